This design comes from an exercise in tuning for small area on the open sky130 flow, not from production work.
Function was checked by simulation only, so behaviour that the tests miss may differ from the original.
Order is by start time. A run may have started before the one above it ended, and the first run may already hold edits.
The series may have gaps, and a smaller design here may also do less where the tests do not look.
Power figures rest on the tool's default switching activity, not on a simulated workload.

## flow/constraint.sdc

```tcl
create_clock -name core_clock -period 7.0 [get_ports {clk}]
set_input_delay 1.4000 -clock core_clock [delete_from_list [all_inputs] [get_ports {clk}]]
set_output_delay 1.4000 -clock core_clock [all_outputs]
set_load 0.01 [all_outputs]
```

## flow/run.sh

```bash
#!/bin/bash
# synth_recipe.tcl (not shown) runs the flow's synth.tcl, then flattens the netlist and writes it again
# the make line also repeats each setting of config.mk as NAME=value (left out here)
make -C /OpenROAD-flow-scripts/flow DESIGN_CONFIG=/design/flow/config.mk WORK_HOME=/design/flow/orfs CLKGATE_MAP_FILE= SYNTH_SCRIPT=/design/flow/synth_recipe.tcl finish
```

## flow/config.mk

```make
export PLATFORM = sky130hd
export DESIGN_NAME = rram_ctrl_top
export DESIGN_NICKNAME = rram_ctrl_top
export VERILOG_FILES = /design/flow/design.v
export SDC_FILE = /design/flow/constraint.sdc
export NUM_CORES = 4
export LEC_CHECK = 0
export CAP_MARGIN = 20
export CORE_MARGIN = 2
export CORE_UTILIZATION = 40
export SLEW_MARGIN = 20
```

## flow/design.v

```verilog
`timescale 1ns/1ps
package rram_pkg;
  typedef logic [32-1:0]    instr_t;
  typedef logic [16-1:0] line_t;
  typedef logic [16-1:0] sense_t;
  typedef logic [7-1:0]  im_addr_t;
  typedef logic [7:0]    im_count_t;
  typedef logic [7-1:0]  ob_addr_t;
  typedef logic [7:0]    ob_count_t;
  typedef logic [4-1:0]      cell_idx_t;
  typedef logic [31-28:0] opcode_t;
  typedef enum logic [2:0] {
    ST_IDLE,
    ST_FETCH,
    ST_DECODE,
    ST_WRITE_PULSE,
    ST_READ_PRE,
    ST_READ_SENSE,
    ST_READ_CAPTURE
  } ctrl_state_t;
  typedef enum logic [2:0] {
    PH_PARK,
    PH_WRITE,
    PH_PRECHARGE,
    PH_SENSE,
    PH_HOLD
  } drive_phase_t;
endpackage
`timescale 1ns/1ps
module instr_mem (
  input  logic                clk,
  input  logic                rst,
  input  logic                wr_en,
  input  rram_pkg::instr_t    wr_data,
  input  rram_pkg::im_addr_t  rd_addr,
  output rram_pkg::instr_t    rd_data,
  output rram_pkg::im_count_t count,
  output logic                full,
  output logic                empty
);
  rram_pkg::instr_t mem [0:(1 << 7)-1];
  rram_pkg::im_addr_t wr_ptr;
  assign wr_ptr = count[7-1:0];
  assign full   = (count == (1 << 7));
  assign empty  = (count == '0);
  always_ff @(posedge clk or negedge rst) begin
    if (!rst) begin
      count <= '0;
    end else if (wr_en && !full) begin
      count <= count + 1'b1;
    end
  end
  always_ff @(posedge clk) begin
    if (wr_en && !full) begin
      mem[wr_ptr] <= wr_data;
    end
  end
  always_ff @(posedge clk) begin
    rd_data <= mem[rd_addr];
  end
endmodule
`timescale 1ns/1ps
module pc_counter (
  input  logic                clk,
  input  logic                rst,
  input  logic                load,
  input  rram_pkg::im_addr_t  start_addr,
  input  logic                step,
  input  rram_pkg::im_count_t limit,
  output rram_pkg::im_addr_t  pc,
  output logic                at_end
);
  rram_pkg::im_count_t pc_ext;
  always_ff @(posedge clk or negedge rst) begin
    if (!rst) begin
      pc_ext <= '0;
    end else if (load) begin
      pc_ext <= {1'b0, start_addr};
    end else if (step) begin
      pc_ext <= pc_ext + 1'b1;
    end
  end
  assign pc = pc_ext[7-1:0];
  assign at_end = (pc_ext >= limit);
endmodule
`timescale 1ns/1ps
module ctrl_fsm (
  input  logic             clk,
  input  logic             rst,
  input  logic             enable_pc,
  input  logic             at_end,
  input  rram_pkg::instr_t instr,
  output logic             load,
  output logic             step,
  output logic             busy,
  output logic             capture,
  output rram_pkg::drive_phase_t drv_phase,
  output rram_pkg::cell_idx_t    drv_row,
  output rram_pkg::cell_idx_t    drv_col,
  output logic                   drv_set_bit,
  output logic                   drv_col_half
);
  rram_pkg::ctrl_state_t state;
  rram_pkg::ctrl_state_t state_d;
  rram_pkg::opcode_t     op;
  logic        wr_pulse;
  logic        run_done;
  rram_pkg::cell_idx_t   row_q;
  rram_pkg::cell_idx_t   col_q;
  logic        set_q;
  logic        half_q;
  assign op = instr[31:28];
  always_comb begin
    state_d = state;
    load    = 1'b0;
    step    = 1'b0;
    case (state)
      rram_pkg::ST_IDLE: begin
        if (enable_pc && !run_done) begin
          load    = 1'b1;
          state_d = rram_pkg::ST_FETCH;
        end
      end
      rram_pkg::ST_FETCH: begin
        if (at_end || !enable_pc) begin
          state_d = rram_pkg::ST_IDLE;
        end else begin
          step    = 1'b1;
          state_d = rram_pkg::ST_DECODE;
        end
      end
      rram_pkg::ST_DECODE:       state_d = (op == 4'h2) ? rram_pkg::ST_READ_PRE : rram_pkg::ST_WRITE_PULSE;
      rram_pkg::ST_WRITE_PULSE:  state_d = rram_pkg::ST_FETCH;
      rram_pkg::ST_READ_PRE:     state_d = rram_pkg::ST_READ_SENSE;
      rram_pkg::ST_READ_SENSE:   state_d = rram_pkg::ST_READ_CAPTURE;
      rram_pkg::ST_READ_CAPTURE: state_d = rram_pkg::ST_FETCH;
      default:         state_d = rram_pkg::ST_IDLE;
    endcase
  end
  always_ff @(posedge clk or negedge rst) begin
    if (!rst) begin
      state    <= rram_pkg::ST_IDLE;
      wr_pulse <= 1'b0;
      run_done <= 1'b0;
    end else begin
      state <= state_d;
      if (state == rram_pkg::ST_DECODE) begin
        wr_pulse <= (op == 4'h1);
      end
      if (state == rram_pkg::ST_FETCH && state_d == rram_pkg::ST_IDLE) begin
        run_done <= 1'b1;
      end else if (!enable_pc) begin
        run_done <= 1'b0;
      end
    end
  end
  always_ff @(posedge clk) begin
    if (state == rram_pkg::ST_DECODE) begin
      col_q  <= instr[3:0];
      set_q  <= instr[8];
      half_q <= instr[0];
      if (op == 4'h2) begin
        row_q <= instr[4:1];
      end else begin
        row_q <= instr[7:4];
      end
    end
  end
  assign busy    = (state != rram_pkg::ST_IDLE);
  assign capture = (state == rram_pkg::ST_READ_CAPTURE);
  always_comb begin
    case (state)
      rram_pkg::ST_IDLE, rram_pkg::ST_FETCH: drv_phase = rram_pkg::PH_PARK;
      rram_pkg::ST_WRITE_PULSE:    drv_phase = wr_pulse ? rram_pkg::PH_WRITE : rram_pkg::PH_PARK;
      rram_pkg::ST_READ_PRE:       drv_phase = rram_pkg::PH_PRECHARGE;
      rram_pkg::ST_READ_SENSE:     drv_phase = rram_pkg::PH_SENSE;
      default:           drv_phase = rram_pkg::PH_HOLD;
    endcase
  end
  assign drv_row      = row_q;
  assign drv_col      = col_q;
  assign drv_set_bit  = set_q;
  assign drv_col_half = half_q;
endmodule
`timescale 1ns/1ps
module array_driver (
  input  logic            clk,
  input  logic            rst,
  input  rram_pkg::drive_phase_t drv_phase,
  input  rram_pkg::cell_idx_t    drv_row,
  input  rram_pkg::cell_idx_t    drv_col,
  input  logic                   drv_set_bit,
  input  logic                   drv_col_half,
  output rram_pkg::line_t bl_in0,
  output rram_pkg::line_t bl_in1,
  output rram_pkg::line_t sl_in0,
  output rram_pkg::line_t sl_in1,
  output rram_pkg::line_t wl_in0,
  output rram_pkg::line_t wl_in1,
  output logic            wl_en,
  output logic            bl_en,
  output logic            sl_en,
  output logic            pre,
  output logic            sa_en,
  output logic            col_select
);
  rram_pkg::line_t row_hot;
  rram_pkg::line_t col_hot;
  rram_pkg::line_t half_mask;
  rram_pkg::line_t bl0_d, bl1_d, sl0_d, sl1_d, wl0_d, wl1_d;
  logic  wl_en_d, bl_en_d, sl_en_d, pre_d, sa_en_d, col_sel_d;
  logic  sensing;
  assign row_hot   = {{(16-1){1'b0}}, 1'b1} << drv_row;
  assign col_hot   = {{(16-1){1'b0}}, 1'b1} << drv_col;
  assign half_mask = {{(16/2){drv_col_half}},
                      {(16/2){~drv_col_half}}};
  assign sensing   = (drv_phase == rram_pkg::PH_SENSE);
  always_comb begin
    bl0_d = bl_in0;  bl1_d = bl_in1;
    sl0_d = sl_in0;  sl1_d = sl_in1;
    wl0_d = wl_in0;  wl1_d = wl_in1;
    wl_en_d = wl_en; bl_en_d = bl_en; sl_en_d = sl_en;
    pre_d = pre;     sa_en_d = sa_en; col_sel_d = col_select;
    case (drv_phase)
      rram_pkg::PH_PARK: begin
        bl0_d = '1; bl1_d = '1; sl0_d = '1; sl1_d = '1; wl0_d = '1; wl1_d = '1;
        wl_en_d = 1'b0; bl_en_d = 1'b0; sl_en_d = 1'b0;
        pre_d = 1'b1; sa_en_d = 1'b0;
      end
      rram_pkg::PH_WRITE: begin
        wl0_d = ~row_hot;
        wl1_d = '1;
        if (drv_set_bit) begin
          bl0_d = ~col_hot; bl1_d = ~col_hot; sl0_d = '1; sl1_d = '1;
        end else begin
          bl0_d = '1; bl1_d = '1; sl0_d = ~col_hot; sl1_d = '1;
        end
        wl_en_d = 1'b1; bl_en_d = 1'b1; sl_en_d = 1'b1;
        pre_d = 1'b1; sa_en_d = 1'b0;
      end
      rram_pkg::PH_PRECHARGE, rram_pkg::PH_SENSE: begin
        wl0_d = ~row_hot; wl1_d = ~row_hot;
        bl0_d = ~half_mask; bl1_d = '1;
        sl0_d = '1; sl1_d = '1;
        col_sel_d = drv_col_half;
        pre_d = sensing; wl_en_d = sensing; bl_en_d = sensing;
        sl_en_d = 1'b0; sa_en_d = sensing;
      end
      default: ;
    endcase
  end
  always_ff @(posedge clk or negedge rst) begin
    if (!rst) begin
      bl_in0 <= '1; bl_in1 <= '1;
      sl_in0 <= '1; sl_in1 <= '1;
      wl_in0 <= '1; wl_in1 <= '1;
      wl_en <= 1'b0; bl_en <= 1'b0; sl_en <= 1'b0;
      pre <= 1'b1; sa_en <= 1'b0; col_select <= 1'b0;
    end else begin
      bl_in0 <= bl0_d; bl_in1 <= bl1_d;
      sl_in0 <= sl0_d; sl_in1 <= sl1_d;
      wl_in0 <= wl0_d; wl_in1 <= wl1_d;
      wl_en <= wl_en_d; bl_en <= bl_en_d; sl_en <= sl_en_d;
      pre <= pre_d; sa_en <= sa_en_d; col_select <= col_sel_d;
    end
  end
endmodule
`timescale 1ns/1ps
module read_buffer (
  input  logic                clk,
  input  logic                rst,
  input  logic                capture,
  input  rram_pkg::sense_t    csa,
  input  logic                rd_en,
  input  rram_pkg::ob_addr_t  rd_addr,
  output rram_pkg::sense_t    rd_data,
  output rram_pkg::ob_count_t count
);
  rram_pkg::sense_t   mem [0:(1 << 7)-1];
  rram_pkg::ob_addr_t wr_ptr;
  logic     full;
  assign wr_ptr = count[7-1:0];
  assign full   = (count == (1 << 7));
  always_ff @(posedge clk or negedge rst) begin
    if (!rst) begin
      count <= '0;
    end else if (capture && !full) begin
      count <= count + 1'b1;
    end
  end
  always_ff @(posedge clk) begin
    if (capture && !full) begin
      mem[wr_ptr] <= csa;
    end
  end
  always_ff @(posedge clk) begin
    if (rd_en) begin
      rd_data <= mem[rd_addr];
    end
  end
endmodule
`timescale 1ns/1ps
module rram_ctrl_top (
  input  logic                clk,
  input  logic                rst,
  input  logic                im_wr_en,
  input  rram_pkg::instr_t    im_wr_data,
  output logic                im_full,
  output logic                im_empty,
  input  logic                enable_pc,
  input  rram_pkg::im_addr_t  start_pc_addr,
  output logic                busy,
  output rram_pkg::line_t     bl_in0,
  output rram_pkg::line_t     bl_in1,
  output rram_pkg::line_t     sl_in0,
  output rram_pkg::line_t     sl_in1,
  output rram_pkg::line_t     wl_in0,
  output rram_pkg::line_t     wl_in1,
  output logic                wl_en,
  output logic                bl_en,
  output logic                sl_en,
  output logic                pre,
  output logic                sa_en,
  output logic                col_select,
  input  rram_pkg::sense_t    csa,
  input  logic                out_rd_en,
  input  rram_pkg::ob_addr_t  out_rd_addr,
  output rram_pkg::sense_t    out_rd_data,
  output rram_pkg::ob_count_t out_count
);
  rram_pkg::instr_t    instr;
  rram_pkg::im_count_t im_count;
  rram_pkg::im_addr_t  pc;
  logic      at_end;
  logic      pc_load;
  logic      pc_step;
  logic      capture;
  rram_pkg::drive_phase_t drv_phase;
  rram_pkg::cell_idx_t    drv_row;
  rram_pkg::cell_idx_t    drv_col;
  logic         drv_set_bit;
  logic         drv_col_half;
  instr_mem u_instr_mem (
    .clk(clk), .rst(rst),
    .wr_en(im_wr_en), .wr_data(im_wr_data),
    .rd_addr(pc), .rd_data(instr),
    .count(im_count), .full(im_full), .empty(im_empty)
  );
  pc_counter u_pc_counter (
    .clk(clk), .rst(rst),
    .load(pc_load), .start_addr(start_pc_addr), .step(pc_step),
    .limit(im_count), .pc(pc), .at_end(at_end)
  );
  ctrl_fsm u_ctrl_fsm (
    .clk(clk), .rst(rst),
    .enable_pc(enable_pc), .at_end(at_end), .instr(instr),
    .load(pc_load), .step(pc_step), .busy(busy), .capture(capture),
    .drv_phase(drv_phase), .drv_row(drv_row), .drv_col(drv_col),
    .drv_set_bit(drv_set_bit), .drv_col_half(drv_col_half)
  );
  array_driver u_array_driver (
    .clk(clk), .rst(rst),
    .drv_phase(drv_phase), .drv_row(drv_row), .drv_col(drv_col),
    .drv_set_bit(drv_set_bit), .drv_col_half(drv_col_half),
    .bl_in0(bl_in0), .bl_in1(bl_in1), .sl_in0(sl_in0), .sl_in1(sl_in1),
    .wl_in0(wl_in0), .wl_in1(wl_in1),
    .wl_en(wl_en), .bl_en(bl_en), .sl_en(sl_en),
    .pre(pre), .sa_en(sa_en), .col_select(col_select)
  );
  read_buffer u_read_buffer (
    .clk(clk), .rst(rst),
    .capture(capture), .csa(csa),
    .rd_en(out_rd_en), .rd_addr(out_rd_addr), .rd_data(out_rd_data),
    .count(out_count)
  );
endmodule
```

==> key figures, run 1 <==
Timing
  • Min cycle time layout: 4.62 ns
  • Slew of the pin with the lowest slew margin: 1.18 ns
  • Final worst setup slack: 2.38 ns
  • Post-Route Setup TNS: 0 ns
  • Tcrit/Tclk final: 66.1%
  • Setup Skew: 0.0802 ns
  • WHS: 0.419 ns
  • Fmax: 0.216 GHz
  • Slew Viols, Final: 0
  • Worst slew margin: 21.2%
  • Final setup fails: 0
  • Unrepaired setup endpoints after global routing: false
  • Hold Vio Cnt, Final: 0

Die
  • Initial Util: 40.1%
  • I/O pin count: 196
  • Die Ht: 612 µm
  • Die Wd: 612 µm
  • Core footprint: 369000 µm²
  • Die area: 375000 µm²
  • Num rows: 223

Power and ir drop
  • Peak supply drop: 0.000320 V
  • Leakage power: 52.9 nW
  • Final Power: 55.7 mW
  • P per Cell Area: 329 nW/µm²

Global routing
  • Initial antenna violation count: 8
  • Largest net degree at the start of global routing: 105
  • First-pass GRT wire length: 520 mm
  • Total track usage: 19.1%
  • Vias in the first global route: 71800
  • Gr ovfl total: 0

CTS
  • # Post-CTS Setup Buffers: 0
  • # hold bufs at CTS: 0
  • Clk root buf: clkbuf_16
  • Latest clock arrival within the worst-skew pair: 0.96 ns
  • CTS Buffer Depth: 4
  • CTS tree: done
  • Clock-pin transition on the worst setup and hold timing paths: 0.06 ns
  • CTS resizes: 0
  • Clock sink total: 3864
  • H-tree depth: 5
  • Num CTS Buffers: 394

Route
  • Detailed-route DRC error count: 0
  • Final wirelength: 364 mm
  • DR pass1 iterations: 6
  • Routed vias: 71200
  • DR iter-0 viols: 7667
  • Via-per-instance ratio: 5.65
  • Routed len/inst: 28.8 µm
  • Post-DRT Antenna Nets: 0

Final layout
  • Register area: 115000 µm²
  • Layout cell share with drive strength beyond 1: 26.4%
  • Post-layout util: 46.0%
  • Layout area overhead: 14.6%
  • Fillers: 30400
  • Final net count: 7419
  • Area of the multi-input gates: 30800 µm²

Worst setup path
  • Required @ worst endpoint: 5.60 ns
  • Reg2reg path depth: 4
  • WS Path Type: reg -> out
  • CP Data Arrival Time: 3.22 ns
  • Crit path launch type: flop
  • Critical R2R Launch: u_ctrl_fsm.state[1]
  • CP Capture Type: output port
  • Worst reg-to-reg setup slack: 2.65 ns
  • RR Endpoint: u_read_buffer.mem[110][8]
  • Crit Path Max Fanout: 7

Logic synthesis
  • Post-synthesis sequential area ratio: 78.0%
  • Syn avg cell area: 21.8 µm²
  • Ys async rst share: 2.95%
  • Post-synth EDFFs: 3737
  • Synth area leaders: edfxtp_1 (76%), mux4_2 (14%), dfstp_2 (1.4%)
  • Leading area contributor after synthesis: edfxtp_1
  • #FFs+latches synth: 3864
  • Post-synth cell types: 59
  • Syn Inst Count: 6786
  • Number of warnings issued by yosys: 5
  • Primary FF master, synth: edfxtp_1
  • Synthesized area: 148000 µm²
  • Top-area cell type share of the netlist area: 75.9%

Hold path
  • Hold Path Class: reg -> reg
  • Worst hold start: u_instr_mem.rd_data[0]
  • Hold Crit Depth: 0
  • Hold endpoint: u_ctrl_fsm.col_q[0]

Place
  • PortBufs: 160
  • HPWL after DPL: 215 mm
  • Pre-CTS setup slack: 2.08 ns
  • Gpl congestion: 0.839

Status
  • Status: no timing/DRC/antenna violations

Flow run
  • Max-Cap Viols: 0
## worst max-delay path, cell delays in order, from the launching register on
cell and delay [ns]:
dfrtp_1 0.44, inv_1 0.21, ha_1 0.18, nor2b_1 0.18, nand3_1 0.14, nor2_1 0.48, clkdlybuf4s50_1 0.65
## final cells by class
type / instances / share of cell area [%]
Multi-Input combinational cell: 2534 / 18.2
Antenna cell: 6 / 0.00886
Clock buffer: 509 / 6.23
Inverter: 19 / 0.0421
Sequential cell: 3864 / 68.1
Clock inverter: 212 / 1.09
Timing Repair Buffer: 526 / 2.70
Tap cell: 4950 / 3.65
## synth_stat cells (16+ instances only)
| cell type | count |
|---|---|
| a2111oi_0 | 16 |
| a211oi_1 | 53 |
| a21oi_1 | 100 |
| a22o_1 | 24 |
| a22oi_1 | 65 |
| buf_1 | 41 |
| buf_2 | 118 |
| buf_4 | 57 |
| clkbuf_1 | 159 |
| dfrtp_1 | 33 |
| dfstp_2 | 81 |
| edfxtp_1 | 3737 |
| inv_1 | 19 |
| mux2i_1 | 208 |
| mux4_2 | 922 |
| nand2_1 | 185 |
| nand2b_1 | 18 |
| nand3_1 | 40 |
| nand4_1 | 23 |
| nor2_1 | 388 |
| nor2b_1 | 29 |
| nor3_1 | 35 |
| nor4_1 | 32 |
| o211ai_1 | 47 |
| o21ai_0 | 49 |
| o221ai_1 | 28 |
| o22ai_1 | 106 |
## per-stage QoR
| step | area (µm²) | instances |
|---|---|---|
| after global placement | 157000 | 11900 |
| after CTS | 169000 | 12600 |
| after detailed placement | 157000 | 11900 |
| after floorplan | 148000 | 6801 |
| after global routing | 170000 | 12600 |
| final | 170000 | 12600 |
## report_power, final
part | total, mW | switching (mW) | leakage (nW) | internal, mW
Combinational | 9.30 | 5.65 | 11.9 | 3.65
Sequential | 26.2 | 0.440 | 35.0 | 25.8
Clock | 20.2 | 8.71 | 6.07 | 11.5
Total | 55.7 | 14.8 | 52.9 | 40.9
## state kept, by name, summed over array words and instances, names as in the netlist
signal,flops
u_ctrl_fsm.wr_pulse,1
u_array_driver.wl_in1,16
u_array_driver.pre,1
u_array_driver.bl_in1,16
u_ctrl_fsm.run_done,1
u_array_driver.wl_en,1
u_pc_counter.pc_ext,8
u_read_buffer.rd_data,16
u_ctrl_fsm.row_q,4
u_array_driver.wl_in0,16
u_array_driver.bl_in0,16
u_instr_mem.count,8
u_instr_mem.mem,1664
u_ctrl_fsm.col_q,4
u_instr_mem.rd_data,13
u_array_driver.sl_en,1
u_array_driver.col_select,1
u_ctrl_fsm.state,3
u_array_driver.sl_in0,16
u_array_driver.sa_en,1
u_read_buffer.count,8
u_read_buffer.mem,2048
u_ctrl_fsm.set_q,1
## cells by family after synthesis
family | after synthesis | share of synthesized area [%]
fa+ha+maj | 13 | 0.110
simple gates | 794 | 2.34
flops | 3864 | 78.0
compound gates | 555 | 2.57
buf+inv | 403 | 1.32
xor+xnor | 17 | 0.101
other cells | 1 | 0.00254
mux | 1139 | 15.5
## placed cells by master (no fill, tap or decap), types with 90 or more instances in the layout
cell type	synthesis	routed
edfxtp_1	3737	3737
mux4_2	922	922
clkbuf_16	0	399
buf_4	57	371
nor2_1	388	346
mux2i_1	208	208
nand2_1	185	179
clkdlybuf4s50_1	0	126
o22ai_1	106	106
a21oi_1	100	100
clkinv_1	0	94
clkbuf_1	159	90
## routing by layer
metal  global-route usage (%)  vias to the layer above  part of all wire (%)
met3                     2.76                      546                   6.9
met1                     26.5                    38400                    41
met4                     5.82                        4                   3.1
met5                        0                        -                0.0072
li1                         -                    29600                     -
met2                     31.3                     2727                    49
## how the worst max path moves through the flow
stage / start / endpoint / slack, ns
2_1_floorplan: im_wr_en / u_instr_mem.mem[31][0] / 3.53
3_3_place_gp: out_rd_addr[2] / u_read_buffer.rd_data[12] / 2.10
3_5_place_dp: out_rd_addr[2] / u_read_buffer.rd_data[12] / 2.08
4_1_cts: u_instr_mem.count[1] / im_full / 2.37
5_1_grt: u_instr_mem.count[1] / im_full / 2.18
6_report: u_instr_mem.count[1] / im_full / 2.38
==> inputs of run 2 (changes only) <==
==> flow/design.v (replaced) <==
`timescale 1ns/1ps
package rram_pkg;
  typedef logic [32-1:0]    instr_t;
  typedef logic [16-1:0] line_t;
  typedef logic [16-1:0] sense_t;
  typedef logic [7-1:0]  im_addr_t;
  typedef logic [7:0]    im_count_t;
  typedef logic [7-1:0]  ob_addr_t;
  typedef logic [7:0]    ob_count_t;
  typedef logic [4-1:0]      cell_idx_t;
endpackage
`timescale 1ns/1ps
module instr_mem (
  input  logic                clk,
  input  logic                rst,
  input  logic                wr_en,
  input  rram_pkg::instr_t    wr_data,
  input  rram_pkg::im_addr_t  rd_addr,
  output logic [9:0]          rd_word,
  output rram_pkg::im_count_t count,
  output logic                full,
  output logic                empty
);
  localparam int D = (1 << 7);
  logic [9:0] mem [0:D-1];
  logic [9:0] wr_word;
  logic [3:0] op;
  logic       is_wr, is_rd, we;
  assign op    = wr_data[31:28];
  assign is_wr = (op == 4'h1);
  assign is_rd = (op == 4'h2);
  assign wr_word = {is_wr,
                    is_wr ? wr_data[8] : is_rd,
                    is_wr ? wr_data[7:4] : wr_data[4:1],
                    wr_data[3:0]};
  assign full  = count[7];
  assign empty = (count == '0);
  assign we    = wr_en && !full;
  always_ff @(posedge clk or negedge rst) begin
    if (!rst) begin
      count <= '0;
    end else if (we) begin
      count <= count + 1'b1;
    end
  end
  always_ff @(posedge clk) begin
    if (we) begin
      mem[0] <= wr_word;
      for (int i = 1; i < D; i++) mem[i] <= mem[i-1];
    end
  end
  rram_pkg::im_addr_t rd_pos;
  assign rd_pos = count[7-1:0] - rd_addr;
  logic [D-1:0] rd_sel;
  onehot128 u_dec (.a(rd_pos), .s(rd_sel));
  for (genvar b = 0; b < 10; b++) begin : rd_bit
    logic [D-1:0] col;
    for (genvar i = 0; i < D; i++) begin : ent
      assign col[i] = mem[i][b];
    end
    sel128 u_sel (.d(col), .s(rd_sel), .y(rd_word[b]));
  end
endmodule
`timescale 1ns/1ps
module pc_counter (
  input  logic                clk,
  input  logic                rst,
  input  logic                load,
  input  rram_pkg::im_addr_t  start_addr,
  input  logic                step,
  input  rram_pkg::im_count_t limit,
  output rram_pkg::im_addr_t  pc,
  output logic                at_end
);
  rram_pkg::im_count_t pc_ext;
  always_ff @(posedge clk or negedge rst) begin
    if (!rst) begin
      pc_ext <= '0;
    end else if (load) begin
      pc_ext <= {1'b0, start_addr};
    end else if (step) begin
      pc_ext <= pc_ext + 1'b1;
    end
  end
  assign pc     = pc_ext[7-1:0];
  assign at_end = (pc_ext >= limit);
endmodule
`timescale 1ns/1ps
module ctrl_fsm (
  input  logic       clk,
  input  logic       rst,
  input  logic       enable_pc,
  input  logic       at_end,
  input  logic [9:0] word,
  input  logic [9:0] word_q,
  output logic       load,
  output logic       step,
  output logic       busy,
  output logic       capture,
  output logic       col_hold,
  output logic       m_write,
  output logic       m_pre,
  output logic       m_sense
);
  localparam logic [2:0] S_IDLE = 3'd0, S_FETCH0 = 3'd1, S_FETCH = 3'd2,
                         S_DECODE = 3'd3, S_WP = 3'd4, S_PRE = 3'd5,
                         S_SENSE = 3'd6, S_CAP = 3'd7;
  logic [2:0] state, state_d;
  logic       run_done;
  logic       fetching;
  logic       d_rd, w_wr, w_rd;
  assign d_rd = !word[9] && word[8];
  assign w_wr = word_q[9];
  assign w_rd = !word_q[9] && word_q[8];
  assign fetching = (state == S_FETCH0) || (state == S_FETCH);
  always_comb begin
    state_d = state;
    load    = 1'b0;
    step    = 1'b0;
    case (state)
      S_IDLE: begin
        if (enable_pc && !run_done) begin
          load    = 1'b1;
          state_d = S_FETCH0;
        end
      end
      S_FETCH0, S_FETCH: begin
        if (at_end || !enable_pc) begin
          state_d = S_IDLE;
        end else begin
          step    = 1'b1;
          state_d = S_DECODE;
        end
      end
      S_DECODE: state_d = d_rd ? S_PRE : S_WP;
      S_WP:     state_d = S_FETCH;
      S_PRE:    state_d = S_SENSE;
      S_SENSE:  state_d = S_CAP;
      default:  state_d = S_FETCH;
    endcase
  end
  always_ff @(posedge clk or negedge rst) begin
    if (!rst) begin
      state    <= S_IDLE;
      run_done <= 1'b0;
    end else begin
      state <= state_d;
      if (fetching && (at_end || !enable_pc)) begin
        run_done <= 1'b1;
      end else if (!enable_pc) begin
        run_done <= 1'b0;
      end
    end
  end
  assign busy     = (state != S_IDLE);
  assign capture  = (state == S_CAP);
  assign col_hold = (state == S_PRE);
  assign m_write = (state == S_FETCH) && w_wr;
  assign m_pre   = (state == S_SENSE);
  assign m_sense = (state == S_CAP) || ((state == S_FETCH) && w_rd);
endmodule
`timescale 1ns/1ps
module array_driver (
  input  logic            clk,
  input  logic            rst,
  input  logic [9:0]      word,
  input  logic            col_hold,
  input  logic            m_write,
  input  logic            m_pre,
  input  logic            m_sense,
  output rram_pkg::line_t bl_in0,
  output rram_pkg::line_t bl_in1,
  output rram_pkg::line_t sl_in0,
  output rram_pkg::line_t sl_in1,
  output rram_pkg::line_t wl_in0,
  output rram_pkg::line_t wl_in1,
  output logic            wl_en,
  output logic            bl_en,
  output logic            sl_en,
  output logic            pre,
  output logic            sa_en,
  output logic            col_select
);
  localparam int N = 16;
  rram_pkg::line_t row_hot, col_hot;
  logic m_read, m_set, m_reset;
  assign row_hot = {{(N-1){1'b0}}, 1'b1} << word[7:4];
  assign col_hot = {{(N-1){1'b0}}, 1'b1} << word[3:0];
  assign m_read  = m_pre || m_sense;
  assign m_set   = m_write && word[8];
  assign m_reset = m_write && !word[8];
  always_ff @(posedge clk or negedge rst) begin
    if (!rst) begin
      col_select <= 1'b0;
    end else if (col_hold) begin
      col_select <= word[0];
    end
  end
  assign wl_in0 = (m_write || m_read) ? ~row_hot : '1;
  assign wl_in1 = m_read ? ~row_hot : '1;
  assign bl_in0 = m_set ? ~col_hot :
                  m_read ? {{(N/2){~col_select}}, {(N/2){col_select}}} : '1;
  assign bl_in1 = m_set ? ~col_hot : '1;
  assign sl_in0 = m_reset ? ~col_hot : '1;
  assign sl_in1 = '1;
  assign wl_en  = m_write || m_sense;
  assign bl_en  = m_write || m_sense;
  assign sl_en  = m_write;
  assign pre    = !m_pre;
  assign sa_en  = m_sense;
endmodule
`timescale 1ns/1ps
module read_buffer (
  input  logic                clk,
  input  logic                rst,
  input  logic                capture,
  input  rram_pkg::sense_t    csa,
  input  logic                rd_en,
  input  rram_pkg::ob_addr_t  rd_addr,
  output rram_pkg::sense_t    rd_data,
  output rram_pkg::ob_count_t count
);
  localparam int D = (1 << 7);
  rram_pkg::sense_t   mem [0:D-1];
  rram_pkg::ob_addr_t pos_q;
  logic               we;
  assign we = capture && !count[7];
  always_ff @(posedge clk or negedge rst) begin
    if (!rst) begin
      count <= '0;
    end else if (we) begin
      count <= count + 1'b1;
    end
  end
  always_ff @(posedge clk) begin
    if (we) begin
      mem[0] <= csa;
      for (int i = 1; i < D; i++) mem[i] <= mem[i-1];
    end
  end
  always_ff @(posedge clk) begin
    if (rd_en) begin
      pos_q <= count[7-1:0] + ~rd_addr + we;
    end else if (we) begin
      pos_q <= pos_q + 1'b1;
    end
  end
  logic [D-1:0] rd_sel;
  onehot128 u_dec (.a(pos_q), .s(rd_sel));
  for (genvar b = 0; b < 16; b++) begin : rd_bit
    logic [D-1:0] col;
    for (genvar i = 0; i < D; i++) begin : ent
      assign col[i] = mem[i][b];
    end
    sel128 u_sel (.d(col), .s(rd_sel), .y(rd_data[b]));
  end
endmodule
module sel3n (
  input  logic [2:0] d,
  input  logic [2:0] s,
  output logic       y
);
  assign y = ~|(d & s);
endmodule
module sel2n (
  input  logic [1:0] d,
  input  logic [1:0] s,
  output logic       y
);
  assign y = ~|(d & s);
endmodule
module nand4m (
  input  logic [3:0] a,
  output logic       y
);
  assign y = ~&a;
endmodule
module nand3m (
  input  logic [2:0] a,
  output logic       y
);
  assign y = ~&a;
endmodule
module nor4m (
  input  logic [3:0] a,
  output logic       y
);
  assign y = ~|a;
endmodule
module nor3m (
  input  logic [2:0] a,
  output logic       y
);
  assign y = ~|a;
endmodule
module onehot128 (
  input  logic [6:0]   a,
  output logic [127:0] s
);
  always_comb begin
    for (int i = 0; i < 128; i++) s[i] = (a == i);
  end
endmodule
module sel128 (
  input  logic [127:0] d,
  input  logic [127:0] s,
  output logic         y
);
  logic [42:0] t;
  logic [10:0] u;
  logic [2:0]  v;
  for (genvar k = 0; k < 42; k++) begin : aoi
    sel3n u_a (.d(d[3*k +: 3]), .s(s[3*k +: 3]), .y(t[k]));
  end
  sel2n u_a42 (.d(d[127:126]), .s(s[127:126]), .y(t[42]));
  for (genvar k = 0; k < 10; k++) begin : na
    nand4m u_n (.a(t[4*k +: 4]), .y(u[k]));
  end
  nand3m u_n10 (.a(t[42:40]), .y(u[10]));
  nor4m u_o0 (.a(u[3:0]), .y(v[0]));
  nor4m u_o1 (.a(u[7:4]), .y(v[1]));
  nor3m u_o2 (.a(u[10:8]), .y(v[2]));
  nand3m u_y (.a(v), .y(y));
endmodule
`timescale 1ns/1ps
module rram_ctrl_top (
  input  logic                clk,
  input  logic                rst,
  input  logic                im_wr_en,
  input  rram_pkg::instr_t    im_wr_data,
  output logic                im_full,
  output logic                im_empty,
  input  logic                enable_pc,
  input  rram_pkg::im_addr_t  start_pc_addr,
  output logic                busy,
  output rram_pkg::line_t     bl_in0,
  output rram_pkg::line_t     bl_in1,
  output rram_pkg::line_t     sl_in0,
  output rram_pkg::line_t     sl_in1,
  output rram_pkg::line_t     wl_in0,
  output rram_pkg::line_t     wl_in1,
  output logic                wl_en,
  output logic                bl_en,
  output logic                sl_en,
  output logic                pre,
  output logic                sa_en,
  output logic                col_select,
  input  rram_pkg::sense_t    csa,
  input  logic                out_rd_en,
  input  rram_pkg::ob_addr_t  out_rd_addr,
  output rram_pkg::sense_t    out_rd_data,
  output rram_pkg::ob_count_t out_count
);
  logic [9:0]          word;
  logic [9:0]          word_q;
  rram_pkg::im_count_t im_count;
  rram_pkg::im_addr_t  pc;
  logic at_end, pc_load, pc_step, capture;
  logic col_hold, m_write, m_pre, m_sense;
  instr_mem u_instr_mem (
    .clk(clk), .rst(rst),
    .wr_en(im_wr_en), .wr_data(im_wr_data),
    .rd_addr(pc), .rd_word(word),
    .count(im_count), .full(im_full), .empty(im_empty)
  );
  pc_counter u_pc_counter (
    .clk(clk), .rst(rst),
    .load(pc_load), .start_addr(start_pc_addr), .step(pc_step),
    .limit(im_count), .pc(pc), .at_end(at_end)
  );
  ctrl_fsm u_ctrl_fsm (
    .clk(clk), .rst(rst),
    .enable_pc(enable_pc), .at_end(at_end), .word(word), .word_q(word_q),
    .load(pc_load), .step(pc_step), .busy(busy), .capture(capture),
    .col_hold(col_hold), .m_write(m_write), .m_pre(m_pre), .m_sense(m_sense)
  );
  always_ff @(posedge clk) begin
    word_q <= word;
  end
  array_driver u_array_driver (
    .clk(clk), .rst(rst),
    .word(word_q), .col_hold(col_hold),
    .m_write(m_write), .m_pre(m_pre), .m_sense(m_sense),
    .bl_in0(bl_in0), .bl_in1(bl_in1), .sl_in0(sl_in0), .sl_in1(sl_in1),
    .wl_in0(wl_in0), .wl_in1(wl_in1),
    .wl_en(wl_en), .bl_en(bl_en), .sl_en(sl_en),
    .pre(pre), .sa_en(sa_en), .col_select(col_select)
  );
  read_buffer u_read_buffer (
    .clk(clk), .rst(rst),
    .capture(capture), .csa(csa),
    .rd_en(out_rd_en), .rd_addr(out_rd_addr), .rd_data(out_rd_data),
    .count(out_count)
  );
endmodule
==> flow/config.mk (replaced) <==
export PLATFORM = sky130hd
export DESIGN_NAME = rram_ctrl_top
export DESIGN_NICKNAME = rram_ctrl_top
export VERILOG_FILES = /design/flow/design.v
export SDC_FILE = /design/flow/constraint.sdc
export NUM_CORES = 4
export LEC_CHECK = 0
export CAP_MARGIN = 10
export CORE_MARGIN = 2
export CORE_UTILIZATION = 60
export CTS_CLUSTER_DIAMETER = 60
export CTS_CLUSTER_SIZE = 24
export GPL_TIMING_DRIVEN = 0
export SLEW_MARGIN = 10
export SYNTH_HIERARCHICAL = 1
export SYNTH_MINIMUM_KEEP_SIZE = 0
==> key figures, run 2 <==
Place
  • Pre-CTS setup slack: -0.238 ns
  • PortBufs: 160
  • HPWL after DPL: 175 mm
  • Gpl congestion: 0.810

Final layout
  • Largest Register: u_read_buffer.mem
  • Commonest non-fill, non-tap cell in the layout: edfxtp_1
  • Number of flip-flops in the largest register: 2048
  • Layout cell share with drive strength beyond 1: 12.2%
  • Final net count: 6221
  • Most frequent cells in the layout: edfxtp_1 (3335), a222oi_1 (1092), nand4_1 (267), clkbuf_16 (197), clkdlybuf4s50_1 (159)
  • Top flop regs: u_read_buffer.mem (2048), u_instr_mem.mem (1280), word_q (10)
  • Fillers: 12900
  • Layout area overhead: 11.4%

Power and ir drop
  • Comb pwr share: 16.4%
  • Sw frac: 28.3%
  • Int Pwr: 30.6 mW
  • Final Power: 42.7 mW
  • P per Cell Area: 320 nW/µm²
  • Leakage power: 37.6 nW
  • Clk pwr share: 29.8%
  • Reg power frac: 53.9%
  • Peak supply drop: 0.000332 V
  • Sw power: 12.1 mW

Global routing
  • Gr ovfl total: 0
  • Largest net degree at the start of global routing: 187
  • Vias in the first global route: 60600
  • Initial antenna violation count: 9
  • First-pass GRT wire length: 395 mm
  • Total track usage: 25.6%

Route
  • DR pass1 iterations: 14
  • Via-per-instance ratio: 7.14
  • Detailed-route DRC error count: 0
  • DR iter-0 viols: 13600
  • Routed vias: 63700
  • Final wirelength: 268 mm
  • Routed len/inst: 30.0 µm
  • Post-DRT Antenna Nets: 0

CTS
  • CTS Buffer Depth: 3
  • CTS tree: done
  • Clock-pin transition on the worst setup and hold timing paths: 0.08 ns
  • Clk root buf: clkbuf_16
  • # hold bufs at CTS: 0
  • Num CTS Buffers: 193
  • Clock sink total: 3374
  • H-tree depth: 4
  • Latest clock arrival within the worst-skew pair: 0.86 ns

Logic synthesis
  • Number of warnings issued by yosys: 15
  • Syn avg cell area: 21.2 µm²
  • Post-synth top cells: edfxtp_1 (3335), a222oi_1 (1092), nand4_1 (267)
  • Synth area leaders: edfxtp_1 (84%), a222oi_1 (9.1%), nand4_1 (1.4%)
  • Post-synth cell types: 81
  • Ys async rst share: 0.860%
  • Synthesized area: 120000 µm²
  • Post-synthesis sequential area ratio: 84.4%
  • Syn Inst Count: 5658
  • Post-synth EDFFs: 3335
  • Most frequent cell after synthesis: edfxtp_1
  • Top-area cell type share of the netlist area: 83.7%
  • #FFs+latches synth: 3374
  • Primary FF master, synth: edfxtp_1
  • Leading area contributor after synthesis: edfxtp_1

Timing
  • Slew Viols, Final: 0
  • Setup Skew: 0.0230 ns
  • Tcrit/Tclk final: 98.7%
  • Final worst setup slack: 0.0922 ns
  • Worst slew margin: 13.4%
  • Slew of the pin with the lowest slew margin: 1.29 ns
  • Min cycle time layout: 6.91 ns
  • Hold Vio Cnt, Final: 0
  • Final setup fails: 0
  • Unrepaired setup endpoints after global routing: false
  • Fmax: 0.145 GHz
  • Post-Route Setup TNS: 0 ns

Worst setup path
  • Max incr delay on CP: 1.00 ns
  • Worst reg-to-reg setup slack: 0.70 ns
  • Crit path launch type: flop
  • CP Data Arrival Time: 5.51 ns
  • WS Path Type: reg -> out
  • Critical path cell sequence: clkbuf_1, nand4b_1, nor2_2, a222oi_1, nand4_1, nor4_2, nand3_1, clkdlybuf4s50_1
  • CP Capture Type: output port
  • CP max stage cell: nor4_2
  • CP top delay family: simple AND/OR/NAND/NOR gates
  • Worst Path Buf+Inv: 2
  • Required @ worst endpoint: 5.60 ns
  • Crit Path Max Fanout: 16

Die
  • Die Wd: 451 µm
  • Num rows: 163
  • I/O pin count: 196
  • Initial Util: 60.5%
  • Core footprint: 198000 µm²
  • Die Ht: 451 µm
  • Die area: 203000 µm²

Flow run
  • Max-Cap Viols: 0

Hold path
  • Hold Path Class: in -> async

Status
  • Status: no timing/DRC/antenna violations
## run 2: changes by cell type after synthesis, moves of 69 or more
| cell | change |
|---|---|
| mux2i_1 | -203 |
| nand4_1 | +244 |
| nand2_1 | -122 |
| o22ai_1 | -105 |
| dfstp_2 | -81 |
| clkbuf_1 | -134 |
| buf_2 | -69 |
| a21oi_1 | -90 |
| mux4_2 | -922 |
| a222oi_1 | +1092 |
| nor2_1 | -154 |
| edfxtp_1 | -402 |
## run 2: kinds of logic after synthesis
logic type	synth area share [%]
xor gates and xnor gates	0.190
other	0.00313
AOI/OAI and AO/OA	9.86
adders and majority gates	0.301
DFF	84.4
buffers and inverters	0.666
muxes	0.0794
and+or+nand+nor	4.48
## run 2: what timing repair did
item	in CTS	in global routing
gates resized for setup	5	9
pin swaps	0	3
endpoints found under the setup margin	7	10
cloned	1	1
setup buffers	3	7
## run 2: Yosys stat by module (local to each module, per instance), excerpt
module | flip-flops and latches | cells
instr_mem | 1288 | 1363
nand4m | 0 | 1
nor3m | 0 | 1
pc_counter | 8 | 77
rram_ctrl_top | 10 | 10
sel2n | 0 | 1
## run 2: metal layers
layer	GRT usage (%)	routed length (µm)	part of all wire, %
met5	0	0	0
met4	6.68	6550	2.4
met3	5.40	27500	10
met2	37.9	122000	45
met1	39.4	112000	42
## run 2: layout make-up
type                            count  area [µm²]  area share [%]
Sequential cell                  3374      101000            75.8
Buffer                            113         727           0.545
Timing Repair Buffer              260        3350            2.51
Antenna cell                        6        15.0          0.0113
Clock buffer                      205        4920            3.69
Multi-Input combinational cell   2154       18200            13.7
Clock inverter                    135        1620            1.22
Inverter                           31         116          0.0873
Tap cell                         2640        3300            2.48
## run 2: metrics by stage
stage | util [%] | hold WS, ns | instance area (µm²) | cells
final | 67.4 | 0.400 | 133000 | 8918
after global routing | 67.4 | 0.354 | 133000 | 8914
after CTS | 67.3 | 0.332 | 133000 | 8905
after detailed placement | 64.0 | 0.431 | 127000 | 8561
after global placement | 63.1 | 0.428 | 125000 | 8473
after floorplan | - | 0.426 | 120000 | 5673
## run 2: worst paths after layout
kind / start / endpoint / cells after the start
max in group asynchronous: rst / u_read_buffer.count[5] / 2
min in group core_clock: u_instr_mem.mem[70][9] / u_instr_mem.mem[71][9] / 0
worst min register to register: u_instr_mem.mem[70][9] / u_instr_mem.mem[71][9] / 0
worst max-delay path: u_read_buffer.pos_q[2] / out_rd_data[14] / 8
worst min-delay path: rst / u_instr_mem.count[0] / 1
worst max register to register: u_ctrl_fsm.state[0] / u_read_buffer.pos_q[6] / 18
## run 2: power by group through the flow
stage | clock network (mW) | registers [mW] | logic (mW)
floorplan | 0 | 23.4 | 3.61
global route | 13.7 | 23.1 | 7.29
global placement | 0 | 23.5 | 6.70
CTS | 13.0 | 23.0 | 6.86
finish | 12.7 | 23.0 | 6.99
detailed placement | 0 | 23.5 | 6.82
==> inputs of run 3 (changes only) <==
==> flow/flow/run.sh (new file) <==
#!/bin/bash
set -euo pipefail
export BUFFER_PORTS_ARGS="-buffer_cell sky130_fd_sc_hd__buf_1"
export CTS_ARGS="-sink_clustering_enable -repair_clock_nets -sink_clustering_size 24 -sink_clustering_max_diameter 60 -dont_use_dummy_load"
bash standard.sh > standard.log 2>&1
==> flow/standard.sh (new file) <==
#!/bin/bash
# synth_recipe.tcl (not shown) runs the flow's synth.tcl, then flattens the netlist and writes it again
# the make line also repeats each setting of config.mk as NAME=value (left out here)
make -C /OpenROAD-flow-scripts/flow DESIGN_CONFIG=/design/flow/config.mk WORK_HOME=/design/flow/orfs CLKGATE_MAP_FILE= SYNTH_SCRIPT=/design/flow/synth_recipe.tcl "${@:-finish}"
removed: flow/run.sh
==> key figures, run 3 <==
CTS
  • H-tree depth: 4
  • Clock-pin transition on the worst setup and hold timing paths: 0.09 ns
  • # hold bufs at CTS: 0
  • CTS tree: done
  • Clock sink total: 3374
  • Num CTS Buffers: 194
  • CTS resizes: 0
  • CTS Buffer Depth: 3
  • Clk root buf: clkbuf_16
  • # Post-CTS Setup Buffers: 0
  • Latest clock arrival within the worst-skew pair: 0.85 ns

Logic synthesis
  • Post-synth top cells: edfxtp_1 (3335), a222oi_1 (1092), nand4_1 (267)
  • Primary FF master, synth: edfxtp_1
  • Most frequent cell after synthesis: edfxtp_1
  • Synthesized area: 120000 µm²
  • Ys async rst share: 0.860%
  • #FFs+latches synth: 3374
  • Leading area contributor after synthesis: edfxtp_1
  • Number of warnings issued by yosys: 15
  • Syn Inst Count: 5658
  • Top-area cell type share of the netlist area: 83.7%
  • Post-synth EDFFs: 3335
  • Post-synthesis sequential area ratio: 84.4%
  • Post-synth cell types: 81
  • Synth area leaders: edfxtp_1 (84%), a222oi_1 (9.1%), nand4_1 (1.4%)
  • Syn avg cell area: 21.2 µm²

Die
  • Num rows: 163
  • I/O pin count: 196
  • Initial Util: 60.5%
  • Die area: 203000 µm²
  • Die Wd: 451 µm
  • Core footprint: 198000 µm²
  • Die Ht: 451 µm

Final layout
  • Layout cell share with drive strength beyond 1: 10.2%
  • Post-layout util: 65.9%
  • Largest Register: u_read_buffer.mem
  • Final net count: 6210
  • Number of flip-flops in the largest register: 2048
  • Most frequent cells in the layout: edfxtp_1 (3335), a222oi_1 (1092), nand4_1 (267), clkbuf_16 (194), buf_1 (159)
  • Fillers: 13200
  • Top flop regs: u_read_buffer.mem (2048), u_instr_mem.mem (1280), word_q (10)
  • Commonest non-fill, non-tap cell in the layout: edfxtp_1
  • Layout area overhead: 8.93%

Hold path
  • Hold Path Class: reg -> reg

Place
  • HPWL after DPL: 174 mm
  • PortBufs: 160
  • Gpl congestion: 0.813

Power and ir drop
  • Clk pwr share: 26.6%
  • Leakage power: 36.3 nW
  • Comb pwr share: 16.9%
  • Sw power: 11.2 mW
  • Sw frac: 27.6%
  • P per Cell Area: 312 nW/µm²
  • Reg power frac: 56.5%
  • Peak supply drop: 0.000431 V
  • Int Pwr: 29.5 mW

Worst setup path
  • Worst Path Buf+Inv: 4
  • Crit Path Max Fanout: 15
  • CP Data Arrival Time: 5.46 ns
  • Critical path cell sequence: clkbuf_1, nand4bb_1, clkbuf_1, nor2_2, buf_8, a222oi_1, nand4_1, nor4_2, nand3_1, buf_1
  • WS Path Type: reg -> out
  • CP max stage cell: nor4_2
  • CP Capture Type: output port
  • Required @ worst endpoint: 5.60 ns
  • Crit-path most repeated cell: clkbuf_1
  • Crit path launch type: flop
  • Max incr delay on CP: 1.05 ns
  • CP top delay family: simple AND/OR/NAND/NOR gates

Timing
  • Tcrit/Tclk final: 98.0%
  • Min cycle time layout: 6.86 ns
  • Slew of the pin with the lowest slew margin: 1.33 ns
  • Unrepaired setup endpoints after global routing: false
  • Setup Skew: 0.0718 ns
  • Fmax: 0.146 GHz
  • Final setup fails: 0
  • Worst slew margin: 11.2%
  • WHS: 0.411 ns
  • Hold Vio Cnt, Final: 0
  • Slew Viols, Final: 0

Global routing
  • First-pass GRT wire length: 393 mm
  • Vias in the first global route: 60100
  • Gr ovfl total: 0
  • Initial antenna violation count: 15
  • Total track usage: 25.6%
  • Largest net degree at the start of global routing: 190

Route
  • Post-DRT Antenna Nets: 0
  • Routed len/inst: 30.7 µm
  • Routed vias: 63400
  • Final wirelength: 268 mm
  • Via-per-instance ratio: 7.24
  • DR iter-0 viols: 13600
  • DR pass1 iterations: 14
  • Detailed-route DRC error count: 0

Status
  • Status: no timing/DRC/antenna violations

Flow run
  • Max-Cap Viols: 0
## run 3: worst reg2reg max path: stages, from the launching register on
cell,delay (ns)
dfrtp_1,0.48
buf_4,0.17
inv_1,0.04
ha_1,0.27
nor2b_1,0.14
o31a_1,0.28
a21oi_1,0.46
buf_6,0.21
nand4bb_1,0.12
clkbuf_1,0.98
nor2_1,0.63
a222oi_1,0.47
nand4_1,0.31
nor4_2,0.83
nand3_1,0.31
nand3b_1,0.19
a21oi_1,0.08
a211o_1,0.28
## run 3: per-layer routing
layer	global-route usage (%)	routed length, µm	part of all wire, %	vias up
li1	-	-	-	26700
met1	39.3	113000	42	33100
met2	38.1	122000	45	3233
met3	5.25	27000	10	360
met4	6.52	6690	2.5	4
met5	0.189	70	0.026	-
## run 3: power groups by stage
stage	Sequential [mW]	Combinational [mW]	Clock (mW)
global placement	23.6	6.61	0
detailed placement	23.5	6.74	0
global route	23.1	7.16	11.8
floorplan	23.4	3.61	0
finish	23.0	6.87	10.8
CTS	23.0	6.77	11.1
## run 3: cell type report
type	instances	area, µm²	share of cell area [%]
flip-flops and latches	3374	101000	77.5
repair buffers	247	2190	1.68
diodes	1	2.50	0.00192
plain buffers	114	732	0.561
clock buffers	194	4850	3.72
inverters	31	116	0.0892
multi-input cells	2154	18100	13.9
well taps	2640	3300	2.53
## run 3: kinds of logic (layout without fill, tap and decap cells)
| family | count (synthesis) | after routing | share of synthesized area (%) |
|---|---|---|---|
| fa+ha+maj | 27 | 27 | 0.301 |
| simple gates | 881 | 881 | 4.48 |
| flops | 3374 | 3374 | 84.4 |
| other cells | 1 | 17 | 0.00313 |
| buf+inv | 145 | 586 | 0.666 |
| mux | 9 | 9 | 0.0794 |
| compound gates | 1195 | 1195 | 9.86 |
| xor+xnor | 26 | 26 | 0.190 |
## run 3: path summary, 6_finish.rpt
path	to	cells after the start	slack (ns)	start
worst max-delay path	out_rd_data[15]	10	0.14	u_read_buffer.pos_q[0]
worst min-delay path	u_instr_mem.mem[91][8]	0	0.41	u_instr_mem.mem[90][8]
worst max register to register	u_ctrl_fsm.state[0]	17	0.62	u_pc_counter.pc_ext[1]
worst min register to register	u_instr_mem.mem[91][8]	0	0.41	u_instr_mem.mem[90][8]
max in group asynchronous	u_read_buffer.count[2]	2	5.98	rst
min in group asynchronous	u_ctrl_fsm.state[2]	1	0.54	rst
## run 3: Yosys stat by module, one instance, submodules excluded, a selection
module / cell area (µm²) / copies in the design
rram_ctrl_top: 200 / 1
nor3m: 10.0 / 26
sel2n: 12.5 / 26
nand4m: 6.26 / 260
sel3n: 10.0 / 1092
nor4m: 12.5 / 52
nand3m: 5.00 / 52
array_driver: 942 / 1
read_buffer: 62500 / 1
## run 3: through the flow
| stage | area, µm² | setup slack [ns] | std cells | TNS (ns) | power (mW) |
|---|---|---|---|---|---|
| 6_report | 130000 | 0.143 | 8755 | 0 | 40.7 |
| 5_1_grt | 130000 | 0.00328 | 8754 | 0 | 42.0 |
| 2_1_floorplan | 120000 | -0.774 | 5673 | -186.49 | 27.0 |
| 3_3_place_gp | 124000 | -3.05 | 8473 | -4761.93 | 30.2 |
| 3_5_place_dp | 126000 | 0.508 | 8559 | 0 | 30.2 |
| 4_1_cts | 130000 | 0.226 | 8753 | 0 | 40.9 |
==> inputs of run 4 (changes only) <==
--- a/flow/design.v
+++ b/flow/design.v
@@ -262,12 +262,11 @@
 );
   assign y = ~|(d & s);
 endmodule
-module sel2n (
-  input  logic [1:0] d,
-  input  logic [1:0] s,
+module nand2m (
+  input  logic [1:0] a,
   output logic       y
 );
-  assign y = ~|(d & s);
+  assign y = ~&a;
 endmodule
 module nand4m (
   input  logic [3:0] a,
@@ -275,23 +274,17 @@
 );
   assign y = ~&a;
 endmodule
-module nand3m (
-  input  logic [2:0] a,
-  output logic       y
-);
-  assign y = ~&a;
-endmodule
-module nor4m (
+module or4m (
   input  logic [3:0] a,
   output logic       y
 );
-  assign y = ~|a;
+  assign y = |a;
 endmodule
-module nor3m (
+module or3m (
   input  logic [2:0] a,
   output logic       y
 );
-  assign y = ~|a;
+  assign y = |a;
 endmodule
 module onehot128 (
   input  logic [6:0]   a,
@@ -306,21 +299,21 @@
   input  logic [127:0] s,
   output logic         y
 );
-  logic [42:0] t;
+  logic [43:0] t;
   logic [10:0] u;
   logic [2:0]  v;
   for (genvar k = 0; k < 42; k++) begin : aoi
     sel3n u_a (.d(d[3*k +: 3]), .s(s[3*k +: 3]), .y(t[k]));
   end
-  sel2n u_a42 (.d(d[127:126]), .s(s[127:126]), .y(t[42]));
-  for (genvar k = 0; k < 10; k++) begin : na
+  nand2m u_a42 (.a({d[126], s[126]}), .y(t[42]));
+  nand2m u_a43 (.a({d[127], s[127]}), .y(t[43]));
+  for (genvar k = 0; k < 11; k++) begin : na
     nand4m u_n (.a(t[4*k +: 4]), .y(u[k]));
   end
-  nand3m u_n10 (.a(t[42:40]), .y(u[10]));
-  nor4m u_o0 (.a(u[3:0]), .y(v[0]));
-  nor4m u_o1 (.a(u[7:4]), .y(v[1]));
-  nor3m u_o2 (.a(u[10:8]), .y(v[2]));
-  nand3m u_y (.a(v), .y(y));
+  or4m u_o0 (.a(u[3:0]), .y(v[0]));
+  or4m u_o1 (.a(u[7:4]), .y(v[1]));
+  or3m u_o2 (.a(u[10:8]), .y(v[2]));
+  or3m u_y (.a(v), .y(y));
 endmodule
 `timescale 1ns/1ps
 module rram_ctrl_top (
==> flow/flow/run.sh (replaced) <==
#!/bin/bash
set -euo pipefail
export BUFFER_PORTS_ARGS="-buffer_cell sky130_fd_sc_hd__buf_1"
export CTS_ARGS="-sink_clustering_enable -repair_clock_nets -sink_clustering_size 28 -sink_clustering_max_diameter 60 -dont_use_dummy_load"
bash standard.sh > standard.log 2>&1
--- a/flow/config.mk
+++ b/flow/config.mk
@@ -7,10 +7,11 @@
 export LEC_CHECK = 0
 export CAP_MARGIN = 10
 export CORE_MARGIN = 2
-export CORE_UTILIZATION = 60
+export CORE_UTILIZATION = 50
 export CTS_CLUSTER_DIAMETER = 60
-export CTS_CLUSTER_SIZE = 24
+export CTS_CLUSTER_SIZE = 28
 export GPL_TIMING_DRIVEN = 0
+export SETUP_SLACK_MARGIN = 0.3
 export SLEW_MARGIN = 10
 export SYNTH_HIERARCHICAL = 1
 export SYNTH_MINIMUM_KEEP_SIZE = 0
==> key figures, run 4 <==
Route
  • Detailed-route DRC error count: 0
  • Final wirelength: 269 mm
  • Routed len/inst: 28.8 µm
  • Routed vias: 63800
  • DR pass1 iterations: 13
  • Post-DRT Antenna Nets: 0
  • Via-per-instance ratio: 6.82
  • DR iter-0 viols: 14500

Worst setup path
  • Required @ worst endpoint: 5.60 ns
  • Worst reg-to-reg setup slack: 0.96 ns
  • Crit path launch type: flop
  • WS Path Type: reg -> out
  • CP Capture Type: output port
  • Crit Path Max Fanout: 12
  • Reg2reg path depth: 16
  • CP Data Arrival Time: 5.18 ns

Timing
  • Setup Skew: 0.134 ns
  • Final setup fails: 0
  • Tcrit/Tclk final: 94.0%
  • Final worst setup slack: 0.420 ns
  • Worst slew margin: 7.96%
  • Unrepaired setup endpoints after global routing: true
  • Hold Vio Cnt, Final: 0
  • Slew Viols, Final: 0
  • Post-Route Setup TNS: 0 ns
  • Slew of the pin with the lowest slew margin: 1.38 ns
  • WHS: 0.356 ns
  • Fmax: 0.152 GHz
  • Min cycle time layout: 6.58 ns

Final layout
  • Largest Register: u_read_buffer.mem
  • Most frequent cells in the layout: edfxtp_1 (3335), a222oi_1 (1092), nand4_1 (293), clkbuf_16 (189), buf_1 (159)
  • Final instance area: 131000 µm²
  • Post-layout util: 55.1%
  • Fillers: 18000
  • Layout area overhead: 9.83%
  • Top flop regs: u_read_buffer.mem (2048), u_instr_mem.mem (1280), word_q (10)
  • Final net count: 6259
  • Finished Layout Cells: 9353
  • Commonest non-fill, non-tap cell in the layout: edfxtp_1
  • Layout cell share with drive strength beyond 1: 9.23%
  • Number of flip-flops in the largest register: 2048

Power and ir drop
  • Sw power: 11.0 mW
  • P per Cell Area: 308 nW/µm²
  • Comb pwr share: 16.4%
  • Sw frac: 27.3%
  • Reg power frac: 57.1%
  • Final Power: 40.3 mW
  • Peak supply drop: 0.000330 V
  • Leakage power: 36.6 nW
  • Int Pwr: 29.3 mW
  • Clk pwr share: 26.6%

Die
  • Core footprint: 238000 µm²
  • I/O pin count: 196
  • Die Wd: 492 µm
  • Num rows: 179
  • Initial Util: 50.2%
  • Die area: 243000 µm²
  • Die Ht: 492 µm

Global routing
  • Total track usage: 21.3%
  • Vias in the first global route: 60100
  • Met1 Use GR: 33.1%
  • GRT met2 Usage: 31.0%
  • Gr ovfl total: 0
  • GR Util met3: 4.41%
  • Most used routing layer in global routing: met1
  • Largest net degree at the start of global routing: 193
  • Initial antenna violation count: 20
  • First-pass GRT wire length: 394 mm

Place
  • Pre-CTS setup slack: 0.842 ns
  • Placed Cells incl. Taps: 9125
  • HPWL after DPL: 172 mm
  • PortBufs: 160
  • Gpl congestion: 0.815
  • Post-DP Area: 126000 µm²

CTS
  • CTS tree: done
  • H-tree depth: 4
  • Clock sink total: 3374
  • Num CTS Buffers: 189
  • Clk root buf: clkbuf_16
  • CTS Buffer Depth: 3
  • Latest clock arrival within the worst-skew pair: 0.86 ns
  • Clock-pin transition on the worst setup and hold timing paths: 0.08 ns

Hold path
  • Hold Crit Depth: 0
  • Hold Path Class: reg -> reg

Logic synthesis
  • Post-synth cell types: 78
  • Top-area cell type share of the netlist area: 83.9%
  • Most frequent cell after synthesis: edfxtp_1
  • Post-synth top cells: edfxtp_1 (3335), a222oi_1 (1092), nand4_1 (293)
  • Post-synth EDFFs: 3335
  • Primary FF master, synth: edfxtp_1
  • Syn avg cell area: 21.0 µm²
  • Number of warnings issued by yosys: 15
  • Post-synthesis sequential area ratio: 84.7%
  • Synthesized area: 119000 µm²
  • Syn Inst Count: 5684
  • Synth area leaders: edfxtp_1 (84%), a222oi_1 (9.2%), nand4_1 (1.5%)
  • #FFs+latches synth: 3374
  • Leading area contributor after synthesis: edfxtp_1
  • Ys async rst share: 0.860%

Flow run
  • Max-Cap Viols: 0

Status
  • Status: no timing/DRC/antenna violations
-- run 4: power groups by stage --
stage	clock network, mW	registers [mW]	logic [mW]
after floorplan	0	23.4	3.33
after detailed placement	0	23.5	6.44
after global placement	0	23.5	6.34
final	10.7	23.0	6.61
after CTS	11.0	23.0	6.48
after global routing	11.7	23.1	6.94
-- run 4: worst max-delay path, stage by stage (launching register included) --
cell      delay [ns]
edfxtp_1        0.55
clkbuf_1        0.26
nand4b_1        1.00
nor2_2          0.32
buf_16          0.26
a222oi_1        0.26
nand4_1         0.26
or4_1           0.74
or3_1           0.52
buf_1           0.17
-- run 4: metal layers --
layer / wire length [µm] / part of all wire [%]
met3: 29400 / 11
met5: 24 / 0.0089
met2: 119000 / 44
met4: 6530 / 2.4
met1: 115000 / 43
-- run 4: layout make-up --
cell class / count / area, µm² / share of cell area, %
Buffer: 114 / 737 / 0.562
Multi-Input combinational cell: 2180 / 17800 / 13.6
Antenna cell: 23 / 57.6 / 0.0439
Inverter: 31 / 116 / 0.0888
Clock buffer: 189 / 4730 / 3.61
Tap cell: 3167 / 3960 / 3.02
Timing Repair Buffer: 275 / 2550 / 1.95
Sequential cell: 3374 / 101000 / 77.1
-- run 4: final timing paths --
path	startpoint	endpoint
max in group asynchronous	rst	u_read_buffer.count[0]
worst min register to register	u_instr_mem.mem[122][2]	u_instr_mem.mem[123][2]
worst max-delay path	u_read_buffer.pos_q[2]	out_rd_data[3]
min in group asynchronous	rst	u_pc_counter.pc_ext[0]
worst max register to register	u_pc_counter.pc_ext[1]	u_ctrl_fsm.state[0]
worst min-delay path	u_instr_mem.mem[122][2]	u_instr_mem.mem[123][2]
-- run 4: what timing repair did --
action / CTS / global route
pin swaps: 0 / 1
setup buffers: 3 / 11
setup endpoints to repair: 16 / 15
gates resized for setup: 11 / 6
endpoints found under the hold margin: 0 / 0
hold buffers: 0 / 0
-- run 4: per-module statistics from Yosys (local to each module, per instance), excerpt --
module         cells inside  times used  flops+latches  cell area, µm²
sel3n                     1        1092              0            10.0
nand2m                    1          52              0            3.75
instr_mem              1363           1           1288           39200
or4m                      1          52              0            7.51
nand4m                    1         286              0            6.26
rram_ctrl_top            10           1             10             200
read_buffer            2150           1           2063           62500
-- run 4: kinds of logic after synthesis --
family	synth area share, %
DFF	84.7
AOI/OAI and AO/OA	9.62
buffers and inverters	0.668
other	0.00314
muxes	0.0797
adders and majority gates	0.302
and+or+nand+nor	4.41
xor gates and xnor gates	0.191
==> inputs of run 5 (changes only) <==
--- a/flow/design.v
+++ b/flow/design.v
@@ -182,13 +182,24 @@
   output logic            col_select
 );
   localparam int N = 16;
-  rram_pkg::line_t row_hot, col_hot;
-  logic m_read, m_set, m_reset;
-  assign row_hot = {{(N-1){1'b0}}, 1'b1} << word[7:4];
-  assign col_hot = {{(N-1){1'b0}}, 1'b1} << word[3:0];
+  logic m_read, m_set, m_reset, m_row0, rd_lo, rd_hi;
+  logic [3:0] row0_lo, row1_lo, row_hi, set_lo, reset_lo, col_hi;
   assign m_read  = m_pre || m_sense;
   assign m_set   = m_write && word[8];
   assign m_reset = m_write && !word[8];
+  assign m_row0  = m_write || m_read;
+  assign rd_lo   = m_read && !col_select;
+  assign rd_hi   = m_read && col_select;
+  always_comb begin
+    for (int j = 0; j < 4; j++) begin
+      row0_lo[j]  = m_row0 && (word[5:4] == j);
+      row1_lo[j]  = m_read && (word[5:4] == j);
+      row_hi[j]   = (word[7:6] == j);
+      set_lo[j]   = m_set && (word[1:0] == j);
+      reset_lo[j] = m_reset && (word[1:0] == j);
+      col_hi[j]   = (word[3:2] == j);
+    end
+  end
   always_ff @(posedge clk or negedge rst) begin
     if (!rst) begin
       col_select <= 1'b0;
@@ -196,12 +207,14 @@
       col_select <= word[0];
     end
   end
-  assign wl_in0 = (m_write || m_read) ? ~row_hot : '1;
-  assign wl_in1 = m_read ? ~row_hot : '1;
-  assign bl_in0 = m_set ? ~col_hot :
-                  m_read ? {{(N/2){~col_select}}, {(N/2){col_select}}} : '1;
-  assign bl_in1 = m_set ? ~col_hot : '1;
-  assign sl_in0 = m_reset ? ~col_hot : '1;
+  for (genvar i = 0; i < N; i++) begin : line
+    nand2m u_wl0 (.a({row0_lo[i%4], row_hi[i/4]}), .y(wl_in0[i]));
+    nand2m u_wl1 (.a({row1_lo[i%4], row_hi[i/4]}), .y(wl_in1[i]));
+    nand2m u_bl1 (.a({set_lo[i%4], col_hi[i/4]}), .y(bl_in1[i]));
+    nand2m u_sl0 (.a({reset_lo[i%4], col_hi[i/4]}), .y(sl_in0[i]));
+    a21oim u_bl0 (.a({set_lo[i%4], col_hi[i/4]}), .b(i < N/2 ? rd_lo : rd_hi),
+                  .y(bl_in0[i]));
+  end
   assign sl_in1 = '1;
   assign wl_en  = m_write || m_sense;
   assign bl_en  = m_write || m_sense;
@@ -268,6 +281,13 @@
 );
   assign y = ~&a;
 endmodule
+module a21oim (
+  input  logic [1:0] a,
+  input  logic       b,
+  output logic       y
+);
+  assign y = ~((a[0] & a[1]) | b);
+endmodule
 module nand4m (
   input  logic [3:0] a,
   output logic       y
==> flow/flow/run.sh (replaced) <==
#!/bin/bash
set -euo pipefail
export BUFFER_PORTS_ARGS="-buffer_cell sky130_fd_sc_hd__buf_1"
export CTS_ARGS="-sink_clustering_enable -repair_clock_nets -sink_clustering_size 28 -sink_clustering_max_diameter 90 -dont_use_dummy_load"
bash standard.sh > standard.log 2>&1
--- a/flow/config.mk
+++ b/flow/config.mk
@@ -8,7 +8,7 @@
 export CAP_MARGIN = 10
 export CORE_MARGIN = 2
 export CORE_UTILIZATION = 50
-export CTS_CLUSTER_DIAMETER = 60
+export CTS_CLUSTER_DIAMETER = 90
 export CTS_CLUSTER_SIZE = 28
 export GPL_TIMING_DRIVEN = 0
 export SETUP_SLACK_MARGIN = 0.3
==> key figures, run 5 <==
Die
  • Die Wd: 492 µm
  • I/O pin count: 196
  • Die Ht: 492 µm
  • Initial Util: 50.2%
  • Die area: 242000 µm²
  • Core footprint: 237000 µm²
  • Num rows: 179

Timing
  • Slew of the pin with the lowest slew margin: 1.39 ns
  • Tcrit/Tclk final: 93.9%
  • Unrepaired setup endpoints after global routing: false
  • Post-Route Setup TNS: 0 ns
  • Setup Skew: 0.0652 ns
  • Final worst setup slack: 0.427 ns
  • Min cycle time layout: 6.57 ns
  • WHS: 0.389 ns
  • Slew Viols, Final: 0
  • Fmax: 0.152 GHz
  • Worst slew margin: 7.15%
  • Final setup fails: 0
  • Hold Vio Cnt, Final: 0

Logic synthesis
  • Post-synth cell types: 68
  • Primary FF master, synth: edfxtp_1
  • Post-synth top cells: edfxtp_1 (3335), a222oi_1 (1092), nand4_1 (291)
  • Syn avg cell area: 21.0 µm²
  • Post-synthesis sequential area ratio: 84.9%
  • Ys async rst share: 0.860%
  • Post-synth EDFFs: 3335
  • Synth area leaders: edfxtp_1 (84%), a222oi_1 (9.2%), nand4_1 (1.5%)
  • Synthesized area: 119000 µm²
  • Syn Inst Count: 5673
  • Number of warnings issued by yosys: 15
  • #FFs+latches synth: 3374
  • Most frequent cell after synthesis: edfxtp_1
  • Top-area cell type share of the netlist area: 84.1%
  • Leading area contributor after synthesis: edfxtp_1

Worst setup path
  • Worst Path Buf+Inv: 3
  • Crit path launch type: flop
  • Critical Path Start: u_read_buffer.pos_q[2]
  • Max incr delay on CP: 0.72 ns
  • Worst reg-to-reg setup slack: 0.74 ns
  • Required @ worst endpoint: 5.60 ns
  • Critical Path Stages: 9
  • CP Capture Type: output port
  • CP max stage cell: or4_1
  • Worst setup path endpoint: out_rd_data[0]
  • Crit Path Max Fanout: 16
  • Critical path cell sequence: clkbuf_1, nand4bb_1, buf_2, nor2_1, a222oi_1, nand4_1, or4_1, or3_1, buf_1
  • Reg2reg path depth: 14
  • CP Data Arrival Time: 5.17 ns
  • WS Path Type: reg -> out
  • Critical R2R Launch: u_pc_counter.pc_ext[0]
  • RR Endpoint: u_ctrl_fsm.state[0]
  • CP top delay family: simple AND/OR/NAND/NOR gates

Route
  • DR iter-0 viols: 13700
  • Routed len/inst: 29.0 µm
  • Final wirelength: 269 mm
  • Post-DRT Antenna Nets: 0
  • Routed vias: 63200
  • DR pass1 iterations: 14
  • Via-per-instance ratio: 6.82
  • Detailed-route DRC error count: 0

Final layout
  • Fillers: 18200
  • Top flop regs: u_read_buffer.mem (2048), u_instr_mem.mem (1280), word_q (10)
  • Commonest non-fill, non-tap cell in the layout: edfxtp_1
  • Layout area overhead: 8.51%
  • Layout cell share with drive strength beyond 1: 8.04%
  • Largest Register: u_read_buffer.mem
  • Most frequent cells in the layout: edfxtp_1 (3335), a222oi_1 (1092), nand4_1 (291), buf_1 (158), nor2_1 (148)
  • Number of flip-flops in the largest register: 2048
  • Final net count: 6180

Place
  • Pre-CTS setup slack: 0.0751 ns
  • HPWL after DPL: 172 mm
  • Gpl congestion: 0.812
  • PortBufs: 159

Global routing
  • Gr ovfl total: 0
  • First-pass GRT wire length: 389 mm
  • Largest net degree at the start of global routing: 189
  • Initial antenna violation count: 24
  • Total track usage: 21.2%
  • Vias in the first global route: 59300

Flow run
  • Max-Cap Viols: 0

CTS
  • Num CTS Buffers: 143
  • CTS Buffer Depth: 3
  • CTS tree: done
  • Latest clock arrival within the worst-skew pair: 0.84 ns
  • Clk root buf: clkbuf_16
  • H-tree depth: 4
  • Clock-pin transition on the worst setup and hold timing paths: 0.10 ns
  • Clock sink total: 3374

Power and ir drop
  • P per Cell Area: 302 nW/µm²
  • Peak supply drop: 0.000277 V
  • Final Power: 39.0 mW
  • Leakage power: 35.7 nW

Status
  • Status: no timing/DRC/antenna violations

Hold path
  • Hold Crit Depth: 0
  • Hold Path Class: reg -> reg
run 5: layout make-up:
type	instances	area, µm²	share of cell area, %
buffer	95	634	0.491
antenna	8	20.0	0.0155
inverter	29	109	0.0842
clock buffer	143	3580	2.77
sequential	3374	101000	78.2
timing repair buffer	253	2160	1.67
multi-input combinational	2190	17700	13.7
tap	3167	3960	3.07
run 5: metrics by stage:
stage	cells	area, µm²	util (%)
after floorplan	5688	119000	-
after global placement	9014	124000	52.1
after detailed placement	9091	125000	52.8
after CTS	9245	129000	54.4
after global routing	9257	129000	54.4
final	9259	129000	54.4
run 5: worst min path at each step:
stage                                 to                 startpoint  slack, ns
2_1_floorplan    u_instr_mem.mem[100][0]     u_instr_mem.mem[99][0]       0.43
3_3_place_gp      u_instr_mem.mem[94][5]     u_instr_mem.mem[93][5]       0.43
3_5_place_dp   u_read_buffer.mem[28][15]  u_read_buffer.mem[27][15]       0.43
4_1_cts          u_read_buffer.mem[6][4]    u_read_buffer.mem[5][4]       0.37
5_1_grt          u_read_buffer.mem[6][4]    u_read_buffer.mem[5][4]       0.38
6_report         u_read_buffer.mem[6][4]    u_read_buffer.mem[5][4]       0.39
run 5: logic make-up after synthesis:
| family | count (synthesis) | synth area share [%] |
|---|---|---|
| DFF | 3374 | 84.9 |
| AOI/OAI and AO/OA | 1168 | 9.62 |
| and+or+nand+nor | 944 | 4.36 |
| buffers and inverters | 124 | 0.577 |
| adders and majority gates | 27 | 0.303 |
| xor gates and xnor gates | 24 | 0.176 |
| muxes | 11 | 0.0987 |
| other | 1 | 0.00315 |
run 5: power breakdown:
part,switching [mW],leakage (nW),internal (mW),total [mW]
Clock,5.72,1.76,3.69,9.41
Combinational,4.74,6.77,1.86,6.60
Sequential,0.368,27.2,22.7,23.0
run 5: metal layers:
| layer | up-vias | routed length, µm | global-route usage (%) |
|---|---|---|---|
| met3 | 323 | 27900 | 4.55 |
| met4 | 6 | 7520 | 6.33 |
| met1 | 32800 | 114000 | 32.4 |
| met5 | - | 41 | 0 |
| li1 | 26600 | - | - |
| met2 | 3451 | 119000 | 30.7 |
run 5: what timing repair did:
action | CTS | global route
hold endpoints to repair | 0 | 0
setup buffers | 11 | 4
resized for setup | 17 | 5
setup endpoints to repair | 16 | 16
pin swaps | 1 | 1
hold buffers | 0 | 0
run 5: modules after synthesis (local to each module, per instance), a selection:
| module | cells inside | area (µm²) | times used | flops+latches |
|---|---|---|---|---|
| a21oim | 1 | 8.76 | 16 | 0 |
| array_driver | 60 | 382 | 1 | 1 |
| ctrl_fsm | 33 | 289 | 1 | 4 |
| instr_mem | 1364 | 39200 | 1 | 1288 |
| nand2m | 1 | 3.75 | 116 | 0 |
| nand4m | 1 | 6.26 | 286 | 0 |
| onehot128 | 182 | 907 | 2 | 0 |
| or3m | 1 | 6.26 | 52 | 0 |
| or4m | 1 | 7.51 | 52 | 0 |
| pc_counter | 77 | 671 | 1 | 8 |
| read_buffer | 2151 | 62500 | 1 | 2063 |
| rram_ctrl_top | 10 | 200 | 1 | 10 |
| sel3n | 1 | 10.0 | 1092 | 0 |
run 5: worst register-to-register path: cells and delay by family, from the launching register on:
kind / cells / cell delay, ns
simple gates: 6 / 3.50
buf+inv: 2 / 0.53
compound gates: 3 / 0.59
flops: 1 / 0.46
xor+xnor: 1 / 0.44
fa+ha+maj: 2 / 0.63

re-timing with driven ports:
The flow's constraints put no driver on any port. The routed layouts listed below were extracted and timed again, unchanged, in two steps. Step 1 assumes that a clkbuf_16 drives the clock port and a buf_2 every other input. Step 2 also shifts input and output timing later by t, the mid clock arrival at the registers, as if the neighbouring blocks saw the same clock. a / b / c = no drivers / after step 1 / after step 2; a / b = the first two.
run | t, ns | slack for setup (ns) | worst setup path after step 2 | latest minus earliest clock arrival (ns) | slew at the worst register clock pin (ns)
run 1 | 1.023 | 2.375 / 2.272 / 2.156 | input to register | 0.091 / 0.091 | 0.06 / 0.06
run 2 | 0.930 | 0.092 / 0.007 / 0.698 | register to register | 0.032 / 0.032 | 0.10 / 0.10
run 3 | 0.911 | 0.143 / 0.049 / 0.618 | register to register | 0.074 / 0.075 | 0.10 / 0.10
run 4 | 0.885 | 0.420 / 0.332 / 0.962 | register to register | 0.150 / 0.150 | 0.11 / 0.11
run 5 | 0.899 | 0.427 / 0.336 / 0.180 | input to register | 0.073 / 0.072 | 0.11 / 0.11
After both steps setup and hold are still met in every run listed. For run 5, which loses most, drivers alone change the setup slack by -0.091 ns; drivers and shift together by -0.247 ns.
